This is an optimization exercise on Yosys and OpenROAD, whose aim is small area, not a production implementation.
Where RTL was checked, it was by simulation tests only, not by an equivalence proof against the original.
Order is by start time. A run may have started before the one above it ended, and the first run may already hold edits.
Some runs may be left out. An edit can pass the tests and still lose a function that they never use.
No functional check of the RTL was part of runs 5 to 8.
Power is estimated from default activity; no workload was simulated.

==> design/flow/design.v <==
`timescale 1ns/1ps
`default_nettype none
package wr_in_pkg;
	localparam int ID_BITS  = 8;
	localparam int ADR_BITS = 64;
	localparam int LEN_BITS = 8;
	localparam int DATA_BITS      = 64;
	localparam int STRB_BITS      = DATA_BITS / 8;
	localparam int WORD_BITS      = 512;
	localparam int WORD_STRB_BITS = WORD_BITS / 8;
	localparam int BEATS_PER_WORD = WORD_BITS / DATA_BITS;
	localparam int CNT_BITS       = 3;
	localparam int              ADDR_MASK_BITS = 3;
	localparam logic [2:0]      SIZE_CODE      = 3'd3;
	localparam int ADR_REC_BITS   = 128;
	localparam int REC_FIELD_BITS = 16;
	localparam int REC_SIZE_LSB   = 112;
	localparam int REC_ID_LSB     = 96;
	localparam int REC_LEN_LSB    = 80;
	localparam int REC_SB_LSB     = 64;
	localparam int REC_ADR_LSB    = 0;
	localparam int DAT_REC_BITS = 2 + WORD_STRB_BITS + WORD_BITS;
	localparam int ID_DEPTH     = 8;
	localparam int ID_PTR_BITS  = $clog2(ID_DEPTH);
	localparam logic [1:0] RESP_OKAY = 2'b00;
endpackage
`default_nettype wire
`timescale 1ns/1ps
`default_nettype none
module wr_id_fifo (
	input  logic S_CLK,
	input  logic S_RESET_N,
	input  logic                          q_push,
	input  logic [wr_in_pkg::ID_BITS-1:0] q_push_id,
	input  logic                          q_pop,
	output logic                          q_full,
	output logic [wr_in_pkg::ID_BITS-1:0] q_pop_id,
	output logic                          q_empty
);
	logic [wr_in_pkg::ID_BITS-1:0]     mem [wr_in_pkg::ID_DEPTH];
	logic [wr_in_pkg::ID_PTR_BITS-1:0] wr_ptr;
	logic [wr_in_pkg::ID_PTR_BITS-1:0] rd_ptr;
	logic [wr_in_pkg::ID_PTR_BITS:0]   count;
	logic                   do_push;
	logic                   do_pop;
	assign q_full  = (count == (wr_in_pkg::ID_PTR_BITS + 1)'(wr_in_pkg::ID_DEPTH));
	assign q_empty = (count == '0);
	assign do_push = q_push & ~q_full;
	assign do_pop  = q_pop & ~q_empty;
	assign q_pop_id = mem[rd_ptr];
	always_ff @(posedge S_CLK) begin
		if (do_push) begin
			mem[wr_ptr] <= q_push_id;
		end
	end
	always_ff @(posedge S_CLK or negedge S_RESET_N) begin
		if (!S_RESET_N) begin
			wr_ptr <= '0;
			rd_ptr <= '0;
			count  <= '0;
		end else begin
			if (do_push) begin
				wr_ptr <= wr_ptr + 1'b1;
			end
			if (do_pop) begin
				rd_ptr <= rd_ptr + 1'b1;
			end
			case ({do_push, do_pop})
				2'b10:   count <= count + 1'b1;
				2'b01:   count <= count - 1'b1;
				default: count <= count;
			endcase
		end
	end
endmodule
`default_nettype wire
`timescale 1ns/1ps
`default_nettype none
module wr_addr_stage (
	input  logic                          S_CLK,
	input  logic                          S_RESET_N,
	input  logic [wr_in_pkg::ID_BITS-1:0]  awid,
	input  logic [wr_in_pkg::ADR_BITS-1:0] awaddr,
	input  logic [wr_in_pkg::LEN_BITS-1:0] awlen,
	input  logic                          awvalid,
	output logic                          awready,
	input  logic                          adr_fifo_full,
	output logic                          adr_fifo_wren,
	output logic [wr_in_pkg::ADR_REC_BITS-1:0] adr_fifo_wdata,
	output logic                          q_push,
	output logic [wr_in_pkg::ID_BITS-1:0]  q_push_id,
	input  logic                          q_full
);
	logic                accept;
	logic [wr_in_pkg::ADR_BITS-1:0] addr_aligned;
	always_ff @(posedge S_CLK or negedge S_RESET_N) begin
		if (!S_RESET_N) begin
			awready <= 1'b0;
		end else if (awvalid && !awready && !adr_fifo_full && !q_full) begin
			awready <= 1'b1;
		end else begin
			awready <= 1'b0;
		end
	end
	assign accept = awvalid & awready;
	assign adr_fifo_wren = accept;
	assign q_push        = accept;
	assign q_push_id     = awid;
	assign addr_aligned = {awaddr[wr_in_pkg::ADR_BITS-1:wr_in_pkg::ADDR_MASK_BITS], {wr_in_pkg::ADDR_MASK_BITS{1'b0}}};
	assign adr_fifo_wdata[wr_in_pkg::REC_SIZE_LSB +: wr_in_pkg::REC_FIELD_BITS] = wr_in_pkg::REC_FIELD_BITS'(wr_in_pkg::SIZE_CODE);
	assign adr_fifo_wdata[wr_in_pkg::REC_ID_LSB   +: wr_in_pkg::REC_FIELD_BITS] = wr_in_pkg::REC_FIELD_BITS'(awid);
	assign adr_fifo_wdata[wr_in_pkg::REC_LEN_LSB  +: wr_in_pkg::REC_FIELD_BITS] = wr_in_pkg::REC_FIELD_BITS'(awlen);
	assign adr_fifo_wdata[wr_in_pkg::REC_SB_LSB   +: wr_in_pkg::REC_FIELD_BITS] = '0;
	assign adr_fifo_wdata[wr_in_pkg::REC_ADR_LSB  +: wr_in_pkg::ADR_BITS]       = addr_aligned;
endmodule
`default_nettype wire
`timescale 1ns/1ps
`default_nettype none
module wr_data_pack (
	input  logic                                S_CLK,
	input  logic                                S_RESET_N,
	input  logic [wr_in_pkg::DATA_BITS-1:0]     wdata,
	input  logic [wr_in_pkg::STRB_BITS-1:0]     wstrb,
	input  logic                                wlast,
	input  logic                                wvalid,
	output logic                                wready,
	input  logic                                dat_fifo_full,
	output logic                                dat_fifo_wren,
	output logic [wr_in_pkg::DAT_REC_BITS-1:0]  dat_fifo_wdata,
	input  logic                                burst_open,
	input  logic                                resp_free,
	output logic                                last_taken
);
	logic [wr_in_pkg::CNT_BITS-1:0]       cnt;
	logic                      word_end;
	logic                      beat;
	logic [wr_in_pkg::WORD_BITS-1:0]      data_hold;
	logic [wr_in_pkg::WORD_STRB_BITS-1:0] strb_hold;
	logic [wr_in_pkg::WORD_BITS-1:0]      data_next;
	logic [wr_in_pkg::WORD_STRB_BITS-1:0] strb_next;
	assign word_end = (cnt == wr_in_pkg::CNT_BITS'(wr_in_pkg::BEATS_PER_WORD - 1));
	always_comb begin
		wready = burst_open;
		if (word_end || wlast) begin
			wready = wready & ~dat_fifo_full;
		end
		if (wlast) begin
			wready = wready & resp_free;
		end
	end
	assign beat       = wvalid & wready;
	assign last_taken = beat & wlast;
	always_ff @(posedge S_CLK or negedge S_RESET_N) begin
		if (!S_RESET_N) begin
			cnt <= '0;
		end else if (beat) begin
			if (wlast || word_end) begin
				cnt <= '0;
			end else begin
				cnt <= cnt + 1'b1;
			end
		end
	end
	always_comb begin
		if (cnt == '0) begin
			data_next = '0;
			strb_next = '0;
		end else begin
			data_next = data_hold;
			strb_next = strb_hold;
		end
		data_next[cnt * wr_in_pkg::DATA_BITS +: wr_in_pkg::DATA_BITS] = wdata;
		strb_next[cnt * wr_in_pkg::STRB_BITS +: wr_in_pkg::STRB_BITS] = wstrb;
	end
	always_ff @(posedge S_CLK) begin
		if (beat) begin
			data_hold <= data_next;
			strb_hold <= strb_next;
		end
	end
	assign dat_fifo_wren  = beat & (wlast | word_end);
	assign dat_fifo_wdata = {1'b0, wlast, strb_next, data_next};
endmodule
`default_nettype wire
`timescale 1ns/1ps
`default_nettype none
module wr_resp_stage (
	input  logic                          S_CLK,
	input  logic                          S_RESET_N,
	output logic [wr_in_pkg::ID_BITS-1:0] bid,
	output logic [1:0]                    bresp,
	output logic                          bvalid,
	input  logic                          bready,
	input  logic                          last_taken,
	output logic                          burst_open,
	output logic                          resp_free,
	output logic                          q_pop,
	input  logic [wr_in_pkg::ID_BITS-1:0] q_pop_id,
	input  logic                          q_empty
);
	assign q_pop = last_taken;
	always_ff @(posedge S_CLK or negedge S_RESET_N) begin
		if (!S_RESET_N) begin
			bvalid <= 1'b0;
			bid    <= '0;
		end else if (bvalid && bready) begin
			bvalid <= 1'b0;
			bid    <= '0;
		end else if (last_taken) begin
			bvalid <= 1'b1;
			bid    <= q_pop_id;
		end
	end
	assign bresp = wr_in_pkg::RESP_OKAY;
	assign burst_open = ~q_empty;
	assign resp_free  = ~bvalid;
endmodule
`default_nettype wire
`timescale 1ns/1ps
`default_nettype none
module wr_in_top (
	input  logic                                S_CLK,
	input  logic                                S_RESET_N,
	input  logic [wr_in_pkg::ID_BITS-1:0]       awid,
	input  logic [wr_in_pkg::ADR_BITS-1:0]      awaddr,
	input  logic [wr_in_pkg::LEN_BITS-1:0]      awlen,
	input  logic                                awvalid,
	output logic                                awready,
	input  logic [wr_in_pkg::DATA_BITS-1:0]     wdata,
	input  logic [wr_in_pkg::STRB_BITS-1:0]     wstrb,
	input  logic                                wlast,
	input  logic                                wvalid,
	output logic                                wready,
	output logic [wr_in_pkg::ID_BITS-1:0]       bid,
	output logic [1:0]                          bresp,
	output logic                                bvalid,
	input  logic                                bready,
	input  logic                                adr_fifo_full,
	output logic                                adr_fifo_wren,
	output logic [wr_in_pkg::ADR_REC_BITS-1:0]  adr_fifo_wdata,
	input  logic                                dat_fifo_full,
	output logic                                dat_fifo_wren,
	output logic [wr_in_pkg::DAT_REC_BITS-1:0]  dat_fifo_wdata
);
	logic last_taken;
	logic burst_open;
	logic resp_free;
	logic                      q_push;
	logic [wr_in_pkg::ID_BITS-1:0] q_push_id;
	logic                      q_full;
	logic                      q_pop;
	logic [wr_in_pkg::ID_BITS-1:0] q_pop_id;
	logic                      q_empty;
	wr_id_fifo u_id_fifo (
		.S_CLK     (S_CLK),
		.S_RESET_N (S_RESET_N),
		.q_push    (q_push),
		.q_push_id (q_push_id),
		.q_pop     (q_pop),
		.q_full    (q_full),
		.q_pop_id  (q_pop_id),
		.q_empty   (q_empty)
	);
	wr_addr_stage u_addr (
		.S_CLK          (S_CLK),
		.S_RESET_N      (S_RESET_N),
		.awid           (awid),
		.awaddr         (awaddr),
		.awlen          (awlen),
		.awvalid        (awvalid),
		.awready        (awready),
		.adr_fifo_full  (adr_fifo_full),
		.adr_fifo_wren  (adr_fifo_wren),
		.adr_fifo_wdata (adr_fifo_wdata),
		.q_push         (q_push),
		.q_push_id      (q_push_id),
		.q_full         (q_full)
	);
	wr_data_pack u_data (
		.S_CLK          (S_CLK),
		.S_RESET_N      (S_RESET_N),
		.wdata          (wdata),
		.wstrb          (wstrb),
		.wlast          (wlast),
		.wvalid         (wvalid),
		.wready         (wready),
		.dat_fifo_full  (dat_fifo_full),
		.dat_fifo_wren  (dat_fifo_wren),
		.dat_fifo_wdata (dat_fifo_wdata),
		.burst_open     (burst_open),
		.resp_free      (resp_free),
		.last_taken     (last_taken)
	);
	wr_resp_stage u_resp (
		.S_CLK      (S_CLK),
		.S_RESET_N  (S_RESET_N),
		.bid        (bid),
		.bresp      (bresp),
		.bvalid     (bvalid),
		.bready     (bready),
		.last_taken (last_taken),
		.burst_open (burst_open),
		.resp_free  (resp_free),
		.q_pop      (q_pop),
		.q_pop_id   (q_pop_id),
		.q_empty    (q_empty)
	);
endmodule
`default_nettype wire
==> design/flow/run.sh <==
#!/bin/bash
# synth_recipe.tcl (not shown) runs the flow's synth.tcl, then flattens the netlist and writes it again
# the make line also repeats each setting of config.mk as NAME=value (left out here)
make -C /OpenROAD-flow-scripts/flow DESIGN_CONFIG=/design/flow/config.mk WORK_HOME=/design/flow/orfs CLKGATE_MAP_FILE= SYNTH_SCRIPT=/design/flow/synth_recipe.tcl finish
==> design/flow/config.mk <==
export PLATFORM = sky130hd
export DESIGN_NAME = wr_in_top
export DESIGN_NICKNAME = wr_in_top
export VERILOG_FILES = /design/flow/design.v
export SDC_FILE = /design/flow/constraint.sdc
export NUM_CORES = 4
export LEC_CHECK = 0
export CAP_MARGIN = 20
export CORE_MARGIN = 2
export CORE_UTILIZATION = 40
export SLEW_MARGIN = 20
==> design/flow/constraint.sdc <==
create_clock -name core_clock -period 7.0 [get_ports {S_CLK}]
set_input_delay 1.4000 -clock core_clock [delete_from_list [all_inputs] [get_ports {S_CLK}]]
set_output_delay 1.4000 -clock core_clock [all_outputs]
set_load 0.01 [all_outputs]
==> results of run 1 <==
kinds of logic after synthesis:
family	Yosys count	synth area share
other	2	0.0002619
flip-flops	663	0.6903
AND/OR/NAND/NOR	200	0.03966
buffers and inverters	309	0.06087
adder cells (fa/ha/maj)	12	0.005498
AO/OA/AOI/OAI	611	0.1875
XOR/XNOR	6	0.001833
multiplexers	20	0.01405
routing by layer:
metal	up-vias	GRT usage
li1	8426	-
met5	-	0
met3	213	0.09960
met2	1204	0.4408
met4	26	0.1131
met1	10424	0.3371
worst min-delay path by stage:
stage / startpoint / slack, ps / cells past startpoint / endpoint
floorplan: u_id_fifo.wr_ptr[0] / 480 / 1 / u_id_fifo.wr_ptr[0]
global placement: u_id_fifo.wr_ptr[0] / 500 / 1 / u_id_fifo.wr_ptr[0]
detailed placement: u_resp.bid[0] / 510 / 1 / u_resp.bid[0]
CTS: u_resp.bid[0] / 520 / 1 / u_resp.bid[0]
global route: u_resp.bid[0] / 540 / 1 / u_resp.bid[0]
finish: u_resp.bid[0] / 520 / 1 / u_resp.bid[0]
power by group:
part | internal (mW) | switching [mW] | total [mW]
Combinational | 5.34 | 7.37 | 12.7
Sequential | 6.34 | 0.440 | 6.79
Clock | 2.22 | 1.65 | 3.88
sequential cells by signal, summed over array words and instances, names as in the netlist, 3 cells and up:
signal / flops
u_id_fifo.count: 4
u_id_fifo.rd_ptr: 3
u_id_fifo.mem: 64
u_resp.bid: 8
u_data.data_hold: 512
u_data.strb_hold: 64
u_data.cnt: 3
u_id_fifo.wr_ptr: 3
worst max-delay path, cell delays in order (launching register included):
cell,delay [ps]
dfrtp_4,500
inv_1,70
ha_1,140
ha_1,820
inv_2,110
ha_4,890
nor2b_1,300
and3_1,400
a22o_1,280
clkdlybuf4s50_1,550
synthesized netlist by cell type (16+ instances only):
cell	count
buf_1	35
nand2b_1	22
o2bb2ai_1	24
dfrtp_1	23
and3_1	47
a22o_1	472
nand2_1	35
buf_4	132
nor2_1	22
nor2b_1	47
buf_2	72
clkbuf_1	56
mux4_2	16
edfxtp_1	640
a32o_1	72
metrics by stage:
| step | cells | TNS, ps |
|---|---|---|
| 2_1_floorplan | 1875 | -2175300 |
| 3_3_place_gp | 3255 | 0 |
| 3_5_place_dp | 3255 | 0 |
| 4_1_cts | 3390 | 0 |
| 5_1_grt | 3395 | 0 |
| 6_report | 3397 | 0 |
area by class of cell:
class                           count  area, µm²  area share
Tap cell                          950       1189     0.03117
Sequential cell                   663      19800      0.5192
Clock buffer                       90       1953     0.05121
Timing Repair Buffer              725       7248      0.1901
Antenna cell                        7      17.52   0.0004593
Clock inverter                     45      414.1     0.01086
Multi-Input combinational cell    903       7460      0.1956
Inverter                           14      56.30    0.001476
==> summary.md, run 1 <==
| Metric | Value |
|---|---|
| Status | `finished clean` |
| Final setup viols | `0` |
| DRT Pass-1 Iters | `7` |
| Die Y | `271.7 µm` |
| Max-cap viol count | `0` |
| Internal reg-to-reg setup slack | `2620 ps` |
| Post-cts resize count | `0` |
| Final core occ | `0.5353` |
| LEAKAGE | `13.59 nW` |
| Worst Path Arrival | `4760 ps` |
| Uppermost layer routed | `met5` |
| Post-DP HPWL | `70000 µm` |
| Pins Over Slew Limit | `0` |
| Hold Violations, Final | `0` |
| Routed Antenna Nets | `0` |
| Top_reg_cell synth | `edfxtp_1` |
| Initial antenna violation count | `25` |
| Layout cell share with drive strength beyond 1 | `0.08566` |
| Met3 wire length | `11280 µm` |
| Critical path type | `flip-flop to primary output` |
| Final worst slack | `843.9 ps` |
| Worst-skew pair later-pin latency | `630 ps` |
| Dominant cell type by area after synthesis | `edfxtp_1` |
| Largest net degree at the start of global routing | `166` |
| Post-synth ARST share | `0.03469` |
| Post-CTS Setup Bufs | `0` |
| DRC viols | `0` |
| Overall Power | `23.37 mW` |
| Worst slew pin tran | `1153 ps` |
| Finished Cell Area | `38140 µm²` |
| Io pins | `881` |
| Worst r2r dst | `u_data.data_hold[179]` |
| Grt ovf | `0` |
| Core Area | `71240 µm²` |
| CTS clk-pin slew, worst paths | `60 ps` |
| H-tree depth | `3` |
| Synthesis warning total | `4` |
| Worst slew margin | `0.2302` |
| Yosys top cell area share | `0.6702` |
| Most frequent cells in the layout | `685 x clkdlybuf4s50_1, 640 x edfxtp_1, 472 x a22o_1, 75 x clkbuf_16, 72 x a32o_1` |
| # rows | `98` |
| Fin Hold WS | `520.9 ps` |
| Hold_buf cts | `0` |
| Seq cells post-synth | `663` |
| Placed cell area | `35750 µm²` |
| P per Cell Area | `612.9 nW/µm²` |
| Sequential fraction of the synthesis area | `0.6903` |
| Vias/cell | `5.974` |
| CTS Sinks | `663` |
| Crit. End Element | `primary output` |
| Total GRT Usage | `0.2750` |
| Clock tree from TritonCTS | `done` |
| Reg2reg start | `u_data.cnt[0]` |
| CTS buffer count | `74` |
| Drt wl/cell | `31.09 µm` |
| Starting DRT DRC Count | `2115` |
| Peak supply drop | `0.3598 mV` |
| Die area | `73850 µm²` |
| CP required | `5600 ps` |
| Worst-path fanout max | `58` |
| Area Overhead vs Synth | `33.00%` |
| Final cycle utilization of the critical path | `0.8794` |
| Syn avg cell area | `15.73 µm²` |
| Final WL | `105600 µm` |
| Synth Instances | `1823` |
| Worst hold-check path type | `flip-flop to flip-flop` |
| CP Launch Type | `flip-flop` |
| Met1 Wirelength | `40000 µm` |
| IO buf count | `685` |
| Post-synth cell types | `46` |
| Place WS | `1447 ps` |
| Die width | `271.7 µm` |
| Vias | `20.29k` |
| Initial Utilization | `0.4025` |
| Vias in the first global route | `19.82k` |
| CTS Buffer Depth | `3` |
| Met2 wire len | `49760 µm` |
| GPL Wtd Cong | `0.8266` |
| Most common cell after layout, fill and taps aside | `clkdlybuf4s50_1` |
| Syn Std Cell Area | `28680 µm²` |
| Max Freq | `162.4 MHz` |
| Top cells by area, synth | `edfxtp_1 67%, a22o_1 14%, buf_4 3.5%` |
| # fillers | `5797` |
| Crit path capture | `dat_fifo_wdata[87]` |
| Nets | `2553` |
| Clk root buf | `clkbuf_16` |
| CP Launch Point | `u_data.cnt[0]` |
| Worst Skew | `20.73 ps` |
| Number of enable flip-flop cells after synthesis | `640` |
| First-pass GRT wire length | `148600 µm` |
| R2R cell count | `9` |
| Min cycle time layout | `6156 ps` |
| RSZ-0062 raised after global routing | `false` |
==> inputs of run 2 (changes only) <==
==> design/flow/design.v (replaced) <==
`timescale 1ns/1ps
`default_nettype none
package wr_in_pkg;
	localparam int ID_BITS  = 8;
	localparam int ADR_BITS = 64;
	localparam int LEN_BITS = 8;
	localparam int DATA_BITS      = 64;
	localparam int STRB_BITS      = DATA_BITS / 8;
	localparam int WORD_BITS      = 512;
	localparam int WORD_STRB_BITS = WORD_BITS / 8;
	localparam int BEATS_PER_WORD = WORD_BITS / DATA_BITS;
	localparam int CNT_BITS       = 3;
	localparam int              ADDR_MASK_BITS = 3;
	localparam logic [2:0]      SIZE_CODE      = 3'd3;
	localparam int ADR_REC_BITS   = 128;
	localparam int REC_FIELD_BITS = 16;
	localparam int REC_SIZE_LSB   = 112;
	localparam int REC_ID_LSB     = 96;
	localparam int REC_LEN_LSB    = 80;
	localparam int REC_SB_LSB     = 64;
	localparam int REC_ADR_LSB    = 0;
	localparam int DAT_REC_BITS = 2 + WORD_STRB_BITS + WORD_BITS;
	localparam int ID_DEPTH     = 8;
	localparam int ID_PTR_BITS  = $clog2(ID_DEPTH);
	localparam logic [1:0] RESP_OKAY = 2'b00;
endpackage
`default_nettype wire
`timescale 1ns/1ps
`default_nettype none
module wr_in_top (
	input  logic                                S_CLK,
	input  logic                                S_RESET_N,
	input  logic [wr_in_pkg::ID_BITS-1:0]       awid,
	input  logic [wr_in_pkg::ADR_BITS-1:0]      awaddr,
	input  logic [wr_in_pkg::LEN_BITS-1:0]      awlen,
	input  logic                                awvalid,
	output logic                                awready,
	input  logic [wr_in_pkg::DATA_BITS-1:0]     wdata,
	input  logic [wr_in_pkg::STRB_BITS-1:0]     wstrb,
	input  logic                                wlast,
	input  logic                                wvalid,
	output logic                                wready,
	output logic [wr_in_pkg::ID_BITS-1:0]       bid,
	output logic [1:0]                          bresp,
	output logic                                bvalid,
	input  logic                                bready,
	input  logic                                adr_fifo_full,
	output logic                                adr_fifo_wren,
	output logic [wr_in_pkg::ADR_REC_BITS-1:0]  adr_fifo_wdata,
	input  logic                                dat_fifo_full,
	output logic                                dat_fifo_wren,
	output logic [wr_in_pkg::DAT_REC_BITS-1:0]  dat_fifo_wdata
);
	localparam int LANE_BITS = wr_in_pkg::DATA_BITS + wr_in_pkg::STRB_BITS;
	localparam int NB        = wr_in_pkg::BEATS_PER_WORD;
	logic [wr_in_pkg::ID_BITS-1:0]     id_mem [wr_in_pkg::ID_DEPTH];
	logic [wr_in_pkg::ID_PTR_BITS-1:0] wr_ptr;
	logic [wr_in_pkg::ID_PTR_BITS-1:0] rd_ptr;
	logic [wr_in_pkg::ID_PTR_BITS:0]   open_cnt;
	logic                              q_full;
	logic                              burst_open;
	logic                              accept;
	logic                              last_taken;
	assign q_full     = open_cnt[wr_in_pkg::ID_PTR_BITS];
	assign burst_open = (open_cnt != '0);
	always_ff @(posedge S_CLK) begin
		if (accept) begin
			id_mem[wr_ptr] <= awid;
		end
	end
	always_ff @(posedge S_CLK or negedge S_RESET_N) begin
		if (!S_RESET_N) begin
			wr_ptr   <= '0;
			rd_ptr   <= '0;
			open_cnt <= '0;
		end else begin
			if (accept) begin
				wr_ptr <= wr_ptr + 1'b1;
			end
			if (last_taken) begin
				rd_ptr <= rd_ptr + 1'b1;
			end
			if (accept && !last_taken) begin
				open_cnt <= open_cnt + 1'b1;
			end else if (!accept && last_taken) begin
				open_cnt <= open_cnt - 1'b1;
			end
		end
	end
	always_ff @(posedge S_CLK or negedge S_RESET_N) begin
		if (!S_RESET_N) begin
			awready <= 1'b0;
		end else begin
			awready <= awvalid & ~awready & ~adr_fifo_full & ~q_full;
		end
	end
	assign accept        = awvalid & awready;
	assign adr_fifo_wren = accept;
	assign adr_fifo_wdata[wr_in_pkg::REC_SIZE_LSB +: wr_in_pkg::REC_FIELD_BITS] = wr_in_pkg::REC_FIELD_BITS'(wr_in_pkg::SIZE_CODE);
	assign adr_fifo_wdata[wr_in_pkg::REC_ID_LSB   +: wr_in_pkg::REC_FIELD_BITS] = wr_in_pkg::REC_FIELD_BITS'(awid);
	assign adr_fifo_wdata[wr_in_pkg::REC_LEN_LSB  +: wr_in_pkg::REC_FIELD_BITS] = wr_in_pkg::REC_FIELD_BITS'(awlen);
	assign adr_fifo_wdata[wr_in_pkg::REC_SB_LSB   +: wr_in_pkg::REC_FIELD_BITS] = '0;
	assign adr_fifo_wdata[wr_in_pkg::REC_ADR_LSB  +: wr_in_pkg::ADR_BITS] =
		{awaddr[wr_in_pkg::ADR_BITS-1:wr_in_pkg::ADDR_MASK_BITS], {wr_in_pkg::ADDR_MASK_BITS{1'b0}}};
	logic [wr_in_pkg::CNT_BITS-1:0] cnt;
	logic                           word_end;
	logic                           beat;
	assign word_end = (cnt == wr_in_pkg::CNT_BITS'(NB - 1));
	assign wready = burst_open
	              & (~(word_end | wlast) | ~dat_fifo_full)
	              & (~wlast | ~bvalid);
	assign beat          = wvalid & wready;
	assign last_taken    = beat & wlast;
	assign dat_fifo_wren = beat & (wlast | word_end);
	always_ff @(posedge S_CLK or negedge S_RESET_N) begin
		if (!S_RESET_N) begin
			cnt <= '0;
		end else if (beat) begin
			cnt <= wlast ? '0 : cnt + 1'b1;
		end
	end
	logic [LANE_BITS-1:0] win;
	logic [LANE_BITS-1:0] lane [NB];
	logic [LANE_BITS-1:0] hold [NB-1];
	assign win = {wstrb, wdata};
	for (genvar j = 0; j < NB; j++) begin : g_lane
		if (j < NB - 1) begin : g_held
			assign lane[j] = ({LANE_BITS{cnt > wr_in_pkg::CNT_BITS'(j)}} & hold[j])
			               | ({LANE_BITS{cnt == wr_in_pkg::CNT_BITS'(j)}} & win);
			always_ff @(posedge S_CLK) begin
				hold[j] <= lane[j];
			end
		end else begin : g_last
			assign lane[j] = {LANE_BITS{word_end}} & win;
		end
		assign dat_fifo_wdata[j * wr_in_pkg::DATA_BITS +: wr_in_pkg::DATA_BITS] =
			lane[j][wr_in_pkg::DATA_BITS-1:0];
		assign dat_fifo_wdata[wr_in_pkg::WORD_BITS + j * wr_in_pkg::STRB_BITS +: wr_in_pkg::STRB_BITS] =
			lane[j][LANE_BITS-1:wr_in_pkg::DATA_BITS];
	end
	assign dat_fifo_wdata[wr_in_pkg::DAT_REC_BITS-1] = 1'b0;
	assign dat_fifo_wdata[wr_in_pkg::DAT_REC_BITS-2] = wlast;
	always_ff @(posedge S_CLK or negedge S_RESET_N) begin
		if (!S_RESET_N) begin
			bvalid <= 1'b0;
		end else begin
			bvalid <= last_taken | (bvalid & ~bready);
		end
	end
	always_ff @(posedge S_CLK) begin
		if (!bvalid) begin
			bid <= id_mem[rd_ptr];
		end
	end
	assign bresp = wr_in_pkg::RESP_OKAY;
endmodule
`default_nettype wire
==> run 2 against run 1 <==
The flow now stops in I/O pin placement (3_2_place_iop). Area after synthesis is 29% lower. Synthesized cell count down 16%.
==> summary.md, run 2 <==
| Metric | Value |
|---|---|
| Dominant cell type by area after synthesis | `dfxtp_1` |
| # rows | `82 (-16%)` |
| Initial Utilization | `0.4044 (+0.001880)` |
| Top cells by area, synth | `dfxtp_1 50%, a22o_1 19%, edfxtp_1 11%` |
| Top_reg_cell synth | `dfxtp_1` |
| Number of enable flip-flop cells after synthesis | `72 (-89%)` |
| Post-synth ARST share | `0.02538 (-0.009310)` |
| Syn Std Cell Area | `20250 µm² (-29%)` |
| Post-synth cell types | `41 (-11%)` |
| Die Y | `229.0 µm (-16%)` |
| Sequential fraction of the synthesis area | `0.6237 (-0.06663)` |
| Synthesis warning total | `3 (-1)` |
| Count leader, synth | `dfxtp_1` |
| First Err | `[ERROR PPL-0024] Number of IO pins (881) exceeds maximum number of available positions (824). Increase the die perimeter from 915.92um to 1198.16um.` |
| Stopped at | `I/O pin placement (3_2_place_iop)` |
| Synth Instances | `1528 (-16%)` |
| Yosys top cell area share | `0.4983 (-0.1719)` |
| Seq cells post-synth | `591 (-11%)` |
| Die width | `229.0 µm (-16%)` |
| Status | `stopped before the end` |
| Syn avg cell area | `13.25 µm² (-16%)` |
| Synth cell count leaders | `504 x dfxtp_1, 431 x a22o_1, 133 x buf_4` |
==> run 2: kinds of logic after synthesis <==
group	Yosys count	share of synthesized area
xor gates and xnor gates	5	0.002163
buffers and inverters	250	0.07366
AOI/OAI and AO/OA	445	0.1914
DFF	591	0.6237
muxes	103	0.06606
and+or+nand+nor	120	0.03485
adders and majority gates	12	0.007786
other	2	0.0003709
==> inputs of run 3 (changes only) <==
--- a/design/flow/config.mk
+++ b/design/flow/config.mk
@@ -6,6 +6,6 @@
 export NUM_CORES = 4
 export LEC_CHECK = 0
 export CAP_MARGIN = 20
-export CORE_MARGIN = 2
-export CORE_UTILIZATION = 40
+export CORE_AREA = 2 2 468 158
+export DIE_AREA = 0 0 470 160
 export SLEW_MARGIN = 20
==> run 3 against run 2 <==
Now clean on timing, DRC and antenna. Synthesized cell count unchanged. Area after synthesis did not move.
==> summary.md, run 3 <==
| Metric | Value |
|---|---|
| Die width | `470 µm (+110%)` |
| Top_reg_cell synth | `dfxtp_1` |
| Worst slew margin | `0.2400` |
| Area Overhead vs Synth | `43.25%` |
| Critical path type | `flip-flop to primary output` |
| Layout cell share with drive strength beyond 1 | `0.1019` |
| Count leader, synth | `dfxtp_1` |
| Initial Utilization | `0.2805 (-0.1239)` |
| Initial antenna violation count | `8` |
| Worst-path fanout max | `55` |
| Combinational Power Share | `0.411` |
| Min cycle time layout | `5285 ps` |
| Final cycle utilization of the critical path | `0.7550` |
| Flop pwr share | `0.356` |
| Hold path endpoint | `hold[2][68]` |
| CP Launch Type | `flip-flop` |
| Post-synth cell types | `41 (unchanged)` |
| Sw Share | `0.3443` |
| Syn avg cell area | `13.25 µm² (unchanged)` |
| Vias in the first global route | `14.01k` |
| # fillers | `6798` |
| Synth Instances | `1528 (unchanged)` |
| Synth cell count leaders | `504 x dfxtp_1, 431 x a22o_1, 133 x buf_4` |
| Worst path slowest cell | `buf_4` |
| Yosys top cell area share | `0.4983 (unchanged)` |
| Vias/cell | `4.800` |
| Status | `finished clean` |
| Crit. End Element | `primary output` |
| Nets | `2263` |
| LEAKAGE | `10.81 nW` |
| Reg2reg start | `cnt[0]` |
| Final WL | `79540 µm` |
| Post-synth ARST share | `0.02538 (unchanged)` |
| Max Freq | `189.2 MHz` |
| Regs by FF count | `hold (504), id_mem (64), bid (8)` |
| Largest register FFs | `504` |
| Syn Std Cell Area | `20250 µm² (unchanged)` |
| Final setup viols | `0` |
| Hold_buf cts | `0` |
| Hold Violations, Final | `0` |
| Internal reg-to-reg setup slack | `4120 ps` |
| Clock share of power | `0.234` |
| Seq cells post-synth | `591 (unchanged)` |
| Max-cap viol count | `0` |
| CP cell instances | `inv_1 > ha_1 > o21ai_4 > buf_4 > a22o_1 > clkdlybuf4s50_1` |
| DRC viols | `0` |
| Grt ovf | `0` |
| Setup TNS | `0 ps` |
| Layout Cells excl Fill | `3104` |
| Post-Place Cells | `3012` |
| CTS Buffer Depth | `3` |
| Sequential fraction of the synthesis area | `0.6237 (unchanged)` |
| DRT Pass-1 Iters | `5` |
| First-pass GRT wire length | `110500 µm` |
| Dominant cell type by area after synthesis | `dfxtp_1` |
| Io pins | `881` |
| CTS buffer count | `50` |
| Psw | `4.345 mW` |
| Peak supply drop | `0.4016 mV` |
| R2R cell count | `5` |
| Post-cts resize count | `0` |
| Worst hold-check path type | `flip-flop to flip-flop` |
| Hold path depth | `1` |
| Worst slew pin tran | `1140 ps` |
| Top cells by area, synth | `dfxtp_1 50%, a22o_1 19%, edfxtp_1 11%` |
| Worst Skew | `27.45 ps` |
| Largest net degree at the start of global routing | `73` |
| Final worst slack | `1715 ps` |
| Post-DP HPWL | `54820 µm` |
| Die Y | `160 µm (-30%)` |
| Vias | `14.90k` |
| Startpoint of the worst hold path | `hold[2][68]` |
| IO buf count | `685` |
| Core Area | `72170 µm²` |
| Worst path max stage delay | `750 ps` |
| Die area | `75200 µm²` |
| Pins Over Slew Limit | `0` |
| Clock tree from TritonCTS | `done` |
| # rows | `57 (-30%)` |
| Starting DRT DRC Count | `1276` |
| Total GRT Usage | `0.2009` |
| Finished Cell Area | `29000 µm²` |
| Int Power | `8.274 mW` |
| Synthesis warning total | `3 (unchanged)` |
| Number of enable flip-flop cells after synthesis | `72 (unchanged)` |
| Most frequent cells in the layout | `685 x clkdlybuf4s50_1, 504 x dfxtp_1, 431 x a22o_1, 85 x mux2_2` |
| GPL Wtd Cong | `0.8339` |
| CP required | `5600 ps` |
| Drt wl/cell | `25.63 µm` |
| Clk root buf | `clkbuf_16` |
| Worst r2r dst | `cnt[2]` |
| CTS clk-pin slew, worst paths | `70 ps` |
| RSZ-0062 raised after global routing | `false` |
| Worst Path Arrival | `3880 ps` |
| H-tree depth | `2` |
| Worst-skew pair later-pin latency | `600 ps` |
| Placed cell area | `27300 µm²` |
| Most common cell after layout, fill and taps aside | `clkdlybuf4s50_1` |
| CTS Sinks | `591` |
| Reg with most FFs | `hold` |
| Routed Antenna Nets | `0` |
| Place WS | `2165 ps` |
| P per Cell Area | `435.1 nW/µm²` |
| Post-CTS Setup Bufs | `0` |
## run 3: cell counts after synthesis
Identical to the previous run, type by type.
## run 3: power groups by stage
stage | Sequential, mW | Combinational (mW) | Clock [mW]
after CTS | 4.49 | 5.22 | 3.00
after floorplan | 4.42 | 2.53 | 0
after global placement | 4.54 | 5.16 | 0
after detailed placement | 4.56 | 5.20 | 0
final | 4.49 | 5.18 | 2.95
after global routing | 4.57 | 5.39 | 3.15
## run 3: worst max path at each step
stage / start / cells past startpoint / slack (ps) / end
3_5_place_dp: wdata[56] / 3 / 2160 / dat_fifo_wdata[56]
3_3_place_gp: wdata[56] / 3 / 2190 / dat_fifo_wdata[56]
4_1_cts: cnt[0] / 6 / 1670 / dat_fifo_wdata[153]
6_report: cnt[0] / 6 / 1720 / dat_fifo_wdata[177]
5_1_grt: cnt[0] / 6 / 1520 / dat_fifo_wdata[153]
2_1_floorplan: dat_fifo_full / 3 / 3670 / dat_fifo_wren
## run 3: cell type report
cell class | count | area [µm²] | area share
diodes | 1 | 2.502 | 0.00008628
flip-flops and latches | 591 | 12630 | 0.4355
clock buffers | 73 | 1471 | 0.05073
repair buffers | 702 | 7009 | 0.2417
multi-input cells | 739 | 6419 | 0.2213
clock inverters | 18 | 226.5 | 0.007808
well taps | 973 | 1217 | 0.04197
inverters | 7 | 26.28 | 0.0009059
## run 3: critical path, delay by kind of cell (launching register included)
| family | cells | cell delay (ps) |
|---|---|---|
| flip-flops | 1 | 590 |
| buffers and inverters | 3 | 1550 |
| adder cells (fa/ha/maj) | 1 | 270 |
| AO/OA/AOI/OAI | 2 | 780 |
## run 3: metal layers
| metal | GRT usage | vias up | share of wire |
|---|---|---|---|
| met5 | 0 | - | 0 |
| met4 | 0.05630 | 0 | 0.027 |
| met3 | 0.03127 | 141 | 0.052 |
| met2 | 0.3363 | 518 | 0.49 |
| met1 | 0.2696 | 7602 | 0.43 |
| li1 | - | 6639 | - |
## run 3: logic make-up (layout without fill, tap and decap cells)
group | Yosys count | count (layout) | share of synthesized area
AND/OR/NAND/NOR | 120 | 120 | 0.03485
buffers and inverters | 250 | 800 | 0.07366
XOR/XNOR | 5 | 5 | 0.002163
other | 2 | 55 | 0.0003709
flip-flops | 591 | 591 | 0.6237
adder cells (fa/ha/maj) | 12 | 12 | 0.007786
multiplexers | 103 | 103 | 0.06606
AO/OA/AOI/OAI | 445 | 445 | 0.1914
## run 3: through the flow
stage | hold slack, ps | power (mW) | util
after floorplan | 488.7 | 6.946 | -
after global placement | 453.3 | 9.702 | 0.3783
after detailed placement | 450.8 | 9.764 | 0.3783
after CTS | 470.8 | 12.71 | 0.4018
after global routing | 481.1 | 13.11 | 0.4018
final | 468.7 | 12.62 | 0.4019
==> inputs of run 4 (changes only) <==
==> design/flow/flow/run.sh (new file) <==
#!/bin/bash
# Standard ORFS layout with two changes: the port buffers are the smallest
# buffer cell rather than the 10 um2 delay buffer buffer_ports picks, and the
# clock tree is built without dummy balancing loads.
set -euo pipefail
export BUFFER_PORTS_ARGS="-buffer_cell sky130_fd_sc_hd__buf_1"
export CTS_ARGS="-sink_clustering_enable -repair_clock_nets -dont_use_dummy_load"
bash standard.sh > standard_make.log 2>&1
==> design/flow/standard.sh (new file) <==
#!/bin/bash
# synth_recipe.tcl (not shown) runs the flow's synth.tcl, then flattens the netlist and writes it again
# the make line also repeats each setting of config.mk as NAME=value (left out here)
make -C /OpenROAD-flow-scripts/flow DESIGN_CONFIG=/design/flow/config.mk WORK_HOME=/design/flow/orfs CLKGATE_MAP_FILE= SYNTH_SCRIPT=/design/flow/synth_recipe.tcl "${@:-finish}"
removed: design/flow/run.sh
==> run 4 against run 3 <==
Synthesized cell count stayed put. Critical path depth fell by 1. First-iteration DRC count increased by 7.9%. Cell count decreased by 1.2%. Worst setup slack worse by 52 ps. Area after synthesis unchanged. Clock skew grew 12 ps. Die area is the same. Wire length fell by 7.4%. Register-to-register slack got worse by 340 ps. Sequential share of layout area rose by 8.5 points. Total power down 14%.
==> summary.md, run 4 <==
| Metric | Value |
|---|---|
| Placed cell area | `23020 µm² (-16%)` |
| Final worst slack | `1663 ps (-51.96 ps)` |
| CTS buffer count | `48 (-4.0%)` |
| Worst-path fanout max | `78 (+42%)` |
| Reg with most FFs | `hold` |
| Psw | `4.060 mW (-6.5%)` |
| Sequential fraction of the synthesis area | `0.6237 (unchanged)` |
| Core Area | `72170 µm² (unchanged)` |
| Crit-path leading delay family | `buffers and inverters` |
| Total GRT Usage | `0.1850 (-0.01591)` |
| First-pass GRT wire length | `102200 µm (-7.5%)` |
| Worst Path Arrival | `3940 ps (+60 ps)` |
| Dominant cell type by area after synthesis | `dfxtp_1` |
| Worst path slowest cell | `dfrtp_4` |
| Setup TNS | `0 ps (unchanged)` |
| Sw Share | `0.3750 (+0.03074)` |
| Clock share of power | `0.220 (-0.014)` |
| Place WS | `2106 ps (-58.32 ps)` |
| Hold_buf cts | `0 (unchanged)` |
| Count leader, synth | `dfxtp_1` |
| Area Overhead vs Synth | `19.87%` |
| Overall Power | `10.83 mW (-14%)` |
| Min cycle time layout | `5337 ps (+51.96 ps)` |
| Syn avg cell area | `13.25 µm² (unchanged)` |
| Starting DRT DRC Count | `1377 (+7.9%)` |
| Io pins | `881 (unchanged)` |
| Critical path type | `flip-flop to primary output` |
| CP cell instances | `inv_2 > o21ai_4 > buf_4 > a22o_1 > buf_1` |
| CP Launch Type | `flip-flop` |
| Clk root buf | `clkbuf_16` |
| CTS Buffer Depth | `3 (unchanged)` |
| Finished Cell Area | `24270 µm² (-16%)` |
| Drt wl/cell | `24.00 µm (-6.3%)` |
| Largest register FFs | `504 (unchanged)` |
| Number of enable flip-flop cells after synthesis | `72 (unchanged)` |
| LEAKAGE | `8.947 nW (-17%)` |
| Final setup viols | `0 (unchanged)` |
| CTS clk-pin slew, worst paths | `60 ps (about the same)` |
| Worst path max stage delay | `1170 ps (+420 ps)` |
| Routed Antenna Nets | `0 (unchanged)` |
| Pins Over Slew Limit | `0 (unchanged)` |
| Uppermost layer routed | `met5` |
| Peak supply drop | `0.3070 mV (-24%)` |
| H-tree depth | `2 (unchanged)` |
| Regs by FF count | `hold (504), id_mem (64), bid (8)` |
| Most common cell after layout, fill and taps aside | `buf_1` |
| Synthesis warning total | `3 (unchanged)` |
| Flop pwr share | `0.418 (+0.062)` |
| CTS Sinks | `591 (unchanged)` |
| Die area | `75200 µm² (unchanged)` |
| Yosys top cell area share | `0.4983 (unchanged)` |
| GPL Wtd Cong | `0.8433 (+1.1%)` |
| Grt ovf | `0 (unchanged)` |
| Met2 wire len | `34720 µm (-11%)` |
| Post-synth ARST share | `0.02538 (unchanged)` |
| Post-synth cell types | `41 (unchanged)` |
| Vias | `14.82k (-0.56%)` |
| CP required | `5600 ps (about the same)` |
| IO buf count | `685 (unchanged)` |
| RSZ-0062 raised after global routing | `false` |
| Post-CTS Setup Bufs | `0 (unchanged)` |
| Top cells by area, synth | `dfxtp_1 50%, a22o_1 19%, edfxtp_1 11%` |
| Max-cap viol count | `0 (unchanged)` |
| Crit. End Element | `primary output` |
| P per Cell Area | `446.1 nW/µm² (+2.5%)` |
| Worst-skew pair later-pin latency | `560 ps (-40 ps)` |
| Worst slew pin tran | `1141 ps (+1.250 ps)` |
| DRT Pass-1 Iters | `5 (unchanged)` |
| Worst slew margin | `0.2392 (-0.0008340)` |
| Syn Std Cell Area | `20250 µm² (unchanged)` |
| Final WL | `73630 µm (-7.4%)` |
| Initial antenna violation count | `16 (+8)` |
| Status | `finished clean` |
| Combinational Power Share | `0.361 (-0.050)` |
| # fillers | `7240 (+6.5%)` |
| Vias/cell | `4.829 (+0.60%)` |
| Most frequent cells in the layout | `685 x buf_1, 504 x dfxtp_1, 431 x a22o_1, 85 x mux2_2` |
| Die width | `470 µm (unchanged)` |
| Clock tree from TritonCTS | `done` |
| Vias in the first global route | `13.82k (-1.3%)` |
| Top_reg_cell synth | `dfxtp_1` |
| Initial Utilization | `0.2805 (unchanged)` |
| Layout Cells excl Fill | `3068 (-1.2%)` |
| Post-DP HPWL | `50680 µm (-7.5%)` |
| # rows | `57 (unchanged)` |
| DRC viols | `0 (unchanged)` |
| WP buf/inv | `3 (unchanged)` |
| Seq cells post-synth | `591 (unchanged)` |
| Met1 Wirelength | `31030 µm (-9.6%)` |
| Largest net degree at the start of global routing | `79 (+8.2%)` |
| Final core occ | `0.3363 (-0.06558)` |
| Die Y | `160 µm (unchanged)` |
| Final cycle utilization of the critical path | `0.7624 (+0.007423)` |
| Worst hold-check path type | `flip-flop to flip-flop` |
| Worst Skew | `39.33 ps (+11.88 ps)` |
| Hold Violations, Final | `0 (unchanged)` |
| Synth cell count leaders | `504 x dfxtp_1, 431 x a22o_1, 133 x buf_4` |
| Synth Instances | `1528 (unchanged)` |
| Int Power | `6.766 mW (-18%)` |
| Post-Place Cells | `3011 (-0.033%)` |
| Fin Hold WS | `466.7 ps (-2.038 ps)` |
| Max Freq | `187.4 MHz (-0.97%)` |
| Nets | `2262 (-0.044%)` |
| Post-cts resize count | `0 (unchanged)` |
| Layout cell share with drive strength beyond 1 | `0.08908 (-0.01280)` |
| Met3 wire length | `6045 µm (+46%)` |
[run 4: cell counts after synthesis]
No cell type changed its count.
[run 4: routing by layer]
| metal | track usage | vias up |
|---|---|---|
| met3 | 0.05326 | 144 |
| li1 | - | 6594 |
| met2 | 0.2995 | 589 |
| met1 | 0.2419 | 7479 |
| met4 | 0.04927 | 10 |
| met5 | 0 | - |
[run 4: final timing paths]
kind	to	startpoint	cells past startpoint	slack, ps
max	dat_fifo_wdata[74]	cnt[2]	5	1660
min	hold[3][65]	hold[3][65]	1	470
max reg2reg	hold[1][3]	cnt[2]	4	3780
min reg2reg	hold[3][65]	hold[3][65]	1	470
max in group asynchronous	cnt[2]	S_RESET_N	1	5490
min in group asynchronous	awready	S_RESET_N	1	890
[run 4: logic make-up after synthesis]
logic type                 count (synthesis)  share of synthesized area
other                                      2                  0.0003709
adders and majority gates                 12                   0.007786
and+or+nand+nor                          120                    0.03485
muxes                                    103                    0.06606
DFF                                      591                     0.6237
AOI/OAI and AO/OA                        445                     0.1914
xor gates and xnor gates                   5                   0.002163
buffers and inverters                    250                    0.07366
[run 4: cell type report]
type / count / area, µm² / share of cell area
Clock buffer: 48 / 1201 / 0.04949
Multi-Input combinational cell: 739 / 6417 / 0.2644
Timing Repair Buffer: 703 / 2759 / 0.1137
Sequential cell: 591 / 12630 / 0.5205
Inverter: 7 / 26.28 / 0.001083
Tap cell: 973 / 1217 / 0.05016
Antenna cell: 7 / 17.52 / 0.0007217
[run 4: power groups by stage]
| stage | logic, mW | registers (mW) | clock network (mW) |
|---|---|---|---|
| floorplan | 2.53 | 4.42 | 0 |
| finish | 3.91 | 4.53 | 2.39 |
| global route | 4.13 | 4.60 | 2.58 |
| CTS | 3.91 | 4.53 | 2.44 |
| detailed placement | 3.90 | 4.60 | 0 |
| global placement | 3.85 | 4.58 | 0 |
==> inputs of run 5 (changes only) <==
--- a/design/flow/design.v
+++ b/design/flow/design.v
@@ -53,9 +53,7 @@
 );
 	localparam int LANE_BITS = wr_in_pkg::DATA_BITS + wr_in_pkg::STRB_BITS;
 	localparam int NB        = wr_in_pkg::BEATS_PER_WORD;
-	logic [wr_in_pkg::ID_BITS-1:0]     id_mem [wr_in_pkg::ID_DEPTH];
-	logic [wr_in_pkg::ID_PTR_BITS-1:0] wr_ptr;
-	logic [wr_in_pkg::ID_PTR_BITS-1:0] rd_ptr;
+	logic [wr_in_pkg::ID_BITS-1:0]     id_sr [wr_in_pkg::ID_DEPTH + 1];
 	logic [wr_in_pkg::ID_PTR_BITS:0]   open_cnt;
 	logic                              q_full;
 	logic                              burst_open;
@@ -65,26 +63,19 @@
 	assign burst_open = (open_cnt != '0);
 	always_ff @(posedge S_CLK) begin
 		if (accept) begin
-			id_mem[wr_ptr] <= awid;
+			id_sr[0] <= awid;
+			for (int i = 1; i <= wr_in_pkg::ID_DEPTH; i++) begin
+				id_sr[i] <= id_sr[i-1];
+			end
 		end
 	end
 	always_ff @(posedge S_CLK or negedge S_RESET_N) begin
 		if (!S_RESET_N) begin
-			wr_ptr   <= '0;
-			rd_ptr   <= '0;
 			open_cnt <= '0;
-		end else begin
-			if (accept) begin
-				wr_ptr <= wr_ptr + 1'b1;
-			end
-			if (last_taken) begin
-				rd_ptr <= rd_ptr + 1'b1;
-			end
-			if (accept && !last_taken) begin
-				open_cnt <= open_cnt + 1'b1;
-			end else if (!accept && last_taken) begin
-				open_cnt <= open_cnt - 1'b1;
-			end
+		end else if (accept && !last_taken) begin
+			open_cnt <= open_cnt + 1'b1;
+		end else if (!accept && last_taken) begin
+			open_cnt <= open_cnt - 1'b1;
 		end
 	end
 	always_ff @(posedge S_CLK or negedge S_RESET_N) begin
@@ -147,11 +138,7 @@
 			bvalid <= last_taken | (bvalid & ~bready);
 		end
 	end
-	always_ff @(posedge S_CLK) begin
-		if (!bvalid) begin
-			bid <= id_mem[rd_ptr];
-		end
-	end
+	assign bid = id_sr[open_cnt];
 	assign bresp = wr_in_pkg::RESP_OKAY;
 endmodule
 `default_nettype wire
==> design/flow/flow/run.sh (replaced) <==
#!/bin/bash
# Standard ORFS layout with two changes: the port buffers are the smallest
# buffer cell rather than the 10 um2 delay buffer buffer_ports picks, and the
# clock tree is built without dummy balancing loads and with larger sink
# clusters than the default.
set -euo pipefail
export BUFFER_PORTS_ARGS="-buffer_cell sky130_fd_sc_hd__buf_1"
export CTS_ARGS="-sink_clustering_enable -repair_clock_nets -dont_use_dummy_load -sink_clustering_size 24 -sink_clustering_max_diameter 60"
bash standard.sh > standard_make.log 2>&1
==> run 5 against run 4 <==
Register-to-register slack better by 310 ps. Total power down 5.4%. Sequential power down 4%. Area after synthesis down 0.77%. Via count up 0.68%. Combinational power up 5%. Cell count down 0.26%.
==> summary.md, run 5 <==
| Metric | Value |
|---|---|
| Status | `finished clean` |
| Nets | `2260 (-0.088%)` |
| Simple-gate portion of the synthesized area | `0.03214 (-0.002718)` |
| Die area | `75200 µm² (unchanged)` |
| Synth cell count leaders | `504 x dfxtp_1, 432 x a22o_1, 133 x buf_4` |
| Peak supply drop | `0.3089 mV (+0.61%)` |
| CTS buffer count | `29 (-40%)` |
| Post-synth ARST share | `0.01538 (-0.009996)` |
| Worst hold-check path type | `flip-flop to flip-flop` |
| Final setup viols | `0 (unchanged)` |
| Vias in the first global route | `13.99k (+1.2%)` |
| Worst Skew | `88.58 ps (+49.25 ps)` |
| Syn avg cell area | `12.94 µm² (-2.4%)` |
| Starting DRT DRC Count | `1303 (-5.4%)` |
| Reg with most FFs | `hold` |
| Worst path slowest cell | `nor2b_4` |
| Routed Antenna Nets | `0 (unchanged)` |
| Most common cell after layout, fill and taps aside | `buf_1` |
| Seq cells post-synth | `585 (-1.0%)` |
| CTS clk-pin slew, worst paths | `100 ps (+40 ps)` |
| Min cycle time layout | `4959 ps (-377.7 ps)` |
| IO buf count | `685 (unchanged)` |
| Total GRT Usage | `0.1787 (-0.006339)` |
| Synthesis warning total | `4 (+1)` |
| First-pass GRT wire length | `101100 µm (-1.0%)` |
| Top_reg_cell synth | `dfxtp_1` |
| Setup TNS | `0 ps (unchanged)` |
| Regs by FF count | `hold (504), id_sr (72), open_cnt (4)` |
| Compound-cell area share of the yosys netlist | `0.2161 (+0.02466)` |
| Layout cell share with drive strength beyond 1 | `0.06759 (-0.02149)` |
| Grt ovf | `0 (unchanged)` |
| Hold Violations, Final | `0 (unchanged)` |
| Max-cap viol count | `0 (unchanged)` |
| Vias/cell | `4.875 (+0.94%)` |
| Die width | `470 µm (unchanged)` |
| Io pins | `881 (unchanged)` |
| Critical path type | `flip-flop to primary output` |
| Area Overhead vs Synth | `17.31%` |
| DRT Pass-1 Iters | `5 (unchanged)` |
| Post-synth cell types | `42 (+2.4%)` |
| Sequential fraction of the synthesis area | `0.6210 (-0.002618)` |
| Worst-skew pair later-pin latency | `620 ps (+60 ps)` |
| Worst path max stage delay | `810 ps (-360 ps)` |
| # rows | `57 (unchanged)` |
| CTS Sinks | `585 (-1.0%)` |
| Drt wl/cell | `23.29 µm (-2.9%)` |
| Largest register FFs | `504 (unchanged)` |
| Worst-path fanout max | `42 (-46%)` |
| Adder-Cell Fraction of Synth Area | `0.007473 (-0.0003131)` |
| Vias | `14.92k (+0.68%)` |
| Core Area | `72170 µm² (unchanged)` |
| XOR/XNOR share of the synthesized area | `0.002180 (+0.00001684)` |
| Post-CTS Setup Bufs | `0 (unchanged)` |
| Clock tree from TritonCTS | `done` |
| Pins Over Slew Limit | `0 (unchanged)` |
| Dominant cell type by area after synthesis | `dfxtp_1` |
| Worst slew margin | `0.2908 (+0.05162)` |
| Final WL | `71280 µm (-3.2%)` |
| Max Freq | `201.6 MHz (+7.6%)` |
| Final worst slack | `2041 ps (+377.7 ps)` |
| H-tree depth | `1 (-1)` |
| Syn Std Cell Area | `20090 µm² (-0.77%)` |
| Top cells by area, synth | `dfxtp_1 50%, a22o_1 19%, edfxtp_1 11%` |
| Hold_buf cts | `0 (unchanged)` |
| Die Y | `160 µm (unchanged)` |
| WP buf/inv | `3 (unchanged)` |
| RSZ-0062 raised after global routing | `false` |
| Number of enable flip-flop cells after synthesis | `72 (unchanged)` |
| Most frequent cells in the layout | `685 x buf_1, 504 x dfxtp_1, 432 x a22o_1, 74 x mux2_2` |
| Yosys top cell area share | `0.5022 (+0.003879)` |
| Synth Instances | `1553 (+1.6%)` |
| Main combinational cell family by area after synthesis | `compound AO/OA/AOI/OAI gates` |
| Count leader, synth | `dfxtp_1` |
| DRC viols | `0 (unchanged)` |
| CP Launch Type | `flip-flop` |
| CP cell instances | `inv_1 > ha_1 > nor2b_4 > buf_4 > a22o_1 > buf_1` |
| P per Cell Area | `434.7 nW/µm² (-2.5%)` |
| Mux cell area share after synthesis | `0.04247 (-0.02359)` |
| GPL Wtd Cong | `0.8364 (-0.82%)` |
| Final cycle utilization of the critical path | `0.7085 (-0.05396)` |
| Clk root buf | `clkbuf_16` |
| Worst Path Arrival | `3560 ps (-380 ps)` |
| Place WS | `2726 ps (+619.6 ps)` |
| Crit. End Element | `primary output` |
| Post-cts resize count | `0 (unchanged)` |
| LEAKAGE | `8.614 nW (-3.7%)` |
| Crit-path leading delay family | `buffers and inverters` |
| Worst slew pin tran | `1064 ps (-77.43 ps)` |
| Initial Utilization | `0.2784 (-0.002167)` |
| CTS Buffer Depth | `3 (unchanged)` |
| Initial antenna violation count | `4 (-12)` |
| Post-DP HPWL | `49990 µm (-1.4%)` |
| CP required | `5600 ps (about the same)` |
| Largest net degree at the start of global routing | `74 (-6.3%)` |
-- run 5: changes by cell type after synthesis, sizes merged, moves of 11 or more --
cell,before,now
a22oi,0,16
mux2,85,74
mux4,16,0
clkbuf,65,51
buf,178,201
a221oi,0,16
-- run 5: area by class of cell --
class | instances | area, µm²
antenna | 1 | 2.502
clock buffer | 29 | 725.7
fill | 7317 | 48610
inverter | 8 | 30.03
multi-input combinational | 760 | 6342
sequential | 585 | 12480
tap | 973 | 1217
timing repair buffer | 704 | 2774
-- run 5: per-stage QoR --
stage | instances | utilization | hold slack [ps] | power (mW) | area [µm²]
finish | 3060 | 0.3266 | 402.7 | 10.25 | 23570
global placement | 3027 | 0.3153 | 431.2 | 8.381 | 22760
CTS | 3058 | 0.3261 | 399.3 | 10.28 | 23540
detailed placement | 3029 | 0.3161 | 434.8 | 8.501 | 22810
global route | 3060 | 0.3266 | 394.2 | 10.72 | 23570
floorplan | 1605 | - | 426.7 | 6.941 | 20290
-- run 5: cell families (layout without fill, tap and decap cells) --
group / Yosys count / after routing
AOI/OAI and AO/OA: 504 / 504
xor gates and xnor gates: 5 / 5
adders and majority gates: 12 / 12
buffers and inverters: 260 / 741
DFF: 585 / 585
muxes: 76 / 76
other: 2 / 55
and+or+nand+nor: 109 / 109
-- run 5: final timing paths --
kind / cells past startpoint / startpoint / slack (ps) / to
worst max-delay path: 6 / cnt[0] / 2040 / dat_fifo_wdata[168]
worst min-delay path: 0 / id_sr[4][4] / 400 / id_sr[5][4]
max in group asynchronous: 1 / S_RESET_N / 5910 / cnt[1]
worst max register to register: 9 / cnt[0] / 4090 / open_cnt[3]
min in group asynchronous: 1 / S_RESET_N / 730 / cnt[2]
worst min register to register: 0 / id_sr[4][4] / 400 / id_sr[5][4]
-- run 5: layer usage --
| metal | vias to the layer above | part of all wire | track usage |
|---|---|---|---|
| li1 | 6661 | - | - |
| met3 | 123 | 0.063 | 0.02360 |
| met5 | - | 0 | 0 |
| met4 | 0 | 0.029 | 0.05161 |
| met1 | 7527 | 0.41 | 0.2367 |
| met2 | 606 | 0.50 | 0.3052 |
-- run 5: worst register-to-register path: stages (launching register included) --
cell and delay (ps):
dfrtp_1 530, ha_1 320, ha_2 380, nand2_1 170, and3b_1 180, nand3_1 120
ha_1 280, or4_1 540, a21oi_1 190, xnor2_1 130
-- run 5: power by group --
part / internal [mW] / switching [mW] / leakage (nW)
clock network: 0.738 / 1.06 / 0.357
logic: 1.39 / 2.72 / 3.38
registers: 4.11 / 0.231 / 4.88
total: 6.24 / 4.01 / 8.61
==> inputs of run 6 (changes only) <==
--- a/design/flow/flow/run.sh
+++ b/design/flow/flow/run.sh
@@ -5,5 +5,5 @@
 # clusters than the default.
 set -euo pipefail
 export BUFFER_PORTS_ARGS="-buffer_cell sky130_fd_sc_hd__buf_1"
-export CTS_ARGS="-sink_clustering_enable -repair_clock_nets -dont_use_dummy_load -sink_clustering_size 24 -sink_clustering_max_diameter 60"
+export CTS_ARGS="-sink_clustering_enable -repair_clock_nets -dont_use_dummy_load -sink_clustering_size 30 -sink_clustering_max_diameter 60"
 bash standard.sh > standard_make.log 2>&1
==> run 6 against run 5 <==
Combinational power barely moved. Total power is 0.91% lower. Still clean. Non-clock buffer count unchanged. Via count decreased by 0.82%. Core utilization decreased by 0.10 points. Global-route usage hardly changed. Final area down 0.32%. Worst setup slack worse by 14 ps.
==> summary.md, run 6 <==
| Metric | Value |
|---|---|
| Final cycle utilization of the critical path | `0.7104 (+0.001976)` |
| Initial antenna violation count | `6 (+2)` |
| CP Launch Type | `flip-flop` |
| First-pass GRT wire length | `100700 µm (-0.42%)` |
| Worst-skew pair later-pin latency | `620 ps (about the same)` |
| Dominant cell type by area after synthesis | `dfxtp_1` |
| Met3 Track Usage GR | `0.02130 (-0.002301)` |
| Post-Place Cells | `3029 (unchanged)` |
| Simple-gate portion of the synthesized area | `0.03214 (unchanged)` |
| Worst Skew | `111.1 ps (+22.48 ps)` |
| M2 GR Usage | `0.3014 (-0.003821)` |
| Post-synth ARST share | `0.01538 (unchanged)` |
| Number of enable flip-flop cells after synthesis | `72 (unchanged)` |
| Clk root buf | `clkbuf_16` |
| CTS buffer count | `26 (-10%)` |
| Worst Path Arrival | `3570 ps (about the same)` |
| Top_reg_cell synth | `dfxtp_1` |
| # fillers | `7333 (+0.22%)` |
| Clock tree from TritonCTS | `done` |
| Vias | `14.79k (-0.82%)` |
| Syn Std Cell Area | `20090 µm² (unchanged)` |
| RSZ-0062 raised after global routing | `false` |
| Mux cell area share after synthesis | `0.04247 (unchanged)` |
| Vias in the first global route | `13.91k (-0.56%)` |
| Hold Violations, Final | `0 (unchanged)` |
| H-tree depth | `1 (unchanged)` |
| Io pins | `881 (unchanged)` |
| Die Y | `160 µm (unchanged)` |
| # rows | `57 (unchanged)` |
| Die width | `470 µm (unchanged)` |
| Initial Utilization | `0.2784 (unchanged)` |
| Layout cell share with drive strength beyond 1 | `0.06625 (-0.001343)` |
| Most frequent cells in the layout | `685 x buf_1, 504 x dfxtp_1, 432 x a22o_1, 74 x mux2_2` |
| Most common cell after layout, fill and taps aside | `buf_1` |
| Worst hold-check path type | `flip-flop to flip-flop` |
| Crit. End Element | `primary output` |
| Sequential fraction of the synthesis area | `0.6210 (unchanged)` |
| Critical path type | `flip-flop to primary output` |
| Largest register FFs | `504 (unchanged)` |
| P per Cell Area | `432.1 nW/µm² (-0.60%)` |
| CTS clk-pin slew, worst paths | `110 ps (about the same)` |
| Seq cells post-synth | `585 (unchanged)` |
| Worst slew margin | `0.2756 (-0.01526)` |
| Main combinational cell family by area after synthesis | `compound AO/OA/AOI/OAI gates` |
| Regs by FF count | `hold (504), id_sr (72), open_cnt (4)` |
| CTS Buffer Depth | `3 (unchanged)` |
| Final setup viols | `0 (unchanged)` |
| Post-DP HPWL | `49990 µm (unchanged)` |
| Synth cell count leaders | `504 x dfxtp_1, 432 x a22o_1, 133 x buf_4` |
| Post-cts resize count | `0 (unchanged)` |
| Synth Instances | `1553 (unchanged)` |
| Worst path max stage delay | `820 ps (about the same)` |
| LEAKAGE | `8.574 nW (-0.47%)` |
| Compound-cell area share of the yosys netlist | `0.2161 (unchanged)` |
| Routed Antenna Nets | `0 (unchanged)` |
| Nets | `2257 (-0.13%)` |
| XOR/XNOR share of the synthesized area | `0.002180 (unchanged)` |
| IO buf count | `685 (unchanged)` |
| Total GRT Usage | `0.1783 (-0.0004004)` |
| Reg with most FFs | `hold` |
| Vias/cell | `4.835 (-0.82%)` |
| Yosys top cell area share | `0.5022 (unchanged)` |
| Max-cap viol count | `0 (unchanged)` |
| Worst slew pin tran | `1087 ps (+22.89 ps)` |
| DRC viols | `0 (unchanged)` |
| Drt wl/cell | `23.29 µm (about the same)` |
| Pins Over Slew Limit | `0 (unchanged)` |
| Min cycle time layout | `4973 ps (+13.83 ps)` |
| Die area | `75200 µm² (unchanged)` |
| Largest net degree at the start of global routing | `74 (unchanged)` |
| DRT Pass-1 Iters | `5 (unchanged)` |
| CTS Sinks | `585 (unchanged)` |
| Syn avg cell area | `12.94 µm² (unchanged)` |
| Peak supply drop | `0.2471 mV (-20%)` |
| Met1 usage | `0.2373 (+0.0005498)` |
| CP required | `5600 ps (about the same)` |
| Post-synth cell types | `42 (unchanged)` |
| Area Overhead vs Synth | `16.94%` |
| Synthesis warning total | `4 (unchanged)` |
| Final WL | `71260 µm (about the same)` |
| GR peak layer | `met2` |
| Setup TNS | `0 ps (unchanged)` |
| Max Freq | `201.1 MHz (-0.28%)` |
| Hold_buf cts | `0 (unchanged)` |
| Grt ovf | `0 (unchanged)` |
| Worst path slowest cell | `nor2b_4` |
| CP cell instances | `inv_1 > ha_1 > nor2b_4 > buf_4 > a22o_1 > buf_1` |
| Worst-path fanout max | `42 (unchanged)` |
| GPL Wtd Cong | `0.8364 (unchanged)` |
| Adder-Cell Fraction of Synth Area | `0.007473 (unchanged)` |
| Core Area | `72170 µm² (unchanged)` |
| Status | `finished clean` |
| Count leader, synth | `dfxtp_1` |
| Starting DRT DRC Count | `1357 (+4.1%)` |
| Fin Hold WS | `393.5 ps (-9.189 ps)` |
| Layout Cells excl Fill | `3060 (unchanged)` |
| Post-CTS Setup Bufs | `0 (unchanged)` |
| Top cells by area, synth | `dfxtp_1 50%, a22o_1 19%, edfxtp_1 11%` |
## run 6: layer usage
layer	vias up	part of all wire	wire (µm)
met5	-	0	0
met4	0	0.030	2172
met3	129	0.049	3481
met2	513	0.50	35320
met1	7498	0.42	30280
li1	6654	-	-
## run 6: final timing paths
kind / from / endpoint / slack (ps) / cells past startpoint
max: cnt[0] / dat_fifo_wdata[168] / 2030 / 6
min: id_sr[4][4] / id_sr[5][4] / 390 / 0
max reg2reg: cnt[0] / open_cnt[3] / 4080 / 9
min reg2reg: id_sr[4][4] / id_sr[5][4] / 390 / 0
max in group asynchronous: S_RESET_N / open_cnt[3] / 5910 / 1
min in group asynchronous: S_RESET_N / awready / 720 / 1
## run 6: worst max-delay path: cells and delay by family (launching register included)
| family | cells | cell delay [ps] |
|---|---|---|
| adder cells (fa/ha/maj) | 1 | 250 |
| flip-flops | 1 | 530 |
| buffers and inverters | 3 | 1060 |
| AND/OR/NAND/NOR | 1 | 820 |
| AO/OA/AOI/OAI | 1 | 260 |
## run 6: layout make-up
cell class              instances  area (µm²)  share of cell area
flip-flops and latches        585       12480              0.5311
multi-input cells             760        6342              0.2700
repair buffers                704        2766              0.1178
well taps                     973        1217             0.05182
clock buffers                  26       650.6             0.02769
inverters                       8       30.03            0.001278
diodes                          4       10.01           0.0004261
## run 6: where the power goes
| group | total, mW | switching, mW | internal, mW |
|---|---|---|---|
| combinational | 4.10 | 2.71 | 1.39 |
| clock | 1.71 | 1.05 | 0.667 |
| sequential | 4.34 | 0.230 | 4.11 |
## run 6: kinds of logic (layout without fill, tap and decap cells)
kind of cell / Yosys count / count (layout)
DFF: 585 / 585
AOI/OAI and AO/OA: 504 / 504
buffers and inverters: 260 / 738
and+or+nand+nor: 109 / 109
muxes: 76 / 76
adders and majority gates: 12 / 12
xor gates and xnor gates: 5 / 5
other: 2 / 58
## run 6: through the flow
stage / power [mW] / setup slack (ps) / util / cell area [µm²]
after floorplan: 6.941 / 2435 / - / 20290
after global placement: 8.381 / 2549 / 0.3153 / 22760
after detailed placement: 8.501 / 2726 / 0.3161 / 22810
after CTS: 10.19 / 2021 / 0.3251 / 23460
after global routing: 10.62 / 1840 / 0.3255 / 23490
final: 10.15 / 2027 / 0.3255 / 23490
==> inputs of run 7 (changes only) <==
==> design/flow/flow/run.sh (replaced) <==
#!/bin/bash
# Standard ORFS layout with two changes: the port buffers are the smallest
# buffer cell rather than the 10 um2 delay buffer buffer_ports picks, and the
# clock tree is built without dummy balancing loads and with larger sink
# clusters than the default. Constant outputs share the tie cells synthesis
# made instead of getting one tie cell each.
set -euo pipefail
export BUFFER_PORTS_ARGS="-buffer_cell sky130_fd_sc_hd__buf_1"
export SKIP_REPAIR_TIE_FANOUT=1
export CTS_ARGS="-sink_clustering_enable -repair_clock_nets -dont_use_dummy_load -sink_clustering_size 24 -sink_clustering_max_diameter 60"
bash standard.sh > standard_make.log 2>&1
==> run 7 against run 6 <==
Register-to-register slack worse by 190 ps. Core utilization is 0.21 points lower. Worst setup slack worse by 150 ps. Sequential power about the same. Still clean on timing, DRC and antenna. Count of clock-buffer cells in the layout grew 4. Global-route usage down 0.17 points. Largest power group unchanged. Wire length decreased by 1.0%. Die area unchanged. Combinational power barely moved.
==> summary.md, run 7 <==
| Metric | Value |
|---|---|
| Fin Hold WS | `401.8 ps (+8.334 ps)` |
| Top_reg_cell synth | `dfxtp_1` |
| Worst-path fanout max | `73 (+74%)` |
| Most common cell after layout, fill and taps aside | `buf_1` |
| Post-synth cell types | `42 (unchanged)` |
| CP required | `5600 ps (about the same)` |
| Synth cell count leaders | `504 x dfxtp_1, 432 x a22o_1, 133 x buf_4` |
| Io pins | `881 (unchanged)` |
| Max-cap viol count | `0 (unchanged)` |
| Hold Violations, Final | `0 (unchanged)` |
| Most frequent cells in the layout | `685 x buf_1, 504 x dfxtp_1, 432 x a22o_1, 74 x mux2_2` |
| Total GRT Usage | `0.1766 (-0.001663)` |
| Levels on crit path | `6 (unchanged)` |
| P per Cell Area | `437.6 nW/µm² (+1.3%)` |
| Dominant cell type by area after synthesis | `dfxtp_1` |
| Die Y | `160 µm (unchanged)` |
| Largest register FFs | `504 (unchanged)` |
| Post-cts resize count | `0 (unchanged)` |
| Vias | `14.76k (-0.20%)` |
| LEAKAGE | `8.431 nW (-1.7%)` |
| First-pass GRT wire length | `100100 µm (-0.63%)` |
| Post-DP HPWL | `48880 µm (-2.2%)` |
| Min cycle time layout | `5119 ps (+146.0 ps)` |
| Drt wl/cell | `23.44 µm (+0.67%)` |
| CTS Buffer Depth | `3 (unchanged)` |
| Nets | `2206 (-2.3%)` |
| # rows | `57 (unchanged)` |
| Final cycle utilization of the critical path | `0.7313 (+0.02085)` |
| Reg with most FFs | `hold` |
| Seq cells post-synth | `585 (unchanged)` |
| Crit-path leading delay family | `buffers and inverters` |
| Worst slew margin | `0.2459 (-0.02962)` |
| DRT Pass-1 Iters | `7 (+2)` |
| Core Area | `72170 µm² (unchanged)` |
| Final setup viols | `0 (unchanged)` |
| WP buf/inv | `3 (unchanged)` |
| CTS buffer count | `30 (+15%)` |
| Initial antenna violation count | `4 (-2)` |
| Layout cell share with drive strength beyond 1 | `0.06791 (+0.001663)` |
| Routed Antenna Nets | `0 (unchanged)` |
| GPL Wtd Cong | `0.8447 (+0.99%)` |
| Count leader, synth | `dfxtp_1` |
| H-tree depth | `1 (unchanged)` |
| Area Overhead vs Synth | `16.17%` |
| Overall Power | `10.21 mW (+0.61%)` |
| Clk root buf | `clkbuf_16` |
| Vias in the first global route | `13.93k (+0.11%)` |
| CTS clk-pin slew, worst paths | `90 ps (-20 ps)` |
| Max Freq | `195.3 MHz (-2.9%)` |
| Number of enable flip-flop cells after synthesis | `72 (unchanged)` |
| Worst path slowest cell | `nor2_4` |
| Syn Std Cell Area | `20090 µm² (unchanged)` |
| Pins Over Slew Limit | `0 (unchanged)` |
| Peak supply drop | `0.3392 mV (+37%)` |
| Hold path depth | `0 (unchanged)` |
| Starting DRT DRC Count | `1095 (-19%)` |
| Final WL | `70520 µm (-1.0%)` |
| R2R cell count | `10 (+1)` |
| Initial Utilization | `0.2784 (unchanged)` |
| Hold_buf cts | `0 (unchanged)` |
| Yosys top cell area share | `0.5022 (unchanged)` |
| Worst Skew | `62.08 ps (-48.98 ps)` |
| Setup TNS | `0 ps (unchanged)` |
| Syn avg cell area | `12.94 µm² (unchanged)` |
| CP cell instances | `inv_2 > ha_4 > nor2_4 > buf_4 > a22o_1 > buf_1` |
| DRC viols | `0 (unchanged)` |
| CP Launch Type | `flip-flop` |
| Die area | `75200 µm² (unchanged)` |
| Largest net degree at the start of global routing | `74 (unchanged)` |
| Regs by FF count | `hold (504), id_sr (72), open_cnt (4)` |
| Worst slew pin tran | `1131 ps (+44.43 ps)` |
| RSZ-0062 raised after global routing | `false` |
| Synth Instances | `1553 (unchanged)` |
| Worst-skew pair later-pin latency | `610 ps (about the same)` |
| Critical path type | `flip-flop to primary output` |
| Sequential fraction of the synthesis area | `0.6210 (unchanged)` |
| Die width | `470 µm (unchanged)` |
| Vias/cell | `4.908 (+1.5%)` |
| CTS Sinks | `585 (unchanged)` |
| Grt ovf | `0 (unchanged)` |
| Post-synth ARST share | `0.01538 (unchanged)` |
| Post-CTS Setup Bufs | `0 (unchanged)` |
| Status | `finished clean` |
| Worst path max stage delay | `780 ps (-40 ps)` |
| Worst hold-check path type | `flip-flop to flip-flop` |
| Synthesis warning total | `4 (unchanged)` |
| Worst Path Arrival | `3720 ps (+150 ps)` |
| Clock tree from TritonCTS | `done` |
| IO buf count | `685 (unchanged)` |
| Top cells by area, synth | `dfxtp_1 50%, a22o_1 19%, edfxtp_1 11%` |
| Crit. End Element | `primary output` |
## run 7: per-stage QoR
stage / utilization / cells / instance area [µm²] / setup WS, ps
4_1_cts: 0.3229 / 3004 / 23300 / 1837
3_5_place_dp: 0.3125 / 2974 / 22550 / 2512
6_report: 0.3234 / 3008 / 23340 / 1881
5_1_grt: 0.3233 / 3006 / 23330 / 1690
2_1_floorplan: - / 1553 / 20090 / 2435
3_3_place_gp: 0.3125 / 2974 / 22550 / 2536
## run 7: final cells by class
type	count	area, µm²
Clock buffer	30	750.7
Tap cell	973	1217
Timing Repair Buffer	701	2711
Inverter	8	30.03
Multi-Input combinational cell	708	6145
Sequential cell	585	12480
Antenna cell	3	7.507
Fill cell	7411	48840
## run 7: worst paths after layout
check	start	to	slack, ps
worst min-delay path	id_sr[6][3]	id_sr[7][3]	400
worst max register to register	cnt[0]	open_cnt[3]	3890
min in group asynchronous	S_RESET_N	awready	750
max in group asynchronous	S_RESET_N	cnt[2]	5860
worst max-delay path	cnt[2]	dat_fifo_wdata[223]	1880
worst min register to register	id_sr[6][3]	id_sr[7][3]	400
## run 7: logic make-up after synthesis
logic type               count (synthesis)  synth area share
AO/OA/AOI/OAI                          504            0.2161
buffers and inverters                  260           0.07822
multiplexers                            76           0.04247
XOR/XNOR                                 5          0.002180
AND/OR/NAND/NOR                        109           0.03214
flip-flops                             585            0.6210
other                                    2         0.0003738
adder cells (fa/ha/maj)                 12          0.007473
## run 7: worst reg2reg max path, cell delays in order, from the launching register on
cell and delay [ps]:
dfrtp_1 540, ha_1 330, ha_2 200, buf_4 350, nand2_1 200, and3b_1 200, nand3_1 100, ha_1 270
or4_1 540, a21oi_1 190, xnor2_1 130
## run 7: where the power goes
part / leakage, nW / switching, mW / internal [mW]
Sequential: 4.88 / 0.216 / 4.11
Combinational: 3.18 / 2.72 / 1.35
Clock: 0.370 / 1.06 / 0.762
## run 7: per-layer routing
metal	vias up	track usage	wire length (µm)
met2	525	0.2937	34400
met1	7493	0.2340	29880
met3	139	0.02735	3817
met4	2	0.06158	2404
li1	6605	-	-
met5	-	0	9
==> inputs of run 8 (changes only) <==
--- a/design/flow/flow/run.sh
+++ b/design/flow/flow/run.sh
@@ -7,5 +7,6 @@
 set -euo pipefail
 export BUFFER_PORTS_ARGS="-buffer_cell sky130_fd_sc_hd__buf_1"
 export SKIP_REPAIR_TIE_FANOUT=1
+export PLACE_PINS_ARGS="-min_distance 1 -min_distance_in_tracks"
 export CTS_ARGS="-sink_clustering_enable -repair_clock_nets -dont_use_dummy_load -sink_clustering_size 24 -sink_clustering_max_diameter 60"
 bash standard.sh > standard_make.log 2>&1
--- a/design/flow/config.mk
+++ b/design/flow/config.mk
@@ -6,6 +6,6 @@
 export NUM_CORES = 4
 export LEC_CHECK = 0
 export CAP_MARGIN = 20
-export CORE_AREA = 2 2 468 158
-export DIE_AREA = 0 0 470 160
+export CORE_AREA = 2 2 258 158
+export DIE_AREA = 0 0 260 160
 export SLEW_MARGIN = 20
==> run 8 against run 7 <==
Still clean on timing, DRC and antenna. Total power up 0.62%. Final area down 1.8%. Via count up 0.64%. Register-to-register slack worse by 160 ps. Worst setup slack better by 200 ps. Sequential power about the same. Wire length down 9.0%.
==> summary.md, run 8 <==
| Metric | Value |
|---|---|
| Status | `finished clean` |
| H-tree depth | `2 (+1)` |
| Placed cell area | `22030 µm² (-2.3%)` |
| Post-Place Cells | `2534 (-15%)` |
| Worst path slowest cell | `buf_4` |
| Final setup viols | `0 (unchanged)` |
| Initial antenna violation count | `1 (-3)` |
| Sw Share | `0.3841 (-0.006768)` |
| IO buf count | `685 (unchanged)` |
| Final cycle utilization of the critical path | `0.7030 (-0.02829)` |
| Dominant cell type by area after synthesis | `dfxtp_1` |
| Clk root buf | `clkbuf_16` |
| Combinational Power Share | `0.394 (-0.004)` |
| Hold_buf cts | `0 (unchanged)` |
| Synth cell count leaders | `504 x dfxtp_1, 432 x a22o_1, 133 x buf_4` |
| Flop pwr share | `0.420 (-0.003)` |
| Setup TNS | `0 ps (unchanged)` |
| Final WL | `64130 µm (-9.0%)` |
| Regs by FF count | `hold (504), id_sr (72), open_cnt (4)` |
| Largest register FFs | `504 (unchanged)` |
| RSZ-0062 raised after global routing | `false` |
| Post-DP HPWL | `43550 µm (-11%)` |
| Crit-path leading delay family | `buffers and inverters` |
| Top cells by area, synth | `dfxtp_1 50%, a22o_1 19%, edfxtp_1 11%` |
| Reg with most FFs | `hold` |
| Top_reg_cell synth | `dfxtp_1` |
| GPL Wtd Cong | `0.9188 (+8.8%)` |
| Synthesis warning total | `4 (unchanged)` |
| Final worst slack | `2079 ps (+198.0 ps)` |
| Post-synth ARST share | `0.01538 (unchanged)` |
| Reg2reg start | `cnt[0]` |
| Synth Instances | `1553 (unchanged)` |
| Die area | `41600 µm² (-45%)` |
| Io pins | `881 (unchanged)` |
| Largest net degree at the start of global routing | `74 (unchanged)` |
| Core Area | `39580 µm² (-45%)` |
| Layout Cells excl Fill | `2570 (-15%)` |
| Post-cts resize count | `0 (unchanged)` |
| Initial Utilization | `0.5076 (+0.2292)` |
| LEAKAGE | `8.489 nW (+0.69%)` |
| CTS Sinks | `585 (unchanged)` |
| Yosys top cell area share | `0.5022 (unchanged)` |
| Total GRT Usage | `0.2913 (+0.1147)` |
| Worst-skew pair later-pin latency | `550 ps (-60 ps)` |
| # fillers | `3401 (-54%)` |
| Vias in the first global route | `13.69k (-1.7%)` |
| Post-synth cell types | `42 (unchanged)` |
| Max-cap viol count | `0 (unchanged)` |
| Number of enable flip-flop cells after synthesis | `72 (unchanged)` |
| Seq cells post-synth | `585 (unchanged)` |
| Crit. End Element | `primary output` |
| Hold Violations, Final | `0 (unchanged)` |
| Startpoint of the worst hold path | `id_sr[4][2]` |
| Worst hold-check path type | `flip-flop to flip-flop` |
| Finished Cell Area | `22910 µm² (-1.8%)` |
| Vias | `14.86k (+0.64%)` |
| DRC viols | `0 (unchanged)` |
| Sequential fraction of the synthesis area | `0.6210 (unchanged)` |
| Storage element area | `12480 µm² (unchanged)` |
| CP Launch Type | `flip-flop` |
| Layout cell share with drive strength beyond 1 | `0.07115 (+0.003235)` |
| Min cycle time layout | `4921 ps (-198.0 ps)` |
| Die Y | `160 µm (unchanged)` |
| Peak supply drop | `0.2776 mV (-18%)` |
| P per Cell Area | `448.5 nW/µm² (+2.5%)` |
| First-pass GRT wire length | `91830 µm (-8.3%)` |
| Drt wl/cell | `24.95 µm (+6.5%)` |
| CP Launch Point | `cnt[2]` |
| Die width | `260 µm (-45%)` |
| Worst Path Arrival | `3520 ps (-200 ps)` |
| Max Freq | `203.2 MHz (+4.0%)` |
| Area occupied by multi-input gates | `6155 µm² (+0.16%)` |
| Area Overhead vs Synth | `14.04%` |
| CTS buffer count | `34 (+13%)` |
| Most frequent cells in the layout | `685 x buf_1, 504 x dfxtp_1, 432 x a22o_1, 74 x mux2_2` |
| Clock tree from TritonCTS | `done` |
| Worst path max stage delay | `700 ps (-80 ps)` |
| Syn avg cell area | `12.94 µm² (unchanged)` |
| Place WS | `2582 ps (+69.29 ps)` |
| Count leader, synth | `dfxtp_1` |
| Starting DRT DRC Count | `1251 (+14%)` |
| Pins Over Slew Limit | `0 (unchanged)` |
| CTS Buffer Depth | `3 (unchanged)` |
| Post-CTS Setup Bufs | `0 (unchanged)` |
| Int Power | `6.329 mW (+1.7%)` |
| Routed Antenna Nets | `0 (unchanged)` |
| # rows | `57 (unchanged)` |
| Clock share of power | `0.186 (+0.008)` |
| Critical path type | `flip-flop to primary output` |
| CP cell instances | `inv_2 > ha_4 > nor2_4 > buf_4 > a22o_1 > buf_1` |
| DRT Pass-1 Iters | `5 (-2)` |
| Nets | `2212 (+0.27%)` |
| Vias/cell | `5.782 (+18%)` |
| CTS clk-pin slew, worst paths | `90 ps (about the same)` |
| Most common cell after layout, fill and taps aside | `buf_1` |
| CP required | `5600 ps (about the same)` |
| Grt ovf | `0 (unchanged)` |
| Psw | `3.947 mW (-1.1%)` |
| Worst Skew | `51.72 ps (-10.36 ps)` |
| Worst slew margin | `0.3180 (+0.07207)` |
| WP buf/inv | `3 (unchanged)` |
| Worst slew pin tran | `1023 ps (-108.1 ps)` |
| Worst-path fanout max | `73 (unchanged)` |
| Syn Std Cell Area | `20090 µm² (unchanged)` |
## run 8: area by class of cell
class,instances,area share
Timing Repair Buffer,703,0.1192
Antenna cell,1,0.0001092
Sequential cell,585,0.5446
Clock buffer,34,0.03714
Tap cell,531,0.02900
Multi-Input combinational cell,708,0.2686
Inverter,8,0.001311
## run 8: worst paths after layout
kind                                       end  slack, ps  cells after the start
setup reg to reg                   open_cnt[3]       3730                     10
min in group asynchronous               bvalid        880                      1
max in group asynchronous          open_cnt[0]       5650                      1
setup / recovery           dat_fifo_wdata[206]       2080                      6
hold reg to reg                    id_sr[5][2]        420                      0
hold / removal                     id_sr[5][2]        420                      0
## run 8: power groups by stage
stage	Sequential (mW)	Clock [mW]	Combinational, mW
6_report	4.31	1.91	4.05
5_1_grt	4.37	2.08	4.27
4_1_cts	4.31	1.95	4.00
3_5_place_dp	4.39	0	3.98
3_3_place_gp	4.36	0	3.93
2_1_floorplan	4.32	0	2.62
## run 8: per-stage QoR
stage	hold WS, ps	total power [mW]	utilization
2_1_floorplan	426.7	6.941	-
3_3_place_gp	429.3	8.297	0.5560
3_5_place_dp	432.2	8.362	0.5565
4_1_cts	425.7	10.26	0.5780
5_1_grt	428.2	10.72	0.5788
6_report	423.9	10.28	0.5788
## run 8: kinds of logic after synthesis
logic type | synth area share
xor+xnor | 0.002180
buf+inv | 0.07822
other cells | 0.0003738
compound gates | 0.2161
flops | 0.6210
fa+ha+maj | 0.007473
simple gates | 0.03214
mux | 0.04247
## run 8: routing by layer
layer  up-vias  global-route usage  share of wire
met5         -                   0              0
met4         0              0.1207          0.040
met3       144             0.07190          0.082
met2       730              0.4299           0.44
met1      7370              0.4085           0.44
li1       6615                   -              -
==> inputs of run 9 (changes only) <==
--- a/design/flow/design.v
+++ b/design/flow/design.v
@@ -103,11 +103,16 @@
 	assign beat          = wvalid & wready;
 	assign last_taken    = beat & wlast;
 	assign dat_fifo_wren = beat & (wlast | word_end);
+	logic [wr_in_pkg::CNT_BITS-1:0] cnt_next;
+	logic                           held0;
+	assign cnt_next = beat ? (wlast ? '0 : cnt + 1'b1) : cnt;
 	always_ff @(posedge S_CLK or negedge S_RESET_N) begin
 		if (!S_RESET_N) begin
-			cnt <= '0;
-		end else if (beat) begin
-			cnt <= wlast ? '0 : cnt + 1'b1;
+			cnt   <= '0;
+			held0 <= 1'b0;
+		end else begin
+			cnt   <= cnt_next;
+			held0 <= (cnt_next != '0);
 		end
 	end
 	logic [LANE_BITS-1:0] win;
@@ -116,7 +121,7 @@
 	assign win = {wstrb, wdata};
 	for (genvar j = 0; j < NB; j++) begin : g_lane
 		if (j < NB - 1) begin : g_held
-			assign lane[j] = ({LANE_BITS{cnt > wr_in_pkg::CNT_BITS'(j)}} & hold[j])
+			assign lane[j] = ({LANE_BITS{(j == 0) ? held0 : (cnt > wr_in_pkg::CNT_BITS'(j))}} & hold[j])
 			               | ({LANE_BITS{cnt == wr_in_pkg::CNT_BITS'(j)}} & win);
 			always_ff @(posedge S_CLK) begin
 				hold[j] <= lane[j];
==> design/flow/flow/run.sh (replaced) <==
#!/bin/bash
# The standard ORFS layout (standard.sh, standard synthesis) with three
# settings changed through the environment:
#  - buffer_ports gives each port the smallest buffer cell (buf_1) rather than
#    the 10 um2 delay buffer it picks by default;
#  - constant outputs share the tie cells synthesis made instead of getting
#    one tie cell each;
#  - the clock tree is built without dummy balancing loads and with larger
#    sink clusters than the default.
# ORFS writes each step's full log under orfs/logs/; make's own output goes to
# standard_make.log.
set -euo pipefail
export BUFFER_PORTS_ARGS="-buffer_cell sky130_fd_sc_hd__buf_1"
export SKIP_REPAIR_TIE_FANOUT=1
export CTS_ARGS="-sink_clustering_enable -repair_clock_nets -dont_use_dummy_load -sink_clustering_size 24 -sink_clustering_max_diameter 60"
bash standard.sh > standard_make.log 2>&1
--- a/design/flow/config.mk
+++ b/design/flow/config.mk
@@ -6,6 +6,6 @@
 export NUM_CORES = 4
 export LEC_CHECK = 0
 export CAP_MARGIN = 20
-export CORE_AREA = 2 2 258 158
-export DIE_AREA = 0 0 260 160
+export CORE_AREA = 2 2 468 158
+export DIE_AREA = 0 0 470 160
 export SLEW_MARGIN = 20
==> run 9 against run 8 <==
Final area rose by 1.2%. Global-route usage decreased by 11 points. Total power decreased by 2.9%. Core utilization is 26 points lower. Highest routed layer unchanged. Worst setup slack worse by 200 ps. Largest cell class unchanged. Still clean. Die area is 81% higher.
==> summary.md, run 9 <==
| Metric | Value |
|---|---|
| Most common cell after layout, fill and taps aside | `buf_1` |
| CP cell instances | `inv_2 > ha_4 > nor2_4 > buf_4 > a22o_1 > buf_1` |
| # rows | `57 (unchanged)` |
| Top_reg_cell synth | `dfxtp_1` |
| CTS clk-pin slew, worst paths | `100 ps (about the same)` |
| Min cycle time layout | `5122 ps (+201.2 ps)` |
| Post-cts resize count | `0 (unchanged)` |
| Worst path slowest cell | `buf_4` |
| Vias in the first global route | `14.07k (+2.8%)` |
| LEAKAGE | `8.489 nW (about the same)` |
| Largest register FFs | `504 (unchanged)` |
| Hold Violations, Final | `0 (unchanged)` |
| Flop pwr share | `0.448 (+0.028)` |
| Grt ovf | `0 (unchanged)` |
| P per Cell Area | `430.4 nW/µm² (-4.1%)` |
| Placed cell area | `22380 µm² (+1.6%)` |
| Syn Std Cell Area | `20240 µm² (+0.75%)` |
| Int Power | `6.042 mW (-4.5%)` |
| Post-synth ARST share | `0.01706 (+0.001680)` |
| Pins Over Slew Limit | `0 (unchanged)` |
| Clk root buf | `clkbuf_16` |
| Nets | `2218 (+0.27%)` |
| Worst path max stage delay | `730 ps (+30 ps)` |
| CTS buffer count | `29 (-15%)` |
| Area occupied by multi-input gates | `5932 µm² (-3.6%)` |
| IO buf count | `685 (unchanged)` |
| Worst-path fanout max | `73 (unchanged)` |
| Io pins | `881 (unchanged)` |
| GPL Wtd Cong | `0.8423 (-8.3%)` |
| Number of enable flip-flop cells after synthesis | `72 (unchanged)` |
| Vias | `15.04k (+1.2%)` |
| Layout Cells excl Fill | `3022 (+18%)` |
| Finished Cell Area | `23180 µm² (+1.2%)` |
| Clock tree from TritonCTS | `done` |
| Layout cell share with drive strength beyond 1 | `0.03474 (-0.03641)` |
| Seq cells post-synth | `586 (+0.17%)` |
| Final WL | `72290 µm (+13%)` |
| Status | `finished clean` |
| CP required | `5600 ps (about the same)` |
| Reg with most FFs | `hold` |
| CP Launch Type | `flip-flop` |
| Post-CTS Setup Bufs | `0 (unchanged)` |
| Total GRT Usage | `0.1793 (-0.1120)` |
| Dominant cell type by area after synthesis | `dfxtp_1` |
| Initial Utilization | `0.2805 (-0.2271)` |
| CTS Sinks | `586 (+0.17%)` |
| Psw | `3.935 mW (-0.30%)` |
| DRT Pass-1 Iters | `5 (unchanged)` |
| DRC viols | `0 (unchanged)` |
| CTS Buffer Depth | `3 (unchanged)` |
| Synth cell count leaders | `504 x a22o_1, 504 x dfxtp_1, 141 x buf_4` |
| Core Area | `72170 µm² (+82%)` |
| Die area | `75200 µm² (+81%)` |
| Largest net degree at the start of global routing | `75 (+1.4%)` |
| Hold_buf cts | `0 (unchanged)` |
| Max-cap viol count | `0 (unchanged)` |
| Initial antenna violation count | `7 (+6)` |
| H-tree depth | `1 (-1)` |
| Die Y | `160 µm (unchanged)` |
| Regs by FF count | `hold (504), id_sr (72), open_cnt (4)` |
| Final cycle utilization of the critical path | `0.7317 (+0.02874)` |
| Die width | `470 µm (+81%)` |
| Vias/cell | `4.976 (-14%)` |
| Synth Instances | `1641 (+5.7%)` |
| Drt wl/cell | `23.92 µm (-4.1%)` |
| # fillers | `7387 (+120%)` |
| RSZ-0062 raised after global routing | `false` |
| Clock share of power | `0.181 (-0.005)` |
| Peak supply drop | `0.2600 mV (-6.3%)` |
| Worst slew pin tran | `1183 ps (+159.9 ps)` |
| Top cells by area, synth | `dfxtp_1 50%, a22o_1 22%, edfxtp_1 11%` |
| Starting DRT DRC Count | `1466 (+17%)` |
| Combinational Power Share | `0.371 (-0.023)` |
| Internal reg-to-reg setup slack | `3820 ps (+90 ps)` |
| Max Freq | `195.2 MHz (-3.9%)` |
| Worst-skew pair later-pin latency | `630 ps (+80 ps)` |
| Critical path type | `flip-flop to primary output` |
| Crit. End Element | `primary output` |
| Post-synth cell types | `51 (+21%)` |
| Worst Skew | `77.54 ps (+25.81 ps)` |
| First-pass GRT wire length | `100900 µm (+9.9%)` |
| Worst Path Arrival | `3720 ps (+200 ps)` |
| Worst slew margin | `0.2114 (-0.1066)` |
| Sequential fraction of the synthesis area | `0.6176 (-0.003409)` |
| Syn avg cell area | `12.34 µm² (-4.6%)` |
| Setup TNS | `0 ps (unchanged)` |
| Routed Antenna Nets | `0 (unchanged)` |
| Yosys top cell area share | `0.4985 (-0.003756)` |
| Post-DP HPWL | `49740 µm (+14%)` |
| Area Overhead vs Synth | `14.54%` |
| Fin Hold WS | `369.4 ps (-54.46 ps)` |
| Most frequent cells in the layout | `685 x buf_1, 504 x a22o_1, 504 x dfxtp_1, 72 x and2_1, 72 x edfxtp_1` |
| Sw Share | `0.3944 (+0.01032)` |
| Storage element area | `12510 µm² (+0.23%)` |
| Synthesis warning total | `4 (unchanged)` |
| Post-Place Cells | `2985 (+18%)` |
| Worst hold-check path type | `flip-flop to flip-flop` |
| Final setup viols | `0 (unchanged)` |
==> run 9: cell count changes in the layout (fill, tap and decap cells not counted), sizes merged, moves of 4 or more <==
cell,change
a21oi,+10
a211o,-8
a22o,+71
a221oi,-12
diode,+4
a31oi,-5
mux2,-69
clkbuf,-5
a311o,-8
nor2,+6
==> run 9: power groups by stage <==
stage / Combinational, mW / Clock, mW / Sequential, mW
floorplan: 2.47 / 0 / 4.36
finish: 3.70 / 1.80 / 4.47
global route: 3.92 / 1.96 / 4.54
global placement: 3.64 / 0 / 4.52
CTS: 3.69 / 1.84 / 4.46
detailed placement: 3.67 / 0 / 4.54
==> run 9: worst max-delay path, delay by kind of cell, from the launching register on <==
family / cells / cell delay (ps)
compound gates: 1 / 250
fa+ha+maj: 1 / 510
buf+inv: 3 / 1200
flops: 1 / 670
simple gates: 1 / 380
==> run 9: final timing paths <==
kind                             start                   to  cells past startpoint
setup / recovery                cnt[2]  dat_fifo_wdata[197]                      6
hold / removal             id_sr[6][0]          id_sr[7][0]                      0
setup reg to reg                cnt[0]          open_cnt[3]                      9
hold reg to reg            id_sr[6][0]          id_sr[7][0]                      0
max in group asynchronous    S_RESET_N                held0                      1
min in group asynchronous    S_RESET_N               cnt[2]                      1
==> run 9: through the flow <==
stage | total power [mW] | util | worst slack (ps)
floorplan | 6.831 | - | 2435
global placement | 8.163 | 0.3100 | 2567
detailed placement | 8.213 | 0.3100 | 2531
CTS | 10.00 | 0.3201 | 1827
global route | 10.42 | 0.3211 | 1671
finish | 9.978 | 0.3212 | 1878
==> run 9: logic make-up after synthesis <==
family / count (synthesis) / share of synthesized area
adders and majority gates: 12 / 0.007417
AOI/OAI and AO/OA: 566 / 0.2392
DFF: 586 / 0.6176
buffers and inverters: 338 / 0.09377
muxes: 7 / 0.003770
xor gates and xnor gates: 5 / 0.002163
other: 2 / 0.0003710
and+or+nand+nor: 125 / 0.03573
==> run 9: layout make-up <==
cell class	instances	area share
inverters	8	0.001295
clock buffers	29	0.03130
flip-flops and latches	586	0.5394
multi-input cells	717	0.2559
well taps	973	0.05251
repair buffers	704	0.1191
diodes	5	0.0005397
==> run 9: routing by layer <==
layer / up-vias / global-route usage / share of wire
met5: - / 0 / 0
met4: 0 / 0.06642 / 0.035
met3: 148 / 0.03426 / 0.072
met2: 628 / 0.2908 / 0.48
met1: 7591 / 0.2378 / 0.41
li1: 6671 / - / -

## re-timing with driven ports
The flow's constraints put no driver on any port. The routed layouts listed below were extracted and timed again, unchanged, in two steps.
Step 1 (the two cells are an assumption about what drives the block):
set clk [get_ports {S_CLK}]
set_driving_cell -lib_cell sky130_fd_sc_hd__clkbuf_16 $clk
set_driving_cell -lib_cell sky130_fd_sc_hd__buf_2 [delete_from_list [all_inputs] $clk]
Step 2 times the ports against the registers' clock, not the clock port: input delays grow and output delays shrink by t, the midpoint of the rising clock arrivals with the driver on.
Slacks: ideal / step 1 / step 2; pairs: ideal / step 1.
| run | shift t [ns] | setup slack, ns | clock arrival spread, ns | worst slew at a driven data input, ns |
|---|---|---|---|---|
| run 1 | 0.679 | 0.844 / 0.777 / 1.456 | 0.031 / 0.030 | 0.19 |
| run 3 | 0.659 | 1.715 / 1.648 / 2.217 | 0.036 / 0.037 | 0.18 |
| run 4 | 0.624 | 1.663 / 1.598 / 2.222 | 0.075 / 0.074 | 0.20 |
| run 5 | 0.630 | 2.041 / 1.985 / 2.615 | 0.092 / 0.092 | 0.13 |
| run 6 | 0.628 | 2.027 / 1.968 / 2.596 | 0.114 / 0.114 | 0.12 |
| run 7 | 0.639 | 1.881 / 1.825 / 2.463 | 0.065 / 0.065 | 0.20 |
| run 8 | 0.567 | 2.079 / 2.022 / 2.589 | 0.072 / 0.072 | 0.08 |
| run 9 | 0.648 | 1.878 / 1.822 / 2.470 | 0.080 / 0.080 | 0.19 |
After both steps every run listed still meets setup and hold.
